What follows belongs to an exercise in optimizing a design on an open flow for small area; a production flow would make more cautious choices. Function was checked by simulation only, so behaviour that the tests miss may differ from the original. The runs stand in the order in which they began. Some may have run side by side, so a run need not build on the results above it, and the first need not be the original design. Some runs may be left out. An edit can pass the tests and still lose a function that they never use. Power is estimated from default activity; no workload was simulated.

File: design/flow/design.v
module etapa_id_segmentada #(
    parameter int ANCHO_DATO      = 32,
    parameter int NUM_REGS        = 32,
    parameter bit HABILITA_BYPASS = 1'b1
) (
    input  logic                  clk,
    input  logic                  rst,
    input  logic [31:0]           instruccion_if,
    input  logic [31:0]           pc_plus4_if,
    input  logic                  valido_if,
    input  logic                  wb_escribir,
    input  logic [4:0]            wb_rd,
    input  logic [ANCHO_DATO-1:0] wb_dato,
    input  logic                  ex_mem_leer_in,
    input  logic [4:0]            ex_rt_in,
    input  logic                  flush,
    output logic                  stall_if,
    output logic                  salto_id,
    output logic [31:0]           dir_salto,
    output logic                  ex_valido,
    output logic                  ex_reg_escribir,
    output logic                  ex_mem_leer,
    output logic                  ex_mem_escribir,
    output logic                  ex_mem_a_reg,
    output logic                  ex_alu_fuente,
    output logic                  ex_branch,
    output logic [1:0]            ex_alu_op,
    output logic [ANCHO_DATO-1:0] ex_dr1,
    output logic [ANCHO_DATO-1:0] ex_dr2,
    output logic [ANCHO_DATO-1:0] ex_ext,
    output logic [4:0]            ex_rs,
    output logic [4:0]            ex_rt,
    output logic [4:0]            ex_rd_dest,
    output logic [5:0]            ex_funct,
    output logic [31:0]           ex_pc_plus4,
    output logic                  ex_ilegal
);
    localparam int IDX = (NUM_REGS > 1) ? $clog2(NUM_REGS) : 1;
    localparam logic [5:0] OP_R    = 6'b000000;
    localparam logic [5:0] OP_LW   = 6'b100011;
    localparam logic [5:0] OP_SW   = 6'b101011;
    localparam logic [5:0] OP_BEQ  = 6'b000100;
    localparam logic [5:0] OP_ADDI = 6'b001000;
    localparam logic [5:0] OP_J    = 6'b000010;
    typedef struct packed {
        logic                  valido;
        logic                  reg_escribir;
        logic                  mem_leer;
        logic                  mem_escribir;
        logic                  mem_a_reg;
        logic                  alu_fuente;
        logic                  branch;
        logic [1:0]            alu_op;
        logic                  ilegal;
        logic [ANCHO_DATO-1:0] dr1;
        logic [ANCHO_DATO-1:0] dr2;
        logic [ANCHO_DATO-1:0] ext;
        logic [4:0]            rs;
        logic [4:0]            rt;
        logic [4:0]            rd_dest;
        logic [5:0]            funct;
        logic [31:0]           pc_plus4;
    } id_ex_t;
    logic [5:0]  opcode;
    logic [4:0]  rs_f;
    logic [4:0]  rt_f;
    logic [4:0]  rd_f;
    logic [IDX-1:0] rs_i;
    logic [IDX-1:0] rt_i;
    logic [IDX-1:0] wb_i;
    logic signed [15:0] imm;
    assign opcode = instruccion_if[31:26];
    assign rs_f   = instruccion_if[25:21];
    assign rt_f   = instruccion_if[20:16];
    assign rd_f   = instruccion_if[15:11];
    assign rs_i   = rs_f[IDX-1:0];
    assign rt_i   = rt_f[IDX-1:0];
    assign wb_i   = wb_rd[IDX-1:0];
    assign imm    = instruccion_if[15:0];
    logic [ANCHO_DATO-1:0] banco [NUM_REGS];
    always_ff @(posedge clk) begin
        if (rst) begin
            for (int i = 0; i < NUM_REGS; i++) begin
                banco[i] <= '0;
            end
        end else if (wb_escribir && (wb_i != '0)) begin
            banco[wb_i] <= wb_dato;
        end
    end
    logic [ANCHO_DATO-1:0] dr1;
    logic [ANCHO_DATO-1:0] dr2;
    always_comb begin
        dr1 = '0;
        if (rs_i != '0) begin
            if (HABILITA_BYPASS && wb_escribir && (wb_i == rs_i)) begin
                dr1 = wb_dato;
            end else begin
                dr1 = banco[rs_i];
            end
        end
    end
    always_comb begin
        dr2 = '0;
        if (rt_i != '0) begin
            if (HABILITA_BYPASS && wb_escribir && (wb_i == rt_i)) begin
                dr2 = wb_dato;
            end else begin
                dr2 = banco[rt_i];
            end
        end
    end
    id_ex_t siguiente;
    always_comb begin
        siguiente          = '0;
        siguiente.valido   = 1'b1;
        siguiente.dr1      = dr1;
        siguiente.dr2      = dr2;
        siguiente.ext      = ANCHO_DATO'(imm);
        siguiente.rs       = rs_f;
        siguiente.rt       = rt_f;
        siguiente.funct    = instruccion_if[5:0];
        siguiente.pc_plus4 = pc_plus4_if;
        case (opcode)
            OP_R: begin
                siguiente.rd_dest      = rd_f;
                siguiente.reg_escribir = 1'b1;
                siguiente.alu_op       = 2'b10;
            end
            OP_LW: begin
                siguiente.rd_dest      = rt_f;
                siguiente.reg_escribir = 1'b1;
                siguiente.mem_leer     = 1'b1;
                siguiente.mem_a_reg    = 1'b1;
                siguiente.alu_fuente   = 1'b1;
            end
            OP_SW: begin
                siguiente.mem_escribir = 1'b1;
                siguiente.alu_fuente   = 1'b1;
            end
            OP_BEQ: begin
                siguiente.branch = 1'b1;
                siguiente.alu_op = 2'b01;
            end
            OP_ADDI: begin
                siguiente.rd_dest      = rt_f;
                siguiente.reg_escribir = 1'b1;
                siguiente.alu_fuente   = 1'b1;
            end
            OP_J: begin
            end
            default: begin
                siguiente.ilegal = 1'b1;
            end
        endcase
    end
    logic lee_rt;
    logic carga_pendiente;
    assign lee_rt          = (opcode == OP_R) || (opcode == OP_SW) || (opcode == OP_BEQ);
    assign carga_pendiente = ex_mem_leer_in && (ex_rt_in != 5'd0) &&
                             ((ex_rt_in == rs_f) || ((ex_rt_in == rt_f) && lee_rt));
    assign stall_if        = valido_if && !flush && carga_pendiente;
    assign salto_id        = valido_if && (opcode == OP_J) && !flush && !stall_if && !rst;
    assign dir_salto       = {pc_plus4_if[31:28], instruccion_if[25:0], 2'b00};
    id_ex_t id_ex;
    always_ff @(posedge clk) begin
        if (rst || flush || stall_if || !valido_if) begin
            id_ex <= '0;
        end else begin
            id_ex <= siguiente;
        end
    end
    assign ex_valido       = id_ex.valido;
    assign ex_reg_escribir = id_ex.reg_escribir;
    assign ex_mem_leer     = id_ex.mem_leer;
    assign ex_mem_escribir = id_ex.mem_escribir;
    assign ex_mem_a_reg    = id_ex.mem_a_reg;
    assign ex_alu_fuente   = id_ex.alu_fuente;
    assign ex_branch       = id_ex.branch;
    assign ex_alu_op       = id_ex.alu_op;
    assign ex_ilegal       = id_ex.ilegal;
    assign ex_dr1          = id_ex.dr1;
    assign ex_dr2          = id_ex.dr2;
    assign ex_ext          = id_ex.ext;
    assign ex_rs           = id_ex.rs;
    assign ex_rt           = id_ex.rt;
    assign ex_rd_dest      = id_ex.rd_dest;
    assign ex_funct        = id_ex.funct;
    assign ex_pc_plus4     = id_ex.pc_plus4;
endmodule
File: design/flow/run.sh
#!/bin/bash
# synth_recipe.tcl (not shown) runs the flow's synth.tcl, then flattens the netlist and writes it again
# the make line also repeats each setting of config.mk as NAME=value (left out here)
make -C /OpenROAD-flow-scripts/flow DESIGN_CONFIG=/design/flow/config.mk WORK_HOME=/design/flow/orfs CLKGATE_MAP_FILE= SYNTH_SCRIPT=/design/flow/synth_recipe.tcl finish
File: design/flow/config.mk
export PLATFORM = sky130hd
export DESIGN_NAME = etapa_id_segmentada
export DESIGN_NICKNAME = etapa_id_segmentada
export VERILOG_FILES = /design/flow/design.v
export SDC_FILE = /design/flow/constraint.sdc
export NUM_CORES = 4
export LEC_CHECK = 0
export CAP_MARGIN = 20
export CORE_MARGIN = 2
export CORE_UTILIZATION = 35
export PLACE_DENSITY = 0.55
export SLEW_MARGIN = 20
File: design/flow/constraint.sdc
create_clock -name core_clock -period 6.0 [get_ports {clk}]
set_input_delay 1.2000 -clock core_clock [delete_from_list [all_inputs] [get_ports {clk}]]
set_output_delay 1.2000 -clock core_clock [all_outputs]
set_load 0.01 [all_outputs]
==> flow_summary.json, run 1 <==
{
  "status": "no timing/DRC/antenna violations",
  "wl_per_cell_um": 34.7,
  "arrival_ns": 4.18,
  "fin_skew_ns": 0.0281,
  "dieWidth_um": 412,
  "dp_hpwl_mm": 135,
  "sw_frac_of_total_pct": 25.9,
  "combPwrFrac_pct": 12.2,
  "slew-limit-headroom_pct": 18.1,
  "yosys_warnings": 1,
  "viasPerCell": 6.29,
  "cts_hold_buffers": 0,
  "io_pins": 305,
  "syn_to_final_growth_pct": 16.0,
  "final_common_cell": "edfxtp_1",
  "period_share_pct": 89.7,
  "drv_cap": 0,
  "final_util_pct": 41.0,
  "internal-power_mw": 14.8,
  "cts_setup_buffers": 0,
  "clockBufferDepth": 3,
  "cts_sinks": 1160,
  "p_seq_share_pct": 47.2,
  "vias": 40396,
  "fill_cells": 15172,
  "final_cell_mix": "1024 x edfxtp_1, 656 x nor3_1, 502 x mux4_2",
  "root_buffer": "clkbuf_16",
  "power_density_mw_per_mm2": 295,
  "dp_slack_ns": 0.650,
  "layout_min_cycle_time_ns": 5.38,
  "multi_input_area_mm2": 0.0225,
  "final-setup-viol-count": 0,
  "ant_nets": 0,
  "net-switching-power_mw": 5.17,
  "ys.flop_type": "edfxtp_1",
  "worst_slack_ns": 0.615,
  "syn_avg_cell_area_um2": 14.6,
  "maxSlewViolCount": 0,
  "start_kind": "primary input",
  "insertion_delay_ns": 0.78,
  "grt_max_degree": 143,
  "track_usage_pct": 25.9,
  "synth_top_area_share_pct": 52.7,
  "cts_resized": 0,
  "area.sequential_mm2": 0.0335,
  "routed_wl_mm": 223,
  "clkPwrFrac_pct": 40.6,
  "cts_tree": "done",
  "vdd_ir_drop_max_uv": 335,
  "clkTransAtPathRegs_ns": 0.06,
  "synth_edf_count": 1024,
  "htreeDepth": 4,
  "synth.distinct_cells": 60,
  "fin_hold_ws_ns": 0.940,
  "place.gp.congestion": 0.879,
  "remaining_drc_errors": 0,
  "p_leak_nw": 22.0,
  "dieArea_mm2": 0.170,
  "tightest_slew_ns": 1.23,
  "fin_area_mm2": 0.0678,
  "port-buffer-count": 302,
  "num_rows": 149,
  "dr.pass1.iters": 5,
  "yosysSeqAreaShare_pct": 57.3,
  "final_cell_count_no_fill": 6421,
  "max_freq_mhz": 186,
  "syn_area_mm2": 0.0584,
  "nets": 4231,
  "cts_buffers": 134,
  "core_area_mm2": 0.165,
  "hold_path.class": "register to register",
  "rsz0062_at_grt": "no",
  "ys_seq_elements": 1160,
  "end_kind": "primary output",
  "yosysTopAreaCell": "edfxtp_1",
  "die_h_um": 412,
  "ys_async_sr_fraction_pct": 0,
  "initial_utilization_pct": 35.3,
  "crit_required_ns": 4.80,
  "dp.cells": 6167,
  "drt_iter0_drc": 5831,
  "antenna_found_initial": 11,
  "crit_fanout": 3,
  "grt_pass1_wl_mm": 311,
  "place_area_mm2": 0.0634,
  "grt_pass1_vias": 40086,
  "drive_above_1_share_pct": 22.7,
  "grt-ovfl-total": 0,
  "synthTopCellsByArea": "edfxtp_1 53%, mux4_2 19%, nor3_1 5.6%",
  "critPathKind": "primary input to primary output",
  "postSynthCellCount": 4008,
  "total_power_mw": 20.0,
  "hold_viol_final": 0,
  "tns_ns": 0
}
[kinds of logic (layout without fill, tap and decap cells)]
family | Yosys count | in the layout | synth area share, %
simple gates | 1330 | 1330 | 12.3
other cells | 1 | 39 | 0.00642
compound gates | 309 | 309 | 3.75
buf+inv | 551 | 737 | 4.60
mux | 637 | 637 | 21.7
flops | 1160 | 1160 | 57.3
xor+xnor | 20 | 20 | 0.300
[final timing paths]
check,startpoint,slack [ns],endpoint,cells past startpoint
worst min-delay path,banco[2][24]$_SDFFCE_PN0P_,0.94,id_ex[141]$_SDFF_PP0_,5
worst max-delay path,ex_rt_in[1],0.62,salto_id,7
worst max register to register,banco[15][14]$_SDFFCE_PN0P_,3.55,id_ex[131]$_SDFF_PP0_,6
worst min register to register,banco[2][24]$_SDFFCE_PN0P_,0.94,id_ex[141]$_SDFF_PP0_,5
[worst max-delay path: stages]
cell	delay, ns
clkdlybuf4s50_1	0.49
or4_1	0.55
o21ai_1	0.23
nand4b_1	0.21
nand2_1	0.44
nor4_1	0.44
clkdlybuf4s50_1	0.60
[sequential cells by signal, indices dropped and copies added, names as in the netlist]
name,flops
banco,1024
id_ex,136
[power groups by stage]
stage          sequential (mW)  clock, mW  combinational (mW)
2_1_floorplan             9.50          0                1.43
3_3_place_gp              9.57          0                2.39
3_5_place_dp              9.59          0                2.40
4_1_cts                   9.42       8.18                2.41
5_1_grt                   9.47       8.48                2.50
6_report                  9.43       8.11                2.43
[cell usage after synthesis (5+ instances only)]
cell type  count
nand3b_1       7
nor3_1       656
a22oi_1       52
mux2_2         9
xor2_1        15
nor4_1        28
edfxtp_1    1024
o221ai_1       7
nand2_1       59
mux2i_1      126
mux4_2       502
buf_4         86
o32ai_1       20
dfxtp_1      136
inv_1         23
buf_2         96
nand2b_1       8
nand3_1       24
o21ai_1       14
nor2_1        73
a22o_1        17
clkbuf_1     300
a221oi_1      11
or2_2         30
buf_6         17
and2_1       333
nor2b_1       11
buf_1         23
or3_1          7
a311oi_1       9
xnor2_1        5
o22ai_1       80
a2111o_1       7
nand4_1        9
o22a_1         9
and3_1        62
a211oi_1      12
a21oi_1       55
[metal layers]
layer  vias up  share of wire [%]  global-route usage (%)  routed length, um
li1      16076                  -                       -                  -
met1     21248                 39                    35.5              87900
met2      2654                 45                    39.8             101000
met3       410                 11                    6.16              24800
met4         8                4.0                    9.84               8970
met5         -              0.027                       0                 60
[area by class of cell]
cell class | instances | area share (%)
flip-flops and latches | 1160 | 49.4
multi-input cells | 2330 | 33.1
repair buffers | 468 | 6.97
clock buffers | 175 | 5.47
well taps | 2189 | 4.04
clock inverters | 69 | 0.818
inverters | 25 | 0.138
diodes | 5 | 0.0185
==> run 2, diff against run 1 <==
==> design/flow/design.v (replaced) <==
module etapa_id_segmentada #(
    parameter int ANCHO_DATO      = 32,
    parameter int NUM_REGS        = 32,
    parameter bit HABILITA_BYPASS = 1'b1
) (
    input  logic                  clk,
    input  logic                  rst,
    input  logic [31:0]           instruccion_if,
    input  logic [31:0]           pc_plus4_if,
    input  logic                  valido_if,
    input  logic                  wb_escribir,
    input  logic [4:0]            wb_rd,
    input  logic [ANCHO_DATO-1:0] wb_dato,
    input  logic                  ex_mem_leer_in,
    input  logic [4:0]            ex_rt_in,
    input  logic                  flush,
    output logic                  stall_if,
    output logic                  salto_id,
    output logic [31:0]           dir_salto,
    output logic                  ex_valido,
    output logic                  ex_reg_escribir,
    output logic                  ex_mem_leer,
    output logic                  ex_mem_escribir,
    output logic                  ex_mem_a_reg,
    output logic                  ex_alu_fuente,
    output logic                  ex_branch,
    output logic [1:0]            ex_alu_op,
    output logic [ANCHO_DATO-1:0] ex_dr1,
    output logic [ANCHO_DATO-1:0] ex_dr2,
    output logic [ANCHO_DATO-1:0] ex_ext,
    output logic [4:0]            ex_rs,
    output logic [4:0]            ex_rt,
    output logic [4:0]            ex_rd_dest,
    output logic [5:0]            ex_funct,
    output logic [31:0]           ex_pc_plus4,
    output logic                  ex_ilegal
);
    localparam logic [5:0] OP_R    = 6'b000000;
    localparam logic [5:0] OP_LW   = 6'b100011;
    localparam logic [5:0] OP_SW   = 6'b101011;
    localparam logic [5:0] OP_BEQ  = 6'b000100;
    localparam logic [5:0] OP_ADDI = 6'b001000;
    localparam logic [5:0] OP_J    = 6'b000010;
    localparam logic [2:0] C_BUB  = 3'd0;
    localparam logic [2:0] C_R    = 3'd1;
    localparam logic [2:0] C_LW   = 3'd2;
    localparam logic [2:0] C_SW   = 3'd3;
    localparam logic [2:0] C_BEQ  = 3'd4;
    localparam logic [2:0] C_ADDI = 3'd5;
    localparam logic [2:0] C_J    = 3'd6;
    localparam logic [2:0] C_ILL  = 3'd7;
    logic [5:0] opcode;
    logic [4:0] rs_f;
    logic [4:0] rt_f;
    assign opcode = instruccion_if[31:26];
    assign rs_f   = instruccion_if[25:21];
    assign rt_f   = instruccion_if[20:16];
    logic lee_rt;
    logic carga_pendiente;
    logic acepta;
    assign lee_rt          = (opcode == OP_R) || (opcode == OP_SW) || (opcode == OP_BEQ);
    assign carga_pendiente = ex_mem_leer_in && (ex_rt_in != 5'd0) &&
                             ((ex_rt_in == rs_f) || ((ex_rt_in == rt_f) && lee_rt));
    assign stall_if        = valido_if && !flush && carga_pendiente;
    assign salto_id        = valido_if && (opcode == OP_J) && !flush && !stall_if && !rst;
    assign dir_salto       = {pc_plus4_if[31:28], instruccion_if[25:0], 2'b00};
    assign acepta = valido_if && !flush && !carga_pendiente && !rst;
    logic [31:0] we;        
    logic [31:0] we_n;
    logic [31:1] valido_r;  
    logic [31:0] q [1:31];
    assign we[0]   = 1'b0;
    assign we_n[0] = 1'b1;
    for (genvar i = 1; i < 32; i++) begin : g_reg
        assign we[i]   = wb_escribir && (wb_rd == 5'(i));
        assign we_n[i] = !(wb_escribir && (wb_rd == 5'(i)));
        always_ff @(posedge clk) begin
            if (rst) valido_r[i] <= 1'b0;
            else if (we[i]) valido_r[i] <= 1'b1;
        end
        logic [31:0] q_sig;
        for (genvar b = 0; b < 32; b++) begin : g_bit
            id_celda_escritura u_c (.a(we[i]), .d(wb_dato[b]), .b(we_n[i]), .q(q[i][b]), .o(q_sig[b]));
        end
        always_ff @(posedge clk) begin
            q[i] <= q_sig;
        end
    end
    logic [31:0] sel1, sel2;
    logic        byp1, byp2;
    logic [31:0] dr1, dr2;
    always_comb begin
        byp1 = 1'b0;
        byp2 = 1'b0;
        for (int i = 1; i < 32; i++) begin
            sel1[i] = acepta && (rs_f == 5'(i)) && valido_r[i] && !we[i];
            sel2[i] = acepta && (rt_f == 5'(i)) && valido_r[i] && !we[i];
            byp1    = byp1 | (acepta && (rs_f == 5'(i)) && we[i]);
            byp2    = byp2 | (acepta && (rt_f == 5'(i)) && we[i]);
        end
        sel1[0] = 1'b0;
        sel2[0] = 1'b0;
    end
    logic [31:0] src [33];
    logic [32:0] s1, s2;
    always_comb begin
        src[0] = '0;
        for (int i = 1; i < 32; i++) src[i] = q[i];
        src[32] = wb_dato;
        s1 = {byp1, sel1[31:1], 1'b0};
        s2 = {byp2, sel2[31:1], 1'b0};
    end
    logic [31:0] n1 [11];
    logic [31:0] n2 [11];
    for (genvar g = 0; g < 11; g++) begin : g_grp
        for (genvar b = 0; b < 32; b++) begin : g_bit
            id_aoi222 u_a1 (.a0(s1[3*g]), .d0(src[3*g][b]), .a1(s1[3*g+1]), .d1(src[3*g+1][b]),
                            .a2(s1[3*g+2]), .d2(src[3*g+2][b]), .y(n1[g][b]));
            id_aoi222 u_a2 (.a0(s2[3*g]), .d0(src[3*g][b]), .a1(s2[3*g+1]), .d1(src[3*g+1][b]),
                            .a2(s2[3*g+2]), .d2(src[3*g+2][b]), .y(n2[g][b]));
        end
    end
    always_comb begin
        dr1 = '1;
        dr2 = '1;
        for (int g = 0; g < 11; g++) begin
            dr1 = dr1 & n1[g];
            dr2 = dr2 & n2[g];
        end
        dr1 = ~dr1;
        dr2 = ~dr2;
    end
    logic [2:0] clase;
    always_comb begin
        case (opcode)
            OP_R:    clase = C_R;
            OP_LW:   clase = C_LW;
            OP_SW:   clase = C_SW;
            OP_BEQ:  clase = C_BEQ;
            OP_ADDI: clase = C_ADDI;
            OP_J:    clase = C_J;
            default: clase = C_ILL;
        endcase
    end
    logic [2:0]  clase_q;
    logic [15:0] imm_q;
    logic [4:0]  rs_q, rt_q;
    logic [31:0] pc_q, dr1_q, dr2_q;
    always_ff @(posedge clk) begin
        clase_q <= acepta ? clase : C_BUB;
        imm_q   <= acepta ? instruccion_if[15:0] : 16'd0;
        rs_q    <= acepta ? rs_f : 5'd0;
        rt_q    <= acepta ? rt_f : 5'd0;
        pc_q    <= acepta ? pc_plus4_if : 32'd0;
        dr1_q   <= dr1;
        dr2_q   <= dr2;
    end
    always_comb begin
        ex_valido       = 1'b1;
        ex_reg_escribir = 1'b0;
        ex_mem_leer     = 1'b0;
        ex_mem_escribir = 1'b0;
        ex_mem_a_reg    = 1'b0;
        ex_alu_fuente   = 1'b0;
        ex_branch       = 1'b0;
        ex_alu_op       = 2'b00;
        ex_ilegal       = 1'b0;
        ex_rd_dest      = 5'd0;
        case (clase_q)
            C_BUB:  ex_valido = 1'b0;
            C_R: begin
                ex_rd_dest      = imm_q[15:11];
                ex_reg_escribir = 1'b1;
                ex_alu_op       = 2'b10;
            end
            C_LW: begin
                ex_rd_dest      = rt_q;
                ex_reg_escribir = 1'b1;
                ex_mem_leer     = 1'b1;
                ex_mem_a_reg    = 1'b1;
                ex_alu_fuente   = 1'b1;
            end
            C_SW: begin
                ex_mem_escribir = 1'b1;
                ex_alu_fuente   = 1'b1;
            end
            C_BEQ: begin
                ex_branch = 1'b1;
                ex_alu_op = 2'b01;
            end
            C_ADDI: begin
                ex_rd_dest      = rt_q;
                ex_reg_escribir = 1'b1;
                ex_alu_fuente   = 1'b1;
            end
            C_J: ;
            default: ex_ilegal = 1'b1;
        endcase
    end
    assign ex_dr1      = dr1_q;
    assign ex_dr2      = dr2_q;
    assign ex_ext      = {{16{imm_q[15]}}, imm_q};
    assign ex_rs       = rs_q;
    assign ex_rt       = rt_q;
    assign ex_funct    = imm_q[5:0];
    assign ex_pc_plus4 = pc_q;
endmodule
module id_celda_escritura (
    input  logic a,
    input  logic d,
    input  logic b,
    input  logic q,
    output logic o
);
    assign o = (a & d) | (b & q);
endmodule
module id_aoi222 (
    input  logic a0, d0,
    input  logic a1, d1,
    input  logic a2, d2,
    output logic y
);
    assign y = ~((a0 & d0) | (a1 & d1) | (a2 & d2));
endmodule
--- a/design/flow/config.mk
+++ b/design/flow/config.mk
@@ -12 +12,2 @@
 export SLEW_MARGIN = 20
+export SYNTH_HIERARCHICAL = 1
==> run 2 against run 1 <==
Compared with the run above: sequential power is 7% higher; via count is 8.3% higher; core utilization is 3.4 points higher; count of clock-buffer cells in the layout is 4 higher; worst setup slack better by 0.073 ns; register-to-register slack worse by 0.44 ns; total power is 0.71% lower; critical path depth is 1 higher; global-route usage is 6.9 points higher; critical endpoint is now stall_if; largest cell class unchanged; clock skew is 0.029 ns higher; clock power is 3.7% lower; still clean on timing, DRC and antenna; sequential share of layout area is 7.7 points lower.
==> flow_summary.json, run 2 <==
{
  "syn_area_mm2": 0.0438,
  "fill_cells": 11470,
  "cts_resized": 0,
  "status": "no timing/DRC/antenna violations",
  "dieArea_mm2": 0.128,
  "slew-limit-headroom_pct": 21.1,
  "initial_utilization_pct": 35.3,
  "synth_top_area_share_pct": 52.5,
  "critical_path.max_stage_delay_ns": 0.57,
  "ys.flop_type": "dfxtp_1",
  "start_kind": "primary input",
  "vias": 43762,
  "ant_nets": 0,
  "cts_hold_buffers": 0,
  "slowest_stage": "clkdlybuf4s50_1",
  "dieWidth_um": 358,
  "min_path_cells": 2,
  "period_share_pct": 88.5,
  "yosysTopAreaCell": "dfxtp_1",
  "cp.depth": 8,
  "num_rows": 129,
  "yosysSeqAreaShare_pct": 52.5,
  "largest_register": "q",
  "critPathBufInv": 3,
  "grt-ovfl-total": 0,
  "power_density_mw_per_mm2": 360,
  "clockBufferDepth": 3,
  "postSynthCellCount": 3700,
  "grt_pass1_vias": 41042,
  "cts_tree": "done",
  "end_kind": "primary output",
  "port-buffer-count": 302,
  "antenna_found_initial": 5,
  "insertion_delay_ns": 0.75,
  "cp_common_cell": "clkdlybuf4s50_1",
  "grt_max_degree": 54,
  "final_cell_mix": "1148 x dfxtp_1, 992 x a22o_1, 704 x a222oi_1",
  "tightest_slew_ns": 1.17,
  "total_power_mw": 19.8,
  "crit_fanout": 53,
  "dr.pass1.iters": 15,
  "cts_setup_buffers": 0,
  "clkTransAtPathRegs_ns": 0.06,
  "synthTopCellsByCount": "1148 x dfxtp_1, 992 x a22o_1, 704 x a222oi_1, 197 x nand4_1, 133 x nor2_1",
  "tns_ns": 0,
  "final_common_cell": "dfxtp_1",
  "place.gp.congestion": 0.949,
  "ys_async_sr_fraction_pct": 0,
  "vdd_ir_drop_max_uv": 263,
  "rsz0062_at_grt": "no",
  "cts_sinks": 1148,
  "max_freq_mhz": 188,
  "remaining_drc_errors": 0,
  "ys_seq_elements": 1148,
  "nets": 4475,
  "io_pins": 305,
  "layout_min_cycle_time_ns": 5.31,
  "cts_buffers": 118,
  "p_leak_nw": 21.7,
  "synth.distinct_cells": 61,
  "arrival_ns": 4.11,
  "final_util_pct": 44.4,
  "grt_pass1_wl_mm": 308,
  "hold_path.class": "register to register",
  "final-setup-viol-count": 0,
  "syn_avg_cell_area_um2": 11.8,
  "drv_cap": 0,
  "viasPerCell": 7.17,
  "cpLargestDelayFamily": "buffers and inverters",
  "dp_hpwl_mm": 134,
  "largest_reg_flops": 992,
  "yosysMostFrequentCell": "dfxtp_1",
  "synthTopCellsByArea": "dfxtp_1 53%, a22o_1 20%, a222oi_1 16%",
  "crit_chain": "clkdlybuf4s50_1 -> nor4_2 -> a41oi_2 -> nor4_4 -> o221ai_4 -> buf_4 -> nor3b_1 -> clkdlybuf4s50_1",
  "fin_skew_ns": 0.0567,
  "r2r_cells": 8,
  "syn_to_final_growth_pct": 25.8,
  "yosys_warnings": 13,
  "drive_above_1_share_pct": 11.8,
  "drt_iter0_drc": 9128,
  "synth_edf_count": 0,
  "hold_viol_final": 0,
  "maxSlewViolCount": 0,
  "crit_required_ns": 4.80,
  "critPathKind": "primary input to primary output",
  "htreeDepth": 3,
  "root_buffer": "clkbuf_16",
  "routed_wl_mm": 221,
  "wl_per_cell_um": 36.2,
  "core_area_mm2": 0.124,
  "die_h_um": 358,
  "track_usage_pct": 32.8
}
## run 2: cell count changes after synthesis, moves of 120 or more
cell      change
a222oi_1    +704
a22o_1      +975
and2_1      -332
clkbuf_1    -264
dfxtp_1    +1012
edfxtp_1   -1024
mux2i_1     -120
mux4_2      -502
nand4_1     +188
nor3_1      -639
## run 2: cell type report
type / instances / area, um^2 / share of cell area (%)
inverter: 43 / 161 / 0.293
antenna: 1 / 2.50 / 0.00454
tap: 1637 / 2050 / 3.72
sequential: 1148 / 23000 / 41.7
clock buffer: 179 / 3550 / 6.45
multi-input combinational: 2526 / 20900 / 38.0
timing repair buffer: 526 / 4840 / 8.79
clock inverter: 40 / 568 / 1.03
## run 2: per-stage QoR
| stage | setup slack (ns) | hold WS, ns | cells | area (um^2) |
|---|---|---|---|---|
| 6_report | 0.688 | 0.452 | 6100 | 55100 |
| 5_1_grt | 0.505 | 0.469 | 6100 | 55100 |
| 4_1_cts | 0.659 | 0.450 | 6098 | 55100 |
| 3_5_place_dp | 0.496 | 0.440 | 5879 | 50900 |
| 3_3_place_gp | 0.471 | 0.438 | 5878 | 50900 |
| 2_1_floorplan | 0.408 | 0.426 | 3829 | 44200 |
## run 2: path summary, 6_finish.rpt
path | slack [ns] | start | end
max | 0.69 | instruccion_if[26] | stall_if
min | 0.45 | valido_r[22]$_SDFFE_PP0P_ | valido_r[22]$_SDFFE_PP0P_
max reg2reg | 3.11 | valido_r[18]$_SDFFE_PP0P_ | dr1_q[12]$_DFF_P_
min reg2reg | 0.45 | valido_r[22]$_SDFFE_PP0P_ | valido_r[22]$_SDFFE_PP0P_
## run 2: cell families after synthesis
group                  Yosys count  share of synthesized area, %
flip-flops                    1148                          52.5
buffers and inverters          155                          1.98
XOR/XNOR                        18                         0.360
AND/OR/NAND/NOR                627                          8.24
multiplexers                     6                         0.137
AO/OA/AOI/OAI                 1745                          36.8
other                            1                       0.00857
## run 2: modules after synthesis (local to each module, per instance)
module,copies in the design,flops+latches,cells inside
id_celda_escritura,992,0,1
id_aoi222,704,0,1
etapa_id_segmentada,1,1148,2004
## run 2: report_power, final
part	switching, mW	internal (mW)
combinational	0.843	1.11
clock	3.29	4.52
sequential	1.09	8.99
total	5.22	14.6
## run 2: worst min-delay path, cell delays in order, from the launching register on
cell     delay, ns
dfxtp_1       0.31
inv_1         0.05
a21oi_1       0.05
## run 2: per-layer routing
metal / wire (um) / global-route usage [%] / vias up
met1: 84500 / 43.2 / 21495
met2: 90400 / 47.7 / 3697
met3: 29500 / 8.63 / 637
li1: - / - / 17931
met5: 13 / 0 / -
met4: 16200 / 20.5 / 2
==> run 3, diff against run 2 <==
--- a/design/flow/design.v
+++ b/design/flow/design.v
@@ -89,18 +89,13 @@
     logic [31:0] sel1, sel2;
-    logic        byp1, byp2;
     logic [31:0] dr1, dr2;
-    always_comb begin
-        byp1 = 1'b0;
-        byp2 = 1'b0;
-        for (int i = 1; i < 32; i++) begin
-            sel1[i] = acepta && (rs_f == 5'(i)) && valido_r[i] && !we[i];
-            sel2[i] = acepta && (rt_f == 5'(i)) && valido_r[i] && !we[i];
-            byp1    = byp1 | (acepta && (rs_f == 5'(i)) && we[i]);
-            byp2    = byp2 | (acepta && (rt_f == 5'(i)) && we[i]);
-        end
+    logic [4:0]  rs_q, rt_q;
+    always_comb begin
         sel1[0] = 1'b0;
         sel2[0] = 1'b0;
+        for (int i = 1; i < 32; i++) begin
+            sel1[i] = (rs_q == 5'(i)) && valido_r[i];
+            sel2[i] = (rt_q == 5'(i)) && valido_r[i];
+        end
     end
     logic [31:0] src [33];
-    logic [32:0] s1, s2;
     always_comb begin
@@ -108,20 +103,18 @@
         for (int i = 1; i < 32; i++) src[i] = q[i];
-        src[32] = wb_dato;
-        s1 = {byp1, sel1[31:1], 1'b0};
-        s2 = {byp2, sel2[31:1], 1'b0};
-    end
-    logic [31:0] n1 [11];
-    logic [31:0] n2 [11];
-    for (genvar g = 0; g < 11; g++) begin : g_grp
+        src[32] = '0;
+    end
+    logic [31:0] n1 [10];
+    logic [31:0] n2 [10];
+    for (genvar g = 0; g < 10; g++) begin : g_grp
         for (genvar b = 0; b < 32; b++) begin : g_bit
-            id_aoi222 u_a1 (.a0(s1[3*g]), .d0(src[3*g][b]), .a1(s1[3*g+1]), .d1(src[3*g+1][b]),
-                            .a2(s1[3*g+2]), .d2(src[3*g+2][b]), .y(n1[g][b]));
-            id_aoi222 u_a2 (.a0(s2[3*g]), .d0(src[3*g][b]), .a1(s2[3*g+1]), .d1(src[3*g+1][b]),
-                            .a2(s2[3*g+2]), .d2(src[3*g+2][b]), .y(n2[g][b]));
-        end
-    end
-    always_comb begin
-        dr1 = '1;
-        dr2 = '1;
-        for (int g = 0; g < 11; g++) begin
+            id_aoi222 u_a1 (.a0(sel1[3*g+1]), .d0(src[3*g+1][b]), .a1(sel1[3*g+2]), .d1(src[3*g+2][b]),
+                            .a2(sel1[3*g+3]), .d2(src[3*g+3][b]), .y(n1[g][b]));
+            id_aoi222 u_a2 (.a0(sel2[3*g+1]), .d0(src[3*g+1][b]), .a1(sel2[3*g+2]), .d1(src[3*g+2][b]),
+                            .a2(sel2[3*g+3]), .d2(src[3*g+3][b]), .y(n2[g][b]));
+        end
+    end
+    always_comb begin
+        dr1 = ~({32{sel1[31]}} & q[31]);
+        dr2 = ~({32{sel2[31]}} & q[31]);
+        for (int g = 0; g < 10; g++) begin
             dr1 = dr1 & n1[g];
@@ -146,4 +139,3 @@
     logic [15:0] imm_q;
-    logic [4:0]  rs_q, rt_q;
-    logic [31:0] pc_q, dr1_q, dr2_q;
+    logic [31:0] pc_q;
     always_ff @(posedge clk) begin
@@ -154,4 +146,2 @@
         pc_q    <= acepta ? pc_plus4_if : 32'd0;
-        dr1_q   <= dr1;
-        dr2_q   <= dr2;
     end
@@ -199,4 +189,4 @@
     end
-    assign ex_dr1      = dr1_q;
-    assign ex_dr2      = dr2_q;
+    assign ex_dr1      = dr1;
+    assign ex_dr2      = dr2;
     assign ex_ext      = {{16{imm_q[15]}}, imm_q};
==> design/flow/flow/run.sh (new file) <==
#!/bin/bash
set -e
cp standard.sh standard_sh.copy.txt
cat >> "$FLOW_CONFIG" <<'EOC'
export BUFFER_PORTS_ARGS = -buffer_cell sky130_fd_sc_hd__buf_1
export CTS_ARGS = -sink_clustering_enable -repair_clock_nets -dont_use_dummy_load -sink_clustering_size 20 -sink_clustering_max_diameter 60
EOC
bash standard.sh > standard.log 2>&1
==> design/flow/standard.sh (new file) <==
#!/bin/bash
# synth_recipe.tcl (not shown) runs the flow's synth.tcl, then flattens the netlist and writes it again
# the make line also repeats each setting of config.mk as NAME=value (left out here)
make -C /OpenROAD-flow-scripts/flow DESIGN_CONFIG=/design/flow/config.mk WORK_HOME=/design/flow/orfs CLKGATE_MAP_FILE= SYNTH_SCRIPT=/design/flow/synth_recipe.tcl "${@:-finish}"
--- a/design/flow/config.mk
+++ b/design/flow/config.mk
@@ -9,5 +9,7 @@
 export CORE_MARGIN = 2
-export CORE_UTILIZATION = 35
-export PLACE_DENSITY = 0.55
+export CORE_UTILIZATION = 45
+export PLACE_DENSITY = 0.6
 export SLEW_MARGIN = 20
 export SYNTH_HIERARCHICAL = 1
+export BUFFER_PORTS_ARGS = -buffer_cell sky130_fd_sc_hd__buf_1
+export CTS_ARGS = -sink_clustering_enable -repair_clock_nets -dont_use_dummy_load -sink_clustering_size 20 -sink_clustering_max_diameter 60
removed: design/flow/run.sh
==> run 3 against run 2 <==
Compared with the run above: still clean on timing, DRC and antenna; clock power fell by 33%; register-to-register slack improved by 2.2 ns; critical path depth down 1; synthesized cell count shrank 5.6%; total power down 18%; final area fell by 14%; hold slack better by 0.038 ns; clock skew shrank 0.057 ns; core utilization rose by 6.9 points; non-clock buffer count is 112 lower; cell count down 16%; worst setup slack gained 0.097 ns; largest power group unchanged.
==> flow_summary.json, run 3 <==
{
  "status": "no timing/DRC/antenna violations",
  "grt_max_degree": 92,
  "cts_tree": "done",
  "synth.distinct_cells": 43,
  "hold_viol_final": 0,
  "final_util_pct": 51.3,
  "synthTopCellsByCount": "1084 x dfxtp_1, 992 x a22o_1, 640 x a222oi_1, 128 x nand4_1, 106 x nand2_1",
  "cts_sinks": 1084,
  "dr.pass1.iters": 17,
  "grt-ovfl-total": 0,
  "grt_pass1_vias": 37497,
  "drive_above_1_share_pct": 8.45,
  "htreeDepth": 3,
  "postSynthCellCount": 3493,
  "slew-limit-headroom_pct": 18.6,
  "initial_utilization_pct": 45.6,
  "vias": 40172,
  "cts_buffers": 90,
  "multi_input_area_mm2": 0.0195,
  "yosysMostFrequentCell": "dfxtp_1",
  "vdd_ir_drop_max_uv": 200,
  "synth_top_area_share_pct": 51.8,
  "synth_comb_area_leader": "compound AO/OA/AOI/OAI gates",
  "final_cell_mix": "1084 x dfxtp_1, 992 x a22o_1, 640 x a222oi_1",
  "die_h_um": 309,
  "ant_nets": 0,
  "final-setup-viol-count": 0,
  "max_freq_mhz": 192,
  "end_kind": "primary output",
  "critPathKind": "register to primary output",
  "synth-adder-area-share_pct": 0,
  "synthSimpleGateAreaFrac_pct": 7.77,
  "internal-power_mw": 12.1,
  "core_area_mm2": 0.0919,
  "tns_ns": 0,
  "track_usage_pct": 38.9,
  "remaining_drc_errors": 0,
  "clkPwrFrac_pct": 32.1,
  "start_kind": "register",
  "drv_cap": 0,
  "synth_compound_area_share_pct": 38.3,
  "rsz0062_at_grt": "no",
  "insertion_delay_ns": 0.63,
  "crit_fanout": 17,
  "ys_seq_elements": 1084,
  "p_seq_share_pct": 58.7,
  "final_common_cell": "dfxtp_1",
  "num_rows": 111,
  "syn_area_mm2": 0.0419,
  "fill_cells": 8227,
  "rr_startpoint": "q[10][12]$_DFF_P_",
  "synth_xor_area_share_pct": 0.230,
  "cts_hold_buffers": 0,
  "clkTransAtPathRegs_ns": 0.06,
  "hold_path.class": "register to register",
  "antenna_found_initial": 3,
  "largest_register": "q",
  "muxShareOfSynthArea_pct": 0.0269,
  "combPwrFrac_pct": 9.2,
  "p_leak_nw": 19.2,
  "root_buffer": "clkbuf_16",
  "sw_frac_of_total_pct": 26.2,
  "yosys_warnings": 13,
  "fin_skew_ns": 0,
  "crit_required_ns": 4.80,
  "dp_hpwl_mm": 114,
  "wl_per_cell_um": 37.8,
  "ys_async_sr_fraction_pct": 0,
  "synth_edf_count": 0,
  "largest_reg_flops": 992,
  "period_share_pct": 86.9,
  "clockBufferDepth": 3,
  "ys.flop_type": "dfxtp_1",
  "drt_iter0_drc": 8836,
  "tightest_slew_ns": 1.22,
  "reg2reg_setup_slack_ns": 5.31,
  "area.sequential_mm2": 0.0217,
  "io_pins": 305,
  "yosysTopAreaCell": "dfxtp_1",
  "dp.cells": 5048,
  "grt_pass1_wl_mm": 273,
  "viasPerCell": 7.82,
  "final_cell_count_no_fill": 5140,
  "port-buffer-count": 302,
  "syn_avg_cell_area_um2": 12.0,
  "dieArea_mm2": 0.0956,
  "layout_min_cycle_time_ns": 5.21,
  "net-switching-power_mw": 4.28,
  "routed_wl_mm": 194,
  "syn_to_final_growth_pct": 12.5,
  "dieWidth_um": 309,
  "place.gp.congestion": 0.911,
  "arrival_ns": 4.01,
  "maxSlewViolCount": 0,
  "crit_path_start": "rt_q[1]$_SDFF_PN0_",
  "power_density_mw_per_mm2": 347,
  "yosysSeqAreaShare_pct": 51.8,
  "cts_setup_buffers": 0,
  "synthTopCellsByArea": "dfxtp_1 52%, a22o_1 21%, a222oi_1 15%",
  "nets": 4009,
  "hp-start": "valido_r[13]$_SDFFE_PP0P_",
  "cts_resized": 0
}
-- run 3: changes by cell type in the layout (fill, tap and decap cells not counted), sizes merged, moves of 21 or more --
cell           previous run  this run
dfxtp                  1148      1084
nand2b                   10        62
a2111o                    0        64
conb                    130         2
nor2                    133        50
nand4                   197       128
buf                     224       400
clkdlybuf4s50           301         0
clkbuf                  180       104
a222oi                  704       640
clkinv                   22         1
-- run 3: power groups by stage --
stage | clock network, mW | logic [mW] | registers (mW)
global placement | 0 | 1.43 | 9.67
finish | 5.25 | 1.51 | 9.60
CTS | 5.26 | 1.49 | 9.54
detailed placement | 0 | 1.49 | 9.67
global route | 5.53 | 1.64 | 9.74
floorplan | 0 | 1.13 | 9.40
-- run 3: path summary, 6_finish.rpt --
check	to	cells after the start
worst max register to register	q[10][12]$_DFF_P_	1
worst max-delay path	ex_dr2[15]	7
worst min register to register	valido_r[13]$_SDFFE_PP0P_	2
worst min-delay path	valido_r[13]$_SDFFE_PP0P_	2
-- run 3: area by class of cell --
cell class | count | share of cell area (%)
Sequential cell | 1084 | 46.0
Multi-Input combinational cell | 2276 | 41.4
Clock buffer | 90 | 4.78
Timing Repair Buffer | 414 | 4.25
Tap cell | 1243 | 3.30
Inverter | 31 | 0.247
Antenna cell | 2 | 0.0106
-- run 3: critical path, cell delays in order, from the launching register on --
cell and delay, ns:
dfxtp_1 0.65, nor3b_1 0.47, and3_1 0.94, buf_4 0.42, a222oi_1 0.16, nand4_1 0.35, a2111o_1 0.19, buf_1 0.17
-- run 3: through the flow --
| step | power, mW | hold WS [ns] | area (um^2) | setup WS (ns) |
|---|---|---|---|---|
| CTS | 16.3 | 0.487 | 47200 | 0.950 |
| detailed placement | 11.2 | 0.473 | 44900 | 1.63 |
| global placement | 11.1 | 0.466 | 44900 | 1.75 |
| floorplan | 10.5 | 0.442 | 41900 | 2.29 |
| finish | 16.4 | 0.490 | 47200 | 0.785 |
| global route | 16.9 | 0.501 | 47200 | 0.775 |
-- run 3: per-layer routing --
layer / vias up / GRT usage [%] / wire [um]
li1: 16547 / - / -
met1: 19524 / 50.6 / 73400
met2: 3447 / 55.5 / 80000
met3: 650 / 13.8 / 28400
met4: 4 / 22.5 / 12700
met5: - / 0 / 24
-- run 3: logic make-up after synthesis --
logic type,after synthesis
AO/OA/AOI/OAI,1741
XOR/XNOR,11
buffers and inverters,134
flip-flops,1084
multiplexers,1
other,1
AND/OR/NAND/NOR,521
-- run 3: per-module statistics from Yosys (local to each module, per instance) --
module / cells inside / cell area (um^2)
etapa_id_segmentada: 1861 / 26800
id_aoi222: 1 / 10.0
id_celda_escritura: 1 / 8.76
==> run 4, diff against run 3 <==
==> design/flow/flow/run.sh (replaced) <==
#!/bin/bash
set -e
cp standard.sh standard_sh.copy.txt
cat >> "$FLOW_CONFIG" <<'EOC'
export BUFFER_PORTS_ARGS = -buffer_cell sky130_fd_sc_hd__buf_1
export CTS_ARGS = -sink_clustering_enable -repair_clock_nets -dont_use_dummy_load -sink_clustering_size 24 -sink_clustering_max_diameter 80
EOC
bash standard.sh > standard.log 2>&1
--- a/design/flow/config.mk
+++ b/design/flow/config.mk
@@ -14,2 +14,2 @@
 export BUFFER_PORTS_ARGS = -buffer_cell sky130_fd_sc_hd__buf_1
-export CTS_ARGS = -sink_clustering_enable -repair_clock_nets -dont_use_dummy_load -sink_clustering_size 20 -sink_clustering_max_diameter 60
+export CTS_ARGS = -sink_clustering_enable -repair_clock_nets -dont_use_dummy_load -sink_clustering_size 24 -sink_clustering_max_diameter 80
==> run 4 against run 3 <==
Compared with the run above: count of clock-buffer cells in the layout is 35 lower; die area is the same; sequential power barely moved; flip-flop and latch count unchanged; fmax fell by 0.25%; hold slack improved by 0.0069 ns; total power decreased by 7.5%; core utilization fell by 0.93 points; register-to-register slack about the same; global-route usage down 0.32 points; largest power group unchanged; highest routed layer unchanged.
==> flow_summary.json, run 4 <==
{
  "yosysSeqAreaShare_pct": 51.8,
  "final_cell_mix": "1084 x dfxtp_1, 992 x a22o_1, 640 x a222oi_1",
  "port-buffer-count": 302,
  "max_freq_mhz": 191,
  "drt_iter0_drc": 8908,
  "multi_input_area_mm2": 0.0195,
  "p_leak_nw": 18.8,
  "ys.flop_type": "dfxtp_1",
  "core_area_mm2": 0.0919,
  "syn_area_mm2": 0.0419,
  "final_common_cell": "dfxtp_1",
  "crit_chain": "nor3b_1 -> and3_1 -> buf_4 -> a222oi_1 -> nand4_1 -> a2111o_1 -> buf_1",
  "dp_hpwl_mm": 114,
  "cts_buffers": 55,
  "cts_hold_buffers": 0,
  "slew-limit-headroom_pct": 21.2,
  "fin_skew_ns": 0,
  "grt_pass1_wl_mm": 272,
  "crit_fanout": 17,
  "synth-adder-area-share_pct": 0,
  "hold_path.class": "register to register",
  "fill_cells": 8305,
  "htreeDepth": 2,
  "yosysMostFrequentCell": "dfxtp_1",
  "initial_utilization_pct": 45.6,
  "synth_xor_area_share_pct": 0.230,
  "power_density_mw_per_mm2": 327,
  "postSynthCellCount": 3493,
  "routed_wl_mm": 193,
  "grt_pass1_vias": 37132,
  "cpLargestDelayFamily": "simple AND/OR/NAND/NOR gates",
  "area.sequential_mm2": 0.0217,
  "dr.pass1.iters": 14,
  "cts_tree": "done",
  "rsz0062_at_grt": "no",
  "largest_register": "q",
  "hold_viol_final": 0,
  "synthSimpleGateAreaFrac_pct": 7.77,
  "grt_max_degree": 92,
  "critical_path.max_stage_delay_ns": 0.89,
  "final_cell_count_no_fill": 5105,
  "slowest_stage": "and3_1",
  "nets": 3975,
  "viasPerCell": 7.87,
  "yosys_warnings": 13,
  "synthTopCellsByArea": "dfxtp_1 52%, a22o_1 21%, a222oi_1 15%",
  "grt-ovfl-total": 0,
  "ys_seq_elements": 1084,
  "dieWidth_um": 309,
  "synth.distinct_cells": 43,
  "largest_reg_flops": 992,
  "syn_avg_cell_area_um2": 12.0,
  "critPathKind": "register to primary output",
  "total_power_mw": 15.1,
  "root_buffer": "clkbuf_16",
  "maxSlewViolCount": 0,
  "place_area_mm2": 0.0449,
  "tns_ns": 0,
  "dieArea_mm2": 0.0956,
  "clkTransAtPathRegs_ns": 0.08,
  "clockBufferDepth": 3,
  "end_kind": "primary output",
  "remaining_drc_errors": 0,
  "period_share_pct": 87.1,
  "start_kind": "register",
  "cts_resized": 0,
  "drive_above_1_share_pct": 7.64,
  "drv_cap": 0,
  "synth_comb_area_leader": "compound AO/OA/AOI/OAI gates",
  "place.gp.congestion": 0.911,
  "crit_required_ns": 4.80,
  "vdd_ir_drop_max_uv": 260,
  "synth_top_area_share_pct": 51.8,
  "status": "no timing/DRC/antenna violations",
  "synthTopCellsByCount": "1084 x dfxtp_1, 992 x a22o_1, 640 x a222oi_1, 128 x nand4_1, 106 x nand2_1",
  "antenna_found_initial": 5,
  "insertion_delay_ns": 0.66,
  "final-setup-viol-count": 0,
  "synth_edf_count": 0,
  "wl_per_cell_um": 37.9,
  "ant_nets": 0,
  "arrival_ns": 4.03,
  "critPathBufInv": 2,
  "ys_async_sr_fraction_pct": 0,
  "num_rows": 111,
  "yosysTopAreaCell": "dfxtp_1",
  "cts_sinks": 1084,
  "layout_min_cycle_time_ns": 5.23,
  "syn_to_final_growth_pct": 10.5,
  "io_pins": 305,
  "synth_compound_area_share_pct": 38.3,
  "muxShareOfSynthArea_pct": 0.0269,
  "tightest_slew_ns": 1.18,
  "dp.cells": 5048,
  "fin_area_mm2": 0.0463,
  "vias": 40169,
  "track_usage_pct": 38.6,
  "die_h_um": 309,
  "cts_setup_buffers": 0
}
## run 4: modules after synthesis, one instance, submodules excluded
| module | flip-flops and latches | cells | area [um^2] | copies in the design |
|---|---|---|---|---|
| etapa_id_segmentada | 1084 | 1861 | 26800 | 1 |
| id_celda_escritura | 0 | 1 | 8.76 | 992 |
| id_aoi222 | 0 | 1 | 10.0 | 640 |
## run 4: kinds of logic after synthesis
family | after synthesis
flops | 1084
buf+inv | 134
compound gates | 1741
other cells | 1
xor+xnor | 11
simple gates | 521
mux | 1
## run 4: where the power goes
part	internal, mW	switching, mW	total (mW)
clock network	1.63	2.40	4.03
registers	8.52	1.07	9.59
logic	0.913	0.595	1.51
## run 4: tightest hold or removal path: stages, from the launching register on
cell and delay, ns:
dfxtp_1 0.35, a21oi_1 0.05, nor2_1 0.07
## run 4: routing by layer
metal / wire length, um / vias to the layer above / track usage [%] / share of wire (%)
met2: 78800 / 3490 / 55.0 / 41
met5: 42 / - / 0 / 0.022
met3: 28600 / 647 / 12.8 / 15
li1: - / 16461 / - / -
met1: 72600 / 19563 / 50.4 / 38
met4: 13300 / 8 / 23.2 / 6.9
## run 4: path summary, 6_finish.rpt
kind	startpoint	endpoint	slack, ns	cells past startpoint
min reg2reg	valido_r[1]$_SDFFE_PP0P_	valido_r[1]$_SDFFE_PP0P_	0.50	2
max	rt_q[1]$_SDFF_PN0_	ex_dr2[15]	0.77	7
min	valido_r[1]$_SDFFE_PP0P_	valido_r[1]$_SDFFE_PP0P_	0.50	2
max reg2reg	q[10][12]$_DFF_P_	q[10][12]$_DFF_P_	5.31	1
## run 4: layout make-up
cell class	instances	share of cell area, %
multi-input cells	2276	42.2
clock buffers	55	2.97
flip-flops and latches	1084	46.9
diodes	1	0.00540
inverters	31	0.251
repair buffers	415	4.38
well taps	1243	3.36
## run 4: through the flow
stage | util (%) | worst slack, ns | hold WS, ns
after floorplan | - | 2.29 | 0.442
after global placement | 48.8 | 1.75 | 0.466
after detailed placement | 48.8 | 1.63 | 0.473
after CTS | 50.3 | 0.935 | 0.492
after global routing | 50.4 | 0.802 | 0.512
final | 50.4 | 0.773 | 0.497
==> run 5, diff against run 4 <==
==> design/flow/flow/run.sh (replaced) <==
#!/bin/bash
set -e
cp standard.sh standard_sh.copy.txt
cat >> "$FLOW_CONFIG" <<'EOC'
export BUFFER_PORTS_ARGS = -buffer_cell sky130_fd_sc_hd__buf_1
export CTS_ARGS = -sink_clustering_enable -repair_clock_nets -dont_use_dummy_load -sink_clustering_size 26 -sink_clustering_max_diameter 90
EOC
bash standard.sh > standard.log 2>&1
--- a/design/flow/config.mk
+++ b/design/flow/config.mk
@@ -14,2 +14,2 @@
 export BUFFER_PORTS_ARGS = -buffer_cell sky130_fd_sc_hd__buf_1
-export CTS_ARGS = -sink_clustering_enable -repair_clock_nets -dont_use_dummy_load -sink_clustering_size 24 -sink_clustering_max_diameter 80
+export CTS_ARGS = -sink_clustering_enable -repair_clock_nets -dont_use_dummy_load -sink_clustering_size 26 -sink_clustering_max_diameter 90
==> run 5 against run 4 <==
Compared with the run above: clock skew stayed put; fmax is 0.94% higher; via count is 0.70% lower; largest cell class unchanged.
==> flow_summary.json, run 5 <==
{
  "worst_slack_ns": 0.821,
  "vdd_ir_drop_max_uv": 226,
  "htreeDepth": 2,
  "period_share_pct": 86.3,
  "grt_max_degree": 92,
  "end_kind": "primary output",
  "synth.distinct_cells": 43,
  "synth_edf_count": 0,
  "yosysTopAreaCell": "dfxtp_1",
  "port-buffer-count": 302,
  "cts_tree": "done",
  "multi_input_area_mm2": 0.0195,
  "critPathKind": "register to primary output",
  "synthTopCellsByCount": "1084 x dfxtp_1, 992 x a22o_1, 640 x a222oi_1, 128 x nand4_1, 106 x nand2_1",
  "yosysMostFrequentCell": "dfxtp_1",
  "yosys_warnings": 13,
  "final-setup-viol-count": 0,
  "ys_async_sr_fraction_pct": 0,
  "drt_iter0_drc": 8955,
  "largest_register": "q",
  "insertion_delay_ns": 0.65,
  "viasPerCell": 7.82,
  "postSynthCellCount": 3493,
  "ys.flop_type": "dfxtp_1",
  "clockBufferDepth": 3,
  "nets": 3970,
  "place.gp.congestion": 0.911,
  "final_cell_mix": "1084 x dfxtp_1, 992 x a22o_1, 640 x a222oi_1",
  "dp_slack_ns": 1.63,
  "arrival_ns": 3.98,
  "fill_cells": 8317,
  "synth_top_area_share_pct": 51.8,
  "power_density_mw_per_mm2": 324,
  "dr.pass1.iters": 17,
  "syn_area_mm2": 0.0419,
  "synthTopCellsByArea": "dfxtp_1 52%, a22o_1 21%, a222oi_1 15%",
  "hold_viol_final": 0,
  "cts_resized": 0,
  "cts_sinks": 1084,
  "die_h_um": 309,
  "rsz0062_at_grt": "no",
  "crit_required_ns": 4.80,
  "wl_per_cell_um": 37.9,
  "crit_fanout": 17,
  "status": "no timing/DRC/antenna violations",
  "initial_utilization_pct": 45.6,
  "p_leak_nw": 18.7,
  "fin_hold_ws_ns": 0.499,
  "core_area_mm2": 0.0919,
  "track_usage_pct": 38.5,
  "cts_hold_buffers": 0,
  "num_rows": 111,
  "ys_seq_elements": 1084,
  "cts_setup_buffers": 0,
  "io_pins": 305,
  "dieArea_mm2": 0.0956,
  "tightest_slew_ns": 1.18,
  "tns_ns": 0,
  "drv_cap": 0,
  "antenna_found_initial": 4,
  "maxSlewViolCount": 0,
  "hold_path.class": "register to register",
  "final_common_cell": "dfxtp_1",
  "area.sequential_mm2": 0.0217,
  "largest_reg_flops": 992,
  "syn_to_final_growth_pct": 10.2,
  "start_kind": "register",
  "root_buffer": "clkbuf_16",
  "grt_pass1_vias": 37127,
  "cts_buffers": 50,
  "fin_skew_ns": 0,
  "remaining_drc_errors": 0,
  "slew-limit-headroom_pct": 21.6,
  "grt_pass1_wl_mm": 271,
  "ant_nets": 0,
  "layout_min_cycle_time_ns": 5.18,
  "max_freq_mhz": 193,
  "syn_avg_cell_area_um2": 12.0,
  "dieWidth_um": 309,
  "clkTransAtPathRegs_ns": 0.11,
  "dp_hpwl_mm": 114,
  "grt-ovfl-total": 0,
  "yosysSeqAreaShare_pct": 51.8,
  "vias": 39887,
  "drive_above_1_share_pct": 7.52,
  "routed_wl_mm": 193
}
[run 5: changes by cell type in the layout (fill, tap and decap cells not counted), sizes merged]
cell / previous run / this run
diode: 1 / 2
clkbuf: 70 / 65
[run 5: cell type report]
class                      count  share of cell area (%)
clock buffer                  50                    2.71
multi-input combinational   2276                    42.3
sequential                  1084                    47.0
inverter                      31                   0.252
antenna                        2                  0.0108
tap                         1243                    3.37
timing repair buffer         415                    4.39
[run 5: cell families after synthesis]
| family | Yosys count | synth area share (%) |
|---|---|---|
| other | 1 | 0.00895 |
| AO/OA/AOI/OAI | 1741 | 38.3 |
| flip-flops | 1084 | 51.8 |
| XOR/XNOR | 11 | 0.230 |
| buffers and inverters | 134 | 1.84 |
| multiplexers | 1 | 0.0269 |
| AND/OR/NAND/NOR | 521 | 7.77 |
[run 5: per-module statistics from Yosys (local to each module, per instance)]
module / area (um^2) / flops+latches / cells
id_celda_escritura: 8.76 / 0 / 1
etapa_id_segmentada: 26800 / 1084 / 1861
id_aoi222: 10.0 / 0 / 1
[run 5: worst paths after layout]
path / depth (start not counted) / slack, ns / from / endpoint
max: 7 / 0.82 / rt_q[1]$_SDFF_PN0_ / ex_dr2[15]
min: 2 / 0.50 / valido_r[13]$_SDFFE_PP0P_ / valido_r[13]$_SDFFE_PP0P_
max reg2reg: 1 / 5.31 / q[10][12]$_DFF_P_ / q[10][12]$_DFF_P_
min reg2reg: 2 / 0.50 / valido_r[13]$_SDFFE_PP0P_ / valido_r[13]$_SDFFE_PP0P_
[run 5: report_power, final]
group	total, mW	internal [mW]	leakage (nW)	switching (mW)
Clock	3.85	1.49	0.616	2.35
Combinational	1.51	0.913	9.10	0.597
Sequential	9.59	8.52	9.00	1.07
[run 5: per-stage QoR]
| stage | area, um^2 | util [%] | std cells | total power [mW] |
|---|---|---|---|---|
| floorplan | 41900 | - | 3494 | 10.5 |
| global placement | 44900 | 48.8 | 5048 | 11.1 |
| detailed placement | 44900 | 48.8 | 5048 | 11.2 |
| CTS | 46200 | 50.2 | 5098 | 14.9 |
| global route | 46200 | 50.2 | 5100 | 15.5 |
| finish | 46200 | 50.2 | 5101 | 15.0 |
[run 5: per-layer routing]
layer  track usage, %  part of all wire [%]  routed length (um)  vias up
li1                 -                     -                   -    16457
met1             50.6                    38               73800    19538
met2             55.3                    41               79300     3315
met3             12.4                    14               27700      567
met4             22.0                   6.4               12500       10
met5             1.26                  0.11                 208        -
[run 5: worst max-delay path, stage by stage (launching register included)]
cell and delay, ns:
dfxtp_1 0.66, nor3b_1 0.48, and3_1 0.92, buf_4 0.41, a222oi_1 0.16, nand4_1 0.35
a2111o_1 0.19, buf_1 0.17
==> run 6, diff against run 5 <==
==> design/flow/flow/run.sh (replaced) <==
#!/bin/bash
set -e
cp standard.sh standard_sh.copy.txt
cat >> "$FLOW_CONFIG" <<'EOC'
export BUFFER_PORTS_ARGS = -buffer_cell sky130_fd_sc_hd__buf_1
export CTS_ARGS = -sink_clustering_enable -repair_clock_nets -dont_use_dummy_load -sink_clustering_size 24 -sink_clustering_max_diameter 80
EOC
bash standard.sh > standard.log 2>&1
--- a/design/flow/config.mk
+++ b/design/flow/config.mk
@@ -9,4 +9,4 @@
 export CORE_MARGIN = 2
-export CORE_UTILIZATION = 45
-export PLACE_DENSITY = 0.6
+export CORE_UTILIZATION = 50
+export PLACE_DENSITY = 0.65
 export SLEW_MARGIN = 20
@@ -14,2 +14,2 @@
 export BUFFER_PORTS_ARGS = -buffer_cell sky130_fd_sc_hd__buf_1
-export CTS_ARGS = -sink_clustering_enable -repair_clock_nets -dont_use_dummy_load -sink_clustering_size 26 -sink_clustering_max_diameter 90
+export CTS_ARGS = -sink_clustering_enable -repair_clock_nets -dont_use_dummy_load -sink_clustering_size 24 -sink_clustering_max_diameter 80
==> run 6 against run 5 <==
Compared with the run above: still clean; worst setup slack better by 0.015 ns; fmax up 0.30%; register-to-register slack barely moved; core utilization is 5.2 points higher; first-iteration DRC count up 8.2%; combinational power is essentially flat; die area down 9.9%; flip-flop and latch count did not move; synthesized cell count is the same; global-route usage up 3.8 points; critical endpoint is now ex_dr2[10].
==> flow_summary.json, run 6 <==
{
  "final_cell_mix": "1084 x dfxtp_1, 992 x a22o_1, 640 x a222oi_1",
  "fin_hold_ws_ns": 0.499,
  "muxShareOfSynthArea_pct": 0.0269,
  "cts_sinks": 1084,
  "vdd_ir_drop_max_uv": 239,
  "syn_avg_cell_area_um2": 12.0,
  "syn_to_final_growth_pct": 10.2,
  "ys.flop_type": "dfxtp_1",
  "core_area_mm2": 0.0833,
  "crit_path_start": "rt_q[1]$_SDFF_PN0_",
  "area.sequential_mm2": 0.0217,
  "grt_pass1_wl_mm": 270,
  "clkTransAtPathRegs_ns": 0.10,
  "dieArea_mm2": 0.0861,
  "grt_max_degree": 91,
  "cts_resized": 0,
  "crit_fanout": 32,
  "antenna_found_initial": 10,
  "initial_utilization_pct": 50.3,
  "reg2reg_to": "valido_r[11]$_SDFFE_PP0P_",
  "syn_area_mm2": 0.0419,
  "endpoint": "ex_dr2[10]",
  "tightest_slew_ns": 1.27,
  "period_share_pct": 86.1,
  "fill_cells": 7225,
  "synth_xor_area_share_pct": 0.230,
  "cts_buffers": 54,
  "hold_viol_final": 0,
  "critPathKind": "register to primary output",
  "grt_pass1_vias": 38108,
  "viasPerCell": 8.25,
  "multi_input_area_mm2": 0.0195,
  "drv_cap": 0,
  "status": "no timing/DRC/antenna violations",
  "clkPwrFrac_pct": 26.3,
  "tns_ns": 0,
  "cts_setup_buffers": 0,
  "cts_hold_buffers": 0,
  "p_seq_share_pct": 63.7,
  "dr.pass1.iters": 15,
  "port-buffer-count": 302,
  "start_kind": "register",
  "arrival_ns": 3.96,
  "synthTopCellsByCount": "1084 x dfxtp_1, 992 x a22o_1, 640 x a222oi_1, 128 x nand4_1, 106 x nand2_1",
  "synth_comb_area_leader": "compound AO/OA/AOI/OAI gates",
  "total_power_mw": 15.1,
  "vias": 40941,
  "dieWidth_um": 294,
  "net-switching-power_mw": 4.04,
  "rr_startpoint": "valido_r[11]$_SDFFE_PP0P_",
  "fin_skew_ns": 0,
  "synth-adder-area-share_pct": 0,
  "hold_path.class": "register to register",
  "yosysMostFrequentCell": "dfxtp_1",
  "synth.distinct_cells": 43,
  "synth_top_area_share_pct": 51.8,
  "largest_reg_flops": 992,
  "synthTopCellsByArea": "dfxtp_1 52%, a22o_1 21%, a222oi_1 15%",
  "htreeDepth": 2,
  "p_leak_nw": 18.8,
  "postSynthCellCount": 3493,
  "crit_required_ns": 4.80,
  "wl_per_cell_um": 38.6,
  "final-setup-viol-count": 0,
  "insertion_delay_ns": 0.66,
  "internal-power_mw": 11.0,
  "track_usage_pct": 42.3,
  "yosys_warnings": 13,
  "drt_iter0_drc": 9692,
  "yosysSeqAreaShare_pct": 51.8,
  "yosysTopAreaCell": "dfxtp_1",
  "nets": 3990,
  "rsz0062_at_grt": "no",
  "remaining_drc_errors": 0,
  "routed_wl_mm": 191,
  "ys_seq_elements": 1084,
  "slew-limit-headroom_pct": 15.7,
  "ant_nets": 0,
  "synth_edf_count": 0,
  "power_density_mw_per_mm2": 327,
  "max_freq_mhz": 194,
  "drive_above_1_share_pct": 7.84,
  "io_pins": 305,
  "final_common_cell": "dfxtp_1",
  "dp_hpwl_mm": 108,
  "layout_min_cycle_time_ns": 5.16,
  "clockBufferDepth": 3,
  "root_buffer": "clkbuf_16",
  "cts_tree": "done",
  "synthSimpleGateAreaFrac_pct": 7.77,
  "sw_frac_of_total_pct": 26.8,
  "r2r_cells": 2,
  "ys_async_sr_fraction_pct": 0,
  "die_h_um": 294,
  "combPwrFrac_pct": 10.0,
  "place.gp.congestion": 0.960,
  "end_kind": "primary output",
  "final_util_pct": 55.4,
  "largest_register": "q",
  "maxSlewViolCount": 0,
  "synth_compound_area_share_pct": 38.3,
  "grt-ovfl-total": 0,
  "num_rows": 106,
  "reg2reg_setup_slack_ns": 5.32
}
==> run 6: cell counts after synthesis <==
No cell type changed its count.
==> run 6: metal layers <==
metal  wire length (um)  GRT usage, %  part of all wire [%]  vias to the layer above
met1              70400          55.2                    37                    19827
met4              14000          27.4                   7.3                        2
met5                 13         0.567                0.0068                        -
met2              76900          58.6                    40                     3829
li1                   -             -                     -                    16502
met3              30000          15.1                    16                      781
==> run 6: per-stage QoR <==
step	setup slack, ns	cells	instance area [um^2]
detailed placement	1.82	4902	44800
floorplan	2.29	3494	41900
global route	0.834	4958	46200
CTS	1.11	4956	46100
global placement	1.83	4902	44800
finish	0.837	4962	46200
==> run 6: worst min path at each step <==
stage / startpoint / to / slack (ns) / depth (start not counted)
3_3_place_gp: valido_r[2]$_SDFFE_PP0P_ / valido_r[2]$_SDFFE_PP0P_ / 0.46 / 2
4_1_cts: valido_r[2]$_SDFFE_PP0P_ / valido_r[2]$_SDFFE_PP0P_ / 0.49 / 2
3_5_place_dp: valido_r[2]$_SDFFE_PP0P_ / valido_r[2]$_SDFFE_PP0P_ / 0.47 / 2
2_1_floorplan: valido_r[10]$_SDFFE_PP0P_ / valido_r[10]$_SDFFE_PP0P_ / 0.44 / 2
5_1_grt: q[23][25]$_DFF_P_ / q[23][25]$_DFF_P_ / 0.51 / 1
6_report: q[29][21]$_DFF_P_ / q[29][21]$_DFF_P_ / 0.50 / 1
==> run 6: worst max-delay path: stages, from the launching register on <==
cell      delay [ns]
dfxtp_1         0.67
nor3b_1         0.23
and3_2          0.64
a222oi_1        0.75
nand4_1         0.43
a2111o_1        0.43
buf_1           0.14
==> run 6: cells by family (layout without fill, tap and decap cells) <==
kind of cell | after synthesis | after routing
AOI/OAI and AO/OA | 1741 | 1741
xor gates and xnor gates | 11 | 11
buffers and inverters | 134 | 516
DFF | 1084 | 1084
muxes | 1 | 1
other | 1 | 8
and+or+nand+nor | 521 | 521
==> run 6: power groups by stage <==
stage / Clock [mW] / Combinational, mW / Sequential (mW)
floorplan: 0 / 1.13 / 9.40
global placement: 0 / 1.41 / 9.66
detailed placement: 0 / 1.48 / 9.67
CTS: 3.96 / 1.48 / 9.53
global route: 4.22 / 1.63 / 9.73
finish: 3.97 / 1.51 / 9.60
==> run 6: final cells by class <==
| type | instances | share of cell area, % |
|---|---|---|
| antenna | 6 | 0.0325 |
| multi-input combinational | 2276 | 42.3 |
| inverter | 31 | 0.252 |
| timing repair buffer | 431 | 4.59 |
| sequential | 1084 | 47.0 |
| clock buffer | 54 | 2.93 |
| tap | 1080 | 2.93 |
==> run 6: Yosys stat by module, one instance, submodules excluded <==
module               cells  flops+latches  times used  cell area [um^2]
etapa_id_segmentada   1861           1084           1             26800
id_celda_escritura       1              0         992              8.76
id_aoi222                1              0         640              10.0
==> run 7, diff against run 6 <==
--- a/design/flow/design.v
+++ b/design/flow/design.v
@@ -140,8 +140,10 @@
     logic [31:0] pc_q;
+    logic [57:0] campos, campos_d;
+    assign campos = {instruccion_if[15:0], rs_f, rt_f, pc_plus4_if};
+    for (genvar b = 0; b < 58; b++) begin : g_burbuja
+        id_and2 u_b (.a(acepta), .b(campos[b]), .y(campos_d[b]));
+    end
     always_ff @(posedge clk) begin
         clase_q <= acepta ? clase : C_BUB;
-        imm_q   <= acepta ? instruccion_if[15:0] : 16'd0;
-        rs_q    <= acepta ? rs_f : 5'd0;
-        rt_q    <= acepta ? rt_f : 5'd0;
-        pc_q    <= acepta ? pc_plus4_if : 32'd0;
+        {imm_q, rs_q, rt_q, pc_q} <= campos_d;
     end
@@ -214 +216,8 @@
 endmodule
+module id_and2 (
+    input  logic a,
+    input  logic b,
+    output logic y
+);
+    assign y = a & b;
+endmodule
--- a/design/flow/config.mk
+++ b/design/flow/config.mk
@@ -9,4 +9,4 @@
 export CORE_MARGIN = 2
-export CORE_UTILIZATION = 50
-export PLACE_DENSITY = 0.65
+export CORE_UTILIZATION = 45
+export PLACE_DENSITY = 0.6
 export SLEW_MARGIN = 20
==> run 7 against run 6 <==
Compared with the run above: hold slack worse by 0.0036 ns; count of clock-buffer cells in the layout down 1; sequential share of layout area increased by 0.61 points; core utilization shrank 4.9 points; still clean; non-clock buffer count down 5; total power shrank 0.25%; clock power is essentially flat; critical endpoint is now ex_dr2[6]; register-to-register slack is essentially flat.
==> flow_summary.json, run 7 <==
{
  "crit_path_start": "rt_q[4]$_DFF_P_",
  "crit_fanout": 17,
  "status": "no timing/DRC/antenna violations",
  "core_area_mm2": 0.0903,
  "period_share_pct": 87.3,
  "fin_skew_ns": 0,
  "drt_iter0_drc": 9995,
  "cts_hold_buffers": 0,
  "vias": 40352,
  "crit_required_ns": 4.80,
  "layout_min_cycle_time_ns": 5.24,
  "dieArea_mm2": 0.0937,
  "ys_async_sr_fraction_pct": 0,
  "cts_sinks": 1084,
  "io_pins": 305,
  "routed_wl_mm": 195,
  "cts_tree": "done",
  "arrival_ns": 4.04,
  "hold_viol_final": 0,
  "postSynthCellCount": 3408,
  "viasPerCell": 8.09,
  "dr.pass1.iters": 14,
  "fin_area_mm2": 0.0456,
  "ant_nets": 0,
  "largest_register": "q",
  "num_rows": 110,
  "synthTopCellsByArea": "dfxtp_1 53%, a22o_1 21%, a222oi_1 16%",
  "synth_edf_count": 0,
  "start_kind": "register",
  "fin_hold_ws_ns": 0.495,
  "synthTopCellsByCount": "1084 x dfxtp_1, 992 x a22o_1, 640 x a222oi_1, 129 x nand4_1, 106 x nand2_1",
  "grt_max_degree": 59,
  "place.gp.congestion": 0.918,
  "synth.distinct_cells": 41,
  "slew-limit-headroom_pct": 11.6,
  "track_usage_pct": 39.6,
  "max_freq_mhz": 191,
  "endpoint": "ex_dr2[6]",
  "grt_pass1_wl_mm": 275,
  "rr_startpoint": "q[28][7]$_DFF_P_",
  "final_cell_count_no_fill": 4989,
  "die_h_um": 306,
  "dieWidth_um": 306,
  "antenna_found_initial": 2,
  "htreeDepth": 2,
  "yosysTopAreaCell": "dfxtp_1",
  "hold_path.class": "register to register",
  "final_cell_mix": "1084 x dfxtp_1, 992 x a22o_1, 640 x a222oi_1",
  "wl_per_cell_um": 39.2,
  "cts_setup_buffers": 0,
  "drive_above_1_share_pct": 6.51,
  "maxSlewViolCount": 0,
  "grt_pass1_vias": 37794,
  "ys.flop_type": "dfxtp_1",
  "dp.cells": 4934,
  "insertion_delay_ns": 0.67,
  "vdd_ir_drop_max_uv": 232,
  "power_density_mw_per_mm2": 330,
  "reg2reg_setup_slack_ns": 5.32,
  "ys_seq_elements": 1084,
  "clockBufferDepth": 3,
  "yosys_warnings": 13,
  "critPathKind": "register to primary output",
  "clkTransAtPathRegs_ns": 0.10,
  "place_area_mm2": 0.0442,
  "drv_cap": 0,
  "final_util_pct": 50.5,
  "end_kind": "primary output",
  "nets": 3926,
  "syn_area_mm2": 0.0411,
  "final_common_cell": "dfxtp_1",
  "cts_resized": 0,
  "remaining_drc_errors": 0,
  "tightest_slew_ns": 1.33,
  "tns_ns": 0,
  "root_buffer": "clkbuf_16",
  "reg2reg_to": "q[28][7]$_DFF_P_",
  "syn_avg_cell_area_um2": 12.1,
  "port-buffer-count": 302,
  "p_leak_nw": 18.8,
  "synth_top_area_share_pct": 52.8,
  "largest_reg_flops": 992,
  "final-setup-viol-count": 0,
  "dp_hpwl_mm": 109,
  "r2r_cells": 1,
  "grt-ovfl-total": 0,
  "yosysSeqAreaShare_pct": 52.8,
  "cts_buffers": 53,
  "yosysMostFrequentCell": "dfxtp_1",
  "initial_utilization_pct": 45.5,
  "rsz0062_at_grt": "no",
  "syn_to_final_growth_pct": 10.9
}
==> run 7: cell count changes after synthesis, moves of 2 or more <==
cell | previous run | this run
xor2_1 | 6 | 2
xnor2_1 | 5 | 9
nand2b_1 | 62 | 3
o31ai_1 | 2 | 0
clkbuf_1 | 34 | 12
buf_2 | 6 | 2
nor4_2 | 57 | 1
and2_1 | 5 | 63
nor3b_1 | 9 | 11
==> run 7: where the power goes <==
part	leakage, nW	internal, mW	switching, mW
clock network	0.653	1.58	2.40
registers	9.00	8.52	1.08
logic	9.10	0.902	0.558
==> run 7: worst min-delay path by stage <==
stage                               from                        end  slack [ns]  depth (start not counted)
2_1_floorplan  valido_r[10]$_SDFFE_PP0P_  valido_r[10]$_SDFFE_PP0P_        0.44                          2
4_1_cts         valido_r[2]$_SDFFE_PP0P_   valido_r[2]$_SDFFE_PP0P_        0.49                          2
6_report       valido_r[17]$_SDFFE_PP0P_  valido_r[17]$_SDFFE_PP0P_        0.50                          2
5_1_grt                q[25][23]$_DFF_P_          q[25][23]$_DFF_P_        0.51                          1
3_3_place_gp   valido_r[17]$_SDFFE_PP0P_  valido_r[17]$_SDFFE_PP0P_        0.46                          2
3_5_place_dp   valido_r[17]$_SDFFE_PP0P_  valido_r[17]$_SDFFE_PP0P_        0.47                          2
==> run 7: metrics by stage <==
| stage | power, mW | setup slack (ns) |
|---|---|---|
| global placement | 11.1 | 1.68 |
| finish | 15.0 | 0.762 |
| CTS | 14.9 | 0.898 |
| detailed placement | 11.1 | 1.63 |
| floorplan | 10.5 | 2.45 |
| global route | 15.6 | 0.703 |
==> run 7: cell type report <==
| class | count | area (um^2) |
|---|---|---|
| antenna | 1 | 2.50 |
| clock buffer | 53 | 1330 |
| fill | 8076 | 44700 |
| inverter | 31 | 116 |
| multi-input combinational | 2218 | 18800 |
| sequential | 1084 | 21700 |
| tap | 1176 | 1470 |
| timing repair buffer | 426 | 2130 |
==> run 7: logic make-up after synthesis <==
kind of cell,synth area share (%)
flops,52.8
buf+inv,1.61
other cells,0.00913
xor+xnor,0.235
simple gates,6.20
compound gates,39.1
mux,0.0274
==> run 7: per-module statistics from Yosys (local to each module, per instance) <==
module	cell area, um^2	cells
etapa_id_segmentada	25600	1718
id_and2	6.26	1
id_aoi222	10.0	1
id_celda_escritura	8.76	1
==> run 7: critical path, stage by stage (launching register included) <==
cell,delay (ns)
dfxtp_1,0.62
nor2b_1,0.51
and4_1,0.97
buf_4,0.49
a222oi_1,0.16
nand2_1,0.12
a2111o_1,0.29
buf_1,0.19
==> run 7: layer usage <==
layer	vias up	wire length [um]	GRT usage (%)
met5	-	17	0
met4	2	14000	24.7
met3	742	29300	11.5
met2	3851	78900	56.2
met1	19571	73200	52.9
li1	16186	-	-
==> run 8, diff against run 7 <==
==> design/flow/flow/run.sh (replaced) <==
#!/bin/bash
set -e
cp standard.sh standard_sh.copy.txt
cat >> "$FLOW_CONFIG" <<'EOC'
export BUFFER_PORTS_ARGS = -buffer_cell sky130_fd_sc_hd__buf_1
export CTS_ARGS = -sink_clustering_enable -repair_clock_nets -dont_use_dummy_load -sink_clustering_size 26 -sink_clustering_max_diameter 90
EOC
bash standard.sh > standard.log 2>&1
--- a/design/flow/config.mk
+++ b/design/flow/config.mk
@@ -14,2 +14,2 @@
 export BUFFER_PORTS_ARGS = -buffer_cell sky130_fd_sc_hd__buf_1
-export CTS_ARGS = -sink_clustering_enable -repair_clock_nets -dont_use_dummy_load -sink_clustering_size 24 -sink_clustering_max_diameter 80
+export CTS_ARGS = -sink_clustering_enable -repair_clock_nets -dont_use_dummy_load -sink_clustering_size 26 -sink_clustering_max_diameter 90
==> run 8 against run 7 <==
Compared with the run above: combinational power about the same; sequential power about the same; total power down 0.92%; largest cell class unchanged.
==> flow_summary.json, run 8 <==
{
  "status": "no timing/DRC/antenna violations",
  "arrival_ns": 4.04,
  "vdd_ir_drop_max_uv": 204,
  "drive_above_1_share_pct": 6.41,
  "yosysTopAreaCell": "dfxtp_1",
  "synth_edf_count": 0,
  "fin_hold_ws_ns": 0.503,
  "synth.distinct_cells": 41,
  "htreeDepth": 2,
  "io_pins": 305,
  "critPathKind": "register to primary output",
  "yosysMostFrequentCell": "dfxtp_1",
  "die_h_um": 306,
  "routed_wl_mm": 195,
  "vias": 40320,
  "layout_min_cycle_time_ns": 5.24,
  "syn_area_mm2": 0.0411,
  "hold_viol_final": 0,
  "final_common_cell": "dfxtp_1",
  "crit_required_ns": 4.80,
  "dp_slack_ns": 1.63,
  "worst_slack_ns": 0.758,
  "dp_hpwl_mm": 109,
  "viasPerCell": 8.09,
  "cts_sinks": 1084,
  "drt_iter0_drc": 10312,
  "place.gp.congestion": 0.918,
  "critical_path.max_stage_delay_ns": 0.99,
  "cts_hold_buffers": 0,
  "wl_per_cell_um": 39.1,
  "cts_resized": 0,
  "yosys_warnings": 13,
  "crit_chain": "nor2b_1 -> and4_1 -> buf_4 -> a222oi_1 -> nand2_1 -> a2111o_1 -> buf_1",
  "syn_to_final_growth_pct": 10.7,
  "synth_top_area_share_pct": 52.8,
  "fin_skew_ns": 0,
  "ant_nets": 0,
  "dieArea_mm2": 0.0937,
  "reg2reg_setup_slack_ns": 5.31,
  "final-setup-viol-count": 0,
  "port-buffer-count": 302,
  "initial_utilization_pct": 45.5,
  "grt_util_met3_pct": 11.6,
  "remaining_drc_errors": 0,
  "clkTransAtPathRegs_ns": 0.11,
  "slowest_stage": "and4_1",
  "clockBufferDepth": 3,
  "slew-limit-headroom_pct": 12.1,
  "fill_cells": 8107,
  "grtUsageMet1_pct": 52.9,
  "antenna_found_initial": 2,
  "postSynthCellCount": 3408,
  "ys.flop_type": "dfxtp_1",
  "insertion_delay_ns": 0.68,
  "num_rows": 110,
  "ys_seq_elements": 1084,
  "fin_area_mm2": 0.0455,
  "rsz0062_at_grt": "no",
  "dr.pass1.iters": 15,
  "ys_async_sr_fraction_pct": 0,
  "grt_pass1_vias": 37704,
  "tightest_slew_ns": 1.32,
  "cts_tree": "done",
  "power_density_mw_per_mm2": 328,
  "grt.busiest_layer": "met2",
  "tns_ns": 0,
  "grt-ovfl-total": 0,
  "track_usage_pct": 39.6,
  "cts_buffers": 49,
  "largest_reg_flops": 992,
  "syn_avg_cell_area_um2": 12.1,
  "synthTopCellsByCount": "1084 x dfxtp_1, 992 x a22o_1, 640 x a222oi_1, 129 x nand4_1, 106 x nand2_1",
  "maxSlewViolCount": 0,
  "cts_setup_buffers": 0,
  "start_kind": "register",
  "synthTopCellsByArea": "dfxtp_1 53%, a22o_1 21%, a222oi_1 16%",
  "multi_input_area_mm2": 0.0188,
  "met2_usage_pct": 56.2,
  "final_cell_mix": "1084 x dfxtp_1, 992 x a22o_1, 640 x a222oi_1",
  "hold_path.class": "register to register",
  "grt_pass1_wl_mm": 274,
  "place_area_mm2": 0.0442,
  "crit_fanout": 17,
  "grt_max_degree": 59,
  "nets": 3922,
  "area.sequential_mm2": 0.0217,
  "max_freq_mhz": 191,
  "end_kind": "primary output",
  "root_buffer": "clkbuf_16",
  "largest_register": "q",
  "yosysSeqAreaShare_pct": 52.8,
  "p_leak_nw": 18.7,
  "period_share_pct": 87.4,
  "dieWidth_um": 306,
  "drv_cap": 0,
  "core_area_mm2": 0.0903
}
==> run 8: cell types whose count changed in the layout (fill, tap and decap cells not counted), sizes merged <==
| cell | before | now |
|---|---|---|
| clkbuf | 66 | 62 |
==> run 8: path summary, 6_finish.rpt <==
kind,from,endpoint,cells after the start
worst max-delay path,rt_q[4]$_DFF_P_,ex_dr2[6],7
worst min register to register,valido_r[27]$_SDFFE_PP0P_,valido_r[27]$_SDFFE_PP0P_,2
worst min-delay path,valido_r[27]$_SDFFE_PP0P_,valido_r[27]$_SDFFE_PP0P_,2
worst max register to register,valido_r[12]$_SDFFE_PP0P_,valido_r[12]$_SDFFE_PP0P_,2
==> run 8: critical path, delay by kind of cell, from the launching register on <==
| family | cells | cell delay [ns] |
|---|---|---|
| flip-flops | 1 | 0.64 |
| AND/OR/NAND/NOR | 3 | 1.63 |
| buffers and inverters | 2 | 0.66 |
| AO/OA/AOI/OAI | 2 | 0.44 |
==> run 8: power by group <==
part	switching [mW]	total [mW]	internal, mW
logic	0.556	1.46	0.902
registers	1.08	9.60	8.52
clock network	2.38	3.84	1.47
==> run 8: through the flow <==
| step | cells | total power [mW] | util (%) |
|---|---|---|---|
| after floorplan | 3409 | 10.5 | - |
| after global placement | 4933 | 11.1 | 48.9 |
| after detailed placement | 4934 | 11.1 | 49.0 |
| after CTS | 4983 | 14.8 | 50.3 |
| after global routing | 4984 | 15.4 | 50.4 |
| final | 4985 | 14.9 | 50.4 |
==> run 8: cells by family (layout without fill, tap and decap cells) <==
family / Yosys count / in the layout / share of synthesized area [%]
compound gates: 1740 / 1740 / 39.1
xor+xnor: 11 / 11 / 0.235
buf+inv: 107 / 506 / 1.61
flops: 1084 / 1084 / 52.8
mux: 1 / 1 / 0.0274
other cells: 1 / 3 / 0.00913
simple gates: 464 / 464 / 6.20
==> run 8: layout make-up <==
| cell class | count | share of cell area (%) |
|---|---|---|
| multi-input cells | 2218 | 41.4 |
| inverters | 31 | 0.256 |
| diodes | 1 | 0.00550 |
| flip-flops and latches | 1084 | 47.7 |
| clock buffers | 49 | 2.70 |
| well taps | 1176 | 3.24 |
| repair buffers | 426 | 4.67 |
==> run 8: Yosys stat by module, one instance, submodules excluded <==
module	times used	cells	flops+latches
id_aoi222	640	1	0
id_and2	58	1	0
etapa_id_segmentada	1	1718	1084
id_celda_escritura	992	1	0
==> run 8: metal layers <==
layer,up-vias,wire [um]
li1,16175,-
met1,19575,73000
met2,3837,79000
met3,729,29000
met4,4,14100
met5,-,30

## re-timing with driven ports
How much do the figures lean on ideal ports? The routed layouts below were timed once more, with nothing changed but the port constraints. Step 1: set_driving_cell puts a clkbuf_16 on clk and a buf_2 on each other input, an assumption about the parent block. Step 2 also shifts input and output timing later by t, the mid clock arrival at the registers, as if the neighbouring blocks saw the same clock. Three values: ideal ports, drivers, drivers and shift; two values: the first two.
| run | shift t [ns] | setup WS [ns] | hold slack, ns | clock arrival spread, ns |
|---|---|---|---|---|
| run 1 | 0.842 | 0.615 / 0.592 / 0.592 | 0.940 / 0.940 / 0.940 | 0.031 / 0.032 |
| run 2 | 0.795 | 0.688 / 0.662 / 0.225 | 0.452 / 0.452 / 0.452 | 0.064 / 0.063 |
| run 3 | 0.725 | 0.785 / 0.718 / 1.443 | 0.490 / 0.490 / 0.490 | 0.094 / 0.094 |
| run 4 | 0.736 | 0.773 / 0.702 / 1.437 | 0.497 / 0.497 / 0.497 | 0.068 / 0.069 |
| run 5 | 0.698 | 0.821 / 0.753 / 1.451 | 0.499 / 0.499 / 0.499 | 0.061 / 0.061 |
| run 6 | 0.721 | 0.837 / 0.763 / 1.484 | 0.499 / 0.499 / 0.499 | 0.051 / 0.052 |
| run 7 | 0.745 | 0.762 / 0.687 / 1.432 | 0.495 / 0.495 / 0.495 | 0.048 / 0.048 |
| run 8 | 0.738 | 0.758 / 0.683 / 1.421 | 0.503 / 0.503 / 0.503 | 0.060 / 0.061 |
After both steps setup and hold are still met in every run listed. For run 2, which loses most, drivers alone change the setup slack by -0.026 ns; drivers and shift together by -0.463 ns.
